Source: an optimization exercise on an open RTL-to-GDS flow (aim: small area). Production flows keep margins and buffers that such runs may drop. Where RTL was checked, it was by simulation tests only, not by an equivalence proof against the original. Order is by start time. A run may have started before the one above it ended, and the first run may already hold edits. Some runs may be left out. An edit can pass the tests and still lose a function that they never use. Function not checked in runs 8 and 9: the RTL went through the layout flow alone. The clock port is modelled as an ideal driver; clocking choices that lean on that would not hold on a real chip.

File: flow/design.v
`timescale 1ns/10ps
module ooo_core
(
    input  logic        clk_in,
    input  logic        rst_in,
    input  logic        rdy_in,         
    input  logic        issue_valid,
    input  logic        issue_use_imm,
    input  logic [3:0]  issue_op,
    input  logic [4:0]  issue_rs1,
    input  logic [4:0]  issue_rs2,
    input  logic [4:0]  issue_rd,
    input  logic [31:0] issue_imm,
    output logic        issue_ready,
    output logic        commit_valid,
    output logic [4:0]  commit_rd,
    output logic [31:0] commit_value
);
    localparam logic [2:0] S_CLEAR  = 3'd0;    
    localparam logic [2:0] S_IDLE   = 3'd1;    
    localparam logic [2:0] S_LOAD   = 3'd2;    
    localparam logic [2:0] S_EXEC   = 3'd3;    
    localparam logic [2:0] S_ROT    = 3'd4;    
    localparam logic [2:0] S_WB     = 3'd5;    
    localparam logic [2:0] S_COMMIT = 3'd6;    
    logic [2:0]  state;
    logic [4:0]  t;
    logic [31:0] res;
    logic        carry;
    logic [4:0]  shamt;
    logic        last;        
    logic        first;       
    logic        rbit;        
    logic        bbit;        
    logic        abit;
    logic        op_sub, op_sll, op_slt, op_sltu, op_xor, op_srl, op_sra, op_or, op_and;
    logic        op_shift, op_srx, op_cmp;
    logic        cin, bx, sum, cout, lt;
    logic        alu_bit;
    logic        cmp;         
    logic        hold_res;
    logic        res_in;
    logic        wdata;
    logic        wen;
    logic        clr;
    logic        accept;
    logic [31:0] col;         
    logic [4:0]  rsel;
    assign last  = (t == 5'd31);
    assign first = (t == 5'd0);
    assign op_sub   = (issue_op == 4'd1);
    assign op_sll   = (issue_op == 4'd2);
    assign op_slt   = (issue_op == 4'd3);
    assign op_sltu  = (issue_op == 4'd4);
    assign op_xor   = (issue_op == 4'd5);
    assign op_srl   = (issue_op == 4'd6);
    assign op_sra   = (issue_op == 4'd7);
    assign op_or    = (issue_op == 4'd8);
    assign op_and   = (issue_op == 4'd9);
    assign op_srx   = op_srl | op_sra;
    assign op_shift = op_sll | op_srx;
    assign op_cmp   = op_slt | op_sltu;
    assign col[0] = 1'b0;
    assign rsel   = (state == S_LOAD) ? issue_rs1 : issue_rs2;
    assign rbit   = col[rsel];
    assign clr    = (state == S_CLEAR);
    assign wen    = (state == S_WB);
    genvar gi;
    generate
        for (gi = 1; gi < 32; gi++)
        begin : g_reg
            logic [31:0] r;
            assign col[gi] = r[0];
            always_ff @(posedge clk_in)
            begin
                r <= {((wen && (issue_rd == gi)) || clr) ? wdata : r[0], r[31:1]};
            end
        end
    endgenerate
    assign abit = res[0];
    assign bbit = issue_use_imm ? issue_imm[t] : rbit;
    assign bx   = bbit ^ (op_sub | op_cmp);
    assign cin  = first ? (op_sub | op_cmp) : carry;
    assign sum  = abit ^ bx ^ cin;
    assign cout = (abit & bx) | (abit & cin) | (bx & cin);
    assign lt   = ~cout ^ (op_slt & (abit ^ bbit));
    always_comb
    begin
        if (op_xor)        alu_bit = abit ^ bbit;
        else if (op_or)    alu_bit = abit | bbit;
        else if (op_and)   alu_bit = abit & bbit;
        else if (op_cmp)   alu_bit = 1'b0;
        else if (op_shift) alu_bit = abit;
        else               alu_bit = sum;
    end
    assign cmp      = ((op_srx ? ~t : t) < shamt);
    assign hold_res = (state == S_COMMIT) || ((state == S_ROT) && (cmp ^ op_srx));
    always_comb
    begin
        if (op_shift && cmp)           wdata = op_sra & res[31];    
        else if (op_cmp && first)      wdata = carry;               
        else                           wdata = abit;
        if (clr)                       wdata = 1'b0;
    end
    always_comb
    begin
        case (state)
            S_LOAD:  res_in = rbit;
            S_EXEC:  res_in = alu_bit;
            default: res_in = wdata;
        endcase
    end
    assign issue_ready  = (state == S_COMMIT);
    assign accept       = issue_ready && issue_valid && rdy_in;
    assign commit_valid = accept;
    assign commit_rd    = issue_rd;
    assign commit_value = res;
    always_ff @(posedge clk_in)
    begin
        if (!hold_res)
        begin
            res <= {res_in, res[31:1]};
        end
        if (state == S_EXEC)
        begin
            carry <= (last && op_cmp) ? lt : cout;
            if (t < 5'd5)
            begin
                shamt <= {bbit, shamt[4:1]};
            end
        end
    end
    always_ff @(posedge clk_in)
    begin
        if (rst_in)
        begin
            t     <= '0;
            state <= S_CLEAR;
        end
        else
        begin
            t <= t + 5'd1;
            case (state)
                S_CLEAR:  if (last) state <= S_IDLE;
                S_IDLE:   if (last && issue_valid) state <= S_LOAD;
                S_LOAD:   if (last) state <= S_EXEC;
                S_EXEC:   if (last) state <= op_shift ? S_ROT : S_WB;
                S_ROT:    if (last) state <= S_WB;
                S_WB:     if (last) state <= S_COMMIT;
                S_COMMIT: if (accept) state <= S_IDLE;
                default:  state <= S_IDLE;
            endcase
        end
    end
endmodule
File: flow/run.sh
#!/bin/bash
# synth_recipe.tcl (not shown) runs the flow's synth.tcl, then flattens the netlist and writes it again
# the make line also repeats each setting of config.mk as NAME=value (left out here)
make -C /OpenROAD-flow-scripts/flow DESIGN_CONFIG=/design/flow/config.mk WORK_HOME=/design/flow/orfs CLKGATE_MAP_FILE= SYNTH_SCRIPT=/design/flow/synth_recipe.tcl finish
File: flow/config.mk
export PLATFORM = sky130hd
export DESIGN_NAME = ooo_core
export DESIGN_NICKNAME = ooo_core
export VERILOG_FILES = /design/flow/design.v
export SDC_FILE = /design/flow/constraint.sdc
export NUM_CORES = 4
export LEC_CHECK = 0
export CAP_MARGIN = 20
export CORE_MARGIN = 2
export CORE_UTILIZATION = 40
export SLEW_MARGIN = 20
File: flow/constraint.sdc
create_clock -name core_clock -period 10.0 [get_ports {clk_in}]
set_input_delay 2.0000 -clock core_clock [delete_from_list [all_inputs] [get_ports {clk_in}]]
set_output_delay 2.0000 -clock core_clock [all_outputs]
set_load 0.01 [all_outputs]
==> out/metrics.yaml, run 1 <==
status:
  status: "no timing/DRC/antenna violations"
critical_path:
  cp-start-kind: "input pin"
  crit_fanout: 10
  crit_path_top_delay_cell: "clkdlybuf4s50_1"
  crit_chain: "clkdlybuf4s50_1 -> clkdlybuf4s50_1"
  critical-path-top-delay-family: "buffers and inverters"
  critPathMostFrequentCell: "clkdlybuf4s50_1"
  cp_data_required_time_ns: 8.00
  reg2reg_from: "state[1]"
  critPathMaxStageDelay_ns: 0.81
  endpoint_kind: "primary output"
  critPathKind: "input pin to primary output"
  cp_num_buf_inv: 2
  arrival_ns: 3.46
  critPathLaunch: "issue_rd[0]"
synthesis:
  synth-main-ff-cell: "dfxtp_1"
  yosysTopAreaCell: "dfxtp_1"
  syn_avg_cell_area_um2: 16.8
  synth-async-reset-ratio_pct: 0
  netlist_instances: 1401
  netlist_area_um2: 23600
  ys_seq_elements: 1038
  yosysSeqAreaShare_pct: 89.8
  synth_edf_count: 38
  synth_nets: 1467
  synth_top_area_share_pct: 85.0
  synth_warnings: 1
  ys_types: 57
  ys_top_cells_by_area: "dfxtp_1 (85%), edfxtp_1 (4.8%), mux2i_1 (1.3%)"
min_path:
  hold_path_class: "flip-flop to flip-flop"
  hp-start: "g_reg[29].r[13]"
cts:
  cts_resized: 0
  cts_max_level: 3
  cts_tree: "built"
  clockBufferDepth: 3
  cts_buffers: 91
  clk_pin_slew_worst_paths_ns: 0.06
  hold_buffers: 0
  clockRootBuffer: "clkbuf_16"
  clock-sinks: 1038
  clk_latency_ns: 0.63
  cts_setup_buffers: 0
finish:
  nFillCells: 4822
  synthToLayoutAreaGrowth_pct: 21.0
  mostFrequentLayoutCell: "dfxtp_1"
  final_cell_mix: "dfxtp_1 (1000), clkbuf_16 (94), clkdlybuf4s50_1 (94)"
  drive_gt1_share_pct: 11.1
  nets: 1623
die:
  core_area_um2: 57900
  dieHeight_um: 247
  rows: 88
  die-area_um2: 60800
  initial_core_util_pct: 40.7
  ioPinCount: 95
  die_w_um: 247
route:
  ant_nets: 0
  dr.pass1.iters: 4
  drt_wl_total_um: 31500
  drcViolationCount: 0
  wire_per_inst_um: 13.1
  via_per_inst: 4.11
  dr_total_vias: 9844
  drtIter0Drc: 465
grt:
  antenna_found_initial: 1
  grt_pass1_wl_um: 50300
  groute.usage.overall_pct: 10.5
  grt-ovfl-total: 0
  grt_max_degree: 33
  grt_pass1_vias: 9671
placement:
  dp_hpwl_um: 18300
  port_buffers: 94
  place_ws_ns: 4.03
  gp_congestion: 0.797
run:
  cap_violations: 0
timing:
  tightestPinTransition_ns: 0.750
  slew_viol_final: 0
  timing.final.ws_setup_ns: 4.54
  fmax_mhz: 183
  setup_viol: 0
  final_hold_viol_count: 0
  rsz0062_at_grt: "false"
  slew_headroom_pct: 49.6
  finalCriticalPeriod_ns: 5.46
  tns_ns: 0
  finalClockSkew_ns: 0.0236
  post-route-period-util_pct: 54.6
[sequential cells by signal, summed over array words and instances (netlist names)]
signal  flops
res        32
carry       1
state       3
g.r       992
shamt       5
t           5
[routing by layer]
metal	routed length (um)	global-route usage, %
met5	13	0
met4	850	5.12
met3	2370	3.46
met2	12400	14.6
met1	15900	14.7
[area by class of cell]
| class | count | area, um2 | area share, % |
|---|---|---|---|
| sequential | 1038 | 21200 | 74.2 |
| tap | 765 | 957 | 3.36 |
| antenna | 4 | 10.0 | 0.0351 |
| timing repair buffer | 96 | 956 | 3.35 |
| multi-input combinational | 316 | 2170 | 7.62 |
| inverter | 14 | 52.6 | 0.184 |
| clock inverter | 39 | 515 | 1.81 |
| clock buffer | 125 | 2680 | 9.40 |
[cells by family (layout without fill, tap and decap cells)]
logic type	Yosys count	in the layout	share of synthesized area (%)
adders and majority gates	10	10	0.563
buffers and inverters	47	274	0.988
DFF	1038	1038	89.8
other	0	4	0
AOI/OAI and AO/OA	86	86	2.45
and+or+nand+nor	166	166	3.41
muxes	44	44	2.37
xor gates and xnor gates	10	10	0.372
[worst reg2reg max path, cell delays in order (launching register included)]
cell and delay, ns:
dfxtp_1 0.57, or3b_1 0.72, a21oi_4 0.45, mux2_2 0.38, a221o_1 0.33, a221oi_2 0.34
o31ai_2 0.16, xor2_1 0.25, fa_1 0.45, o221ai_1 0.21, a32o_1 0.14, o21ai_0 0.08
a211o_1 0.30
[through the flow]
stage / hold WS, ns / util, % / instance area, um2 / cells
after floorplan: 0.310 / - / 23600 / 1401
after global placement: 0.310 / 43.7 / 25300 / 2229
after detailed placement: 0.312 / 43.7 / 25300 / 2229
after CTS: 0.302 / 49.2 / 28500 / 2393
after global routing: 0.300 / 49.2 / 28500 / 2393
final: 0.302 / 49.2 / 28500 / 2397
[path summary, 6_finish.rpt]
path | cells past startpoint | slack [ns] | to
worst max-delay path | 2 | 4.54 | commit_rd[0]
worst min-delay path | 0 | 0.30 | g_reg[29].r[12]
worst max register to register | 12 | 5.38 | res[31]
worst min register to register | 0 | 0.30 | g_reg[29].r[12]
[synth_stat cells, drive strengths merged, types with 4 or more instances]
cell,instances
edfxtp,38
ha,9
nand2,43
mux2i,31
a211oi,6
nor2b,12
clkbuf,15
nor3,22
nor2,46
mux2,5
nand3b,4
dfxtp,1000
mux4,8
nand3,13
o21ai,22
nand2b,9
a21oi,25
buf,18
xnor2,8
inv,14
Power of run 1 is not shown: the default activity estimate is doubtful for this run.
==> inputs of run 2 (changes only) <==
--- a/flow/config.mk
+++ b/flow/config.mk
@@ -7,5 +7,6 @@
 export LEC_CHECK = 0
-export CAP_MARGIN = 20
+export CAP_MARGIN = 0
 export CORE_MARGIN = 2
 export CORE_UTILIZATION = 40
-export SLEW_MARGIN = 20
+export CTS_BUF_LIST = sky130_fd_sc_hd__clkbuf_4
+export SLEW_MARGIN = 0
==> out/metrics.yaml, run 2 <==
min_path:
  hp-start: "g_reg[15].r[11]"
  hold_path_class: "flip-flop to flip-flop"
timing:
  final_hold_viol_count: 0
  slew_headroom_pct: 22.8
  tns_ns: 0
  finalClockSkew_ns: 0.0445
  timing.final.ws_setup_ns: 4.53
  rsz0062_at_grt: "false"
  tightestPinTransition_ns: 1.16
  fmax_mhz: 183
  post-route-period-util_pct: 54.7
  slew_viol_final: 0
  hold_slack_ns: 0.294
  finalCriticalPeriod_ns: 5.47
  setup_viol: 0
critical_path:
  cp_data_required_time_ns: 8.00
  reg2reg_from: "state[1]"
  crit_chain: "clkdlybuf4s50_1 -> clkdlybuf4s50_1"
  critical-path-top-delay-family: "buffers and inverters"
  critPathMaxStageDelay_ns: 0.82
  cp_num_buf_inv: 2
  critPathMostFrequentCell: "clkdlybuf4s50_1"
  cp-start-kind: "input pin"
  crit_fanout: 10
  arrival_ns: 3.47
  endpoint_kind: "primary output"
  critPathKind: "input pin to primary output"
  crit_path_top_delay_cell: "clkdlybuf4s50_1"
  critPathLaunch: "issue_rd[0]"
synthesis:
  synth_top_area_share_pct: 85.0
  yosysSeqAreaShare_pct: 89.8
  synth_nets: 1467
  synth-main-ff-cell: "dfxtp_1"
  yosysTopAreaCell: "dfxtp_1"
  synth-async-reset-ratio_pct: 0
  synth_edf_count: 38
  syn_avg_cell_area_um2: 16.8
  ys_top_cells_by_area: "dfxtp_1 (85%), edfxtp_1 (4.8%), mux2i_1 (1.3%)"
  synth_common_cells: "dfxtp_1 (1000), nor2_1 (46), nand2_1 (43)"
  netlist_area_um2: 23600
  synth.most_common_cell: "dfxtp_1"
  ys_seq_elements: 1038
  netlist_instances: 1401
  ys_types: 57
  synth_warnings: 1
cts:
  clk_pin_slew_worst_paths_ns: 0.07
  cts_setup_buffers: 0
  cts_resized: 0
  clock-sinks: 1038
  cts_buffers: 228
  clockRootBuffer: "clkbuf_4"
  hold_buffers: 0
  cts_tree: "built"
  clockBufferDepth: 3
  clk_latency_ns: 0.95
  cts_max_level: 4
route:
  dr.pass1.iters: 6
  wire_per_inst_um: 12.2
  drcViolationCount: 0
  drt_wl_total_um: 32200
  via_per_inst: 4.03
  drtIter0Drc: 438
  dr_total_vias: 10600
  ant_nets: 0
finish:
  mostFrequentLayoutCell: "dfxtp_1"
  largest_reg_flops: 992
  reg_top3: "g.r: 992 flops, res: 32 flops"
  max_flop_register: "g.r"
  multi_input_comb_area_um2: 2170
  synthToLayoutAreaGrowth_pct: 20.3
  nFillCells: 4934
  final_cell_mix: "dfxtp_1 (1000), clkbuf_4 (346), clkdlybuf4s50_1 (94)"
  ff_latch_area_um2: 21200
  nets: 1760
  drive_gt1_share_pct: 21.1
die:
  core_area_um2: 57900
  die-area_um2: 60800
  initial_core_util_pct: 40.7
  ioPinCount: 95
  rows: 88
  dieHeight_um: 247
  die_w_um: 247
run:
  cap_violations: 0
placement:
  port_buffers: 94
  dp_hpwl_um: 18300
  gp_congestion: 0.797
  place_ws_ns: 4.03
grt:
  grt-ovfl-total: 0
  grt_pass1_wl_um: 52900
  antenna_found_initial: 3
  grt_pass1_vias: 11100
  grt_max_degree: 33
  groute.usage.overall_pct: 11.0
status:
  status: "no timing/DRC/antenna violations"
## run 2: cell counts after synthesis
Identical to the previous run, type by type.
## run 2: through the flow
stage               std cells  utilization, %  instance area [um2]
floorplan                1401               -                23600
global placement         2229            43.7                25300
detailed placement       2229            43.7                25300
CTS                      2633            48.9                28300
global route             2636            48.9                28300
finish                   2640            48.9                28300
## run 2: area by class of cell
class / count / area share, %
Clock inverter: 58 / 1.49
Sequential cell: 1038 / 74.7
Clock buffer: 346 / 9.17
Antenna cell: 7 / 0.0618
Multi-Input combinational cell: 316 / 7.65
Tap cell: 765 / 3.38
Inverter: 14 / 0.185
Timing Repair Buffer: 96 / 3.37
## run 2: logic make-up after synthesis
logic type | synth area share (%)
multiplexers | 2.37
flip-flops | 89.8
buffers and inverters | 0.988
XOR/XNOR | 0.372
adder cells (fa/ha/maj) | 0.563
AO/OA/AOI/OAI | 2.45
AND/OR/NAND/NOR | 3.41
## run 2: final timing paths
path | slack, ns | cells after the start | end
max | 4.53 | 2 | commit_rd[0]
min | 0.29 | 0 | g_reg[15].r[10]
max reg2reg | 5.36 | 12 | res[31]
min reg2reg | 0.29 | 0 | g_reg[15].r[10]
## run 2: metal layers
layer  GRT usage [%]  up-vias  wire length [um]
met5               0        -                13
met4            6.79        2               677
met3            4.87       57              2240
met2            14.9      270             13100
met1            14.4     4988             16200
li1                -     5313                 -
Power of run 2 is not shown: the default activity estimate is doubtful for this run.
==> inputs of run 3 (changes only) <==
--- a/flow/config.mk
+++ b/flow/config.mk
@@ -9,4 +9,6 @@
 export CORE_MARGIN = 2
-export CORE_UTILIZATION = 40
-export CTS_BUF_LIST = sky130_fd_sc_hd__clkbuf_4
+export CORE_UTILIZATION = 60
+export CTS_BUF_LIST = sky130_fd_sc_hd__clkbuf_16
+export CTS_CLUSTER_DIAMETER = 80
+export CTS_CLUSTER_SIZE = 30
 export SLEW_MARGIN = 0
==> out/metrics.yaml, run 3 <==
finish:
  drive_gt1_share_pct: 4.95
  reg_top3: "g.r: 992 flops, res: 32 flops"
  nets: 1574
  synthToLayoutAreaGrowth_pct: 11.1
  final_cell_area_um2: 26200
  final_cell_mix: "dfxtp_1 (1000), clkdlybuf4s50_1 (94), nor2_1 (46)"
  largest_reg_flops: 992
  mostFrequentLayoutCell: "dfxtp_1"
  max_flop_register: "g.r"
cts:
  clk_pin_slew_worst_paths_ns: 0.10
  hold_buffers: 0
  clk_latency_ns: 0.59
  cts_buffers: 41
  cts_max_level: 2
  clock-sinks: 1038
  cts_setup_buffers: 0
  clockRootBuffer: "clkbuf_16"
  cts_resized: 0
  clockBufferDepth: 3
  cts_tree: "built"
synthesis:
  ys_types: 57
  synth_edf_count: 38
  synth_common_cells: "dfxtp_1 (1000), nor2_1 (46), nand2_1 (43)"
  syn_avg_cell_area_um2: 16.8
  netlist_area_um2: 23600
  ys_seq_elements: 1038
  yosysTopAreaCell: "dfxtp_1"
  synth_top_area_share_pct: 85.0
  synth-main-ff-cell: "dfxtp_1"
  synth_nets: 1467
  netlist_instances: 1401
  ys_top_cells_by_area: "dfxtp_1 (85%), edfxtp_1 (4.8%), mux2i_1 (1.3%)"
  synth_warnings: 1
  synth.most_common_cell: "dfxtp_1"
  yosysSeqAreaShare_pct: 89.8
  synth-async-reset-ratio_pct: 0
critical_path:
  crit_chain: "clkdlybuf4s50_1 -> clkdlybuf4s50_1"
  cp_num_buf_inv: 2
  crit_fanout: 10
  crit_cells: 2
  critPathMostFrequentCell: "clkdlybuf4s50_1"
  critPathKind: "input pin to primary output"
  reg2reg_depth: 12
  critPathMaxStageDelay_ns: 0.79
  crit_path_top_delay_cell: "clkdlybuf4s50_1"
  arrival_ns: 3.42
  cp-start-kind: "input pin"
  cp_data_required_time_ns: 8.00
  endpoint_kind: "primary output"
  reg2reg_setup_slack_ns: 5.34
  critical-path-top-delay-family: "buffers and inverters"
die:
  rows: 72
  ioPinCount: 95
  die-area_um2: 40900
  die_w_um: 202
  initial_core_util_pct: 60.8
  core_area_um2: 38700
  dieHeight_um: 202
route:
  wire_per_inst_um: 14.8
  drtIter0Drc: 433
  drt_wl_total_um: 30000
  ant_nets: 0
  dr_total_vias: 9309
  via_per_inst: 4.57
  dr.pass1.iters: 4
  drcViolationCount: 0
timing:
  setup_viol: 0
  slew_headroom_pct: 43.7
  slew_viol_final: 0
  post-route-period-util_pct: 54.2
  fmax_mhz: 184
  finalCriticalPeriod_ns: 5.42
  final_hold_viol_count: 0
  tightestPinTransition_ns: 0.838
  tns_ns: 0
  finalClockSkew_ns: 0.0255
  rsz0062_at_grt: "false"
placement:
  port_buffers: 94
  gp_congestion: 0.803
  dpl-instance-area_um2: 25000
  dp_hpwl_um: 18600
grt:
  grt-ovfl-total: 0
  grt_max_degree: 33
  grt_pass1_wl_um: 48200
  antenna_found_initial: 0
  groute.usage.overall_pct: 15.1
  grt_pass1_vias: 9037
status:
  status: "no timing/DRC/antenna violations"
run:
  cap_violations: 0
min_path:
  whs_path_depth: 0
  hold_path_class: "flip-flop to flip-flop"
-- run 3: cell count changes in the layout (fill, tap and decap cells not counted), moves of 6 or more --
| cell | before | now |
|---|---|---|
| clkinv_2 | 7 | 1 |
| clkbuf_16 | 0 | 42 |
| clkinv_1 | 35 | 1 |
| clkbuf_4 | 346 | 0 |
-- run 3: area by class of cell --
type	instances	area [um2]
Sequential cell	1038	21200
Clock buffer	42	1050
Fill cell	2665	12600
Timing Repair Buffer	97	963
Inverter	14	52.6
Multi-Input combinational cell	316	2170
Clock inverter	9	116
Antenna cell	3	7.51
Tap cell	518	648
-- run 3: worst paths after layout --
kind / startpoint / to
setup / recovery: issue_rd[1] / commit_rd[1]
hold / removal: g_reg[13].r[9] / g_reg[13].r[8]
setup reg to reg: state[1] / res[31]
hold reg to reg: g_reg[13].r[9] / g_reg[13].r[8]
-- run 3: stage by stage --
step | std cells | worst slack (ns) | hold WS [ns] | util, %
3_3_place_gp | 1983 | 4.11 | 0.310 | 64.5
6_report | 2037 | 4.58 | 0.328 | 67.6
2_1_floorplan | 1401 | 3.67 | 0.310 | -
5_1_grt | 2034 | 4.40 | 0.330 | 67.5
4_1_cts | 2034 | 4.56 | 0.326 | 67.5
3_5_place_dp | 1983 | 4.05 | 0.312 | 64.5
-- run 3: cells by family (layout without fill, tap and decap cells) --
kind of cell | Yosys count | count (layout) | share of synthesized area, %
other cells | 0 | 3 | 0
mux | 44 | 44 | 2.37
simple gates | 166 | 166 | 3.41
compound gates | 86 | 86 | 2.45
flops | 1038 | 1038 | 89.8
fa+ha+maj | 10 | 10 | 0.563
buf+inv | 47 | 162 | 0.988
xor+xnor | 10 | 10 | 0.372
-- run 3: per-layer routing --
layer,GRT usage [%],part of all wire (%),vias up
met4,6.31,2.9,0
met5,0,0,-
met3,3.18,5.0,55
met2,21.4,40,178
li1,-,-,4708
met1,22.8,52,4368
Power of run 3 is not shown: the default activity estimate is doubtful for this run.
==> inputs of run 4 (changes only) <==
--- a/flow/config.mk
+++ b/flow/config.mk
@@ -10,5 +10,5 @@
 export CORE_UTILIZATION = 60
-export CTS_BUF_LIST = sky130_fd_sc_hd__clkbuf_16
-export CTS_CLUSTER_DIAMETER = 80
-export CTS_CLUSTER_SIZE = 30
+export CTS_BUF_LIST = sky130_fd_sc_hd__clkbuf_8
+export CTS_CLUSTER_DIAMETER = 50
+export CTS_CLUSTER_SIZE = 20
 export SLEW_MARGIN = 0
==> out/metrics.yaml, run 4 <==
grt:
  grt-ovfl-total: 0
  grt_pass1_vias: 9232
  groute.usage.overall_pct: 15.2
  grt_max_degree: 33
  antenna_found_initial: 0
  grt_pass1_wl_um: 48200
cts:
  cts_max_level: 3
  clock-sinks: 1038
  clk_latency_ns: 0.64
  clockBufferDepth: 3
  clk_pin_slew_worst_paths_ns: 0.10
  cts_tree: "built"
  cts_buffers: 67
  cts_resized: 0
  clockRootBuffer: "clkbuf_8"
  hold_buffers: 0
  cts_setup_buffers: 0
placement:
  gp_congestion: 0.803
  dp_hpwl_um: 18600
  port_buffers: 94
synthesis:
  synth_nets: 1467
  ys_seq_elements: 1038
  synth-main-ff-cell: "dfxtp_1"
  yosysTopAreaCell: "dfxtp_1"
  synth-async-reset-ratio_pct: 0
  synth.most_common_cell: "dfxtp_1"
  netlist_instances: 1401
  synth_top_area_share_pct: 85.0
  ys_types: 57
  ys_top_cells_by_area: "dfxtp_1 (85%), edfxtp_1 (4.8%), mux2i_1 (1.3%)"
  synth_common_cells: "dfxtp_1 (1000), nor2_1 (46), nand2_1 (43)"
  syn_avg_cell_area_um2: 16.8
  synth_warnings: 1
  synth_edf_count: 38
  netlist_area_um2: 23600
  yosysSeqAreaShare_pct: 89.8
critical_path:
  critPathKind: "input pin to primary output"
  crit_chain: "clkdlybuf4s50_1 -> clkdlybuf4s50_1"
  arrival_ns: 3.42
  critical-path-top-delay-family: "buffers and inverters"
  crit_fanout: 10
  critPathMostFrequentCell: "clkdlybuf4s50_1"
  critPathMaxStageDelay_ns: 0.78
  crit_path_top_delay_cell: "clkdlybuf4s50_1"
  cp-start-kind: "input pin"
  cp_num_buf_inv: 2
  endpoint_kind: "primary output"
  cp_data_required_time_ns: 8.00
finish:
  reg_top3: "g.r: 992 flops, res: 32 flops"
  max_flop_register: "g.r"
  largest_reg_flops: 992
  mostFrequentLayoutCell: "dfxtp_1"
  multi_input_comb_area_um2: 2170
  ff_latch_area_um2: 21200
  synthToLayoutAreaGrowth_pct: 11.1
  final_cell_mix: "dfxtp_1 (1000), clkdlybuf4s50_1 (94), clkbuf_8 (69)"
  nFillCells: 2689
  drive_gt1_share_pct: 7.16
  nets: 1600
die:
  dieHeight_um: 202
  rows: 72
  initial_core_util_pct: 60.8
  ioPinCount: 95
  core_area_um2: 38700
  die_w_um: 202
  die-area_um2: 40900
timing:
  tns_ns: 0
  finalCriticalPeriod_ns: 5.42
  rsz0062_at_grt: "false"
  finalClockSkew_ns: 0.0304
  post-route-period-util_pct: 54.2
  final_hold_viol_count: 0
  fmax_mhz: 185
  slew_viol_final: 0
  tightestPinTransition_ns: 0.847
  setup_viol: 0
  slew_headroom_pct: 43.1
route:
  drcViolationCount: 0
  via_per_inst: 4.56
  ant_nets: 0
  dr_total_vias: 9455
  drtIter0Drc: 487
  dr.pass1.iters: 4
  wire_per_inst_um: 14.5
  drt_wl_total_um: 30000
status:
  status: "no timing/DRC/antenna violations"
run:
  cap_violations: 0
min_path:
  hold_path_class: "flip-flop to flip-flop"
-- run 4: cell counts after synthesis --
No cell type changed its count.
-- run 4: per-layer routing --
| metal | global-route usage (%) | routed length, um | vias to the layer above |
|---|---|---|---|
| met5 | 0 | 0 | - |
| met4 | 7.64 | 943 | 0 |
| met3 | 3.47 | 1470 | 68 |
| met2 | 20.9 | 11800 | 202 |
| met1 | 22.7 | 15700 | 4427 |
| li1 | - | - | 4758 |
-- run 4: layout make-up --
cell class / instances / area share [%]
flip-flops and latches: 1038 / 80.9
multi-input cells: 316 / 8.29
inverters: 14 / 0.201
clock buffers: 69 / 3.63
well taps: 518 / 2.48
diodes: 3 / 0.0287
repair buffers: 97 / 3.68
clock inverters: 17 / 0.813
-- run 4: worst paths after layout --
kind,from,cells after the start,slack [ns],to
setup / recovery,issue_rd[0],2,4.58,commit_rd[0]
hold / removal,g_reg[25].r[19],0,0.32,g_reg[25].r[18]
hold reg to reg,g_reg[25].r[19],0,0.32,g_reg[25].r[18]
setup reg to reg,state[1],12,5.35,res[31]
-- run 4: stage by stage --
stage          util, %  hold WS [ns]  cell area [um2]  cells  setup slack [ns]
3_5_place_dp      64.5         0.312            25000   1983              4.05
3_3_place_gp      64.5         0.310            25000   1983              4.11
5_1_grt           67.5         0.327            26200   2069              4.47
6_report          67.5         0.324            26200   2072              4.58
2_1_floorplan        -         0.310            23600   1401              3.67
4_1_cts           67.5         0.327            26200   2069              4.56
-- run 4: cells by family (layout without fill, tap and decap cells) --
logic type               after synthesis  count (layout)  synth area share (%)
other                                  0               3                     0
multiplexers                          44              44                  2.37
adder cells (fa/ha/maj)               10              10                 0.563
flip-flops                          1038            1038                  89.8
buffers and inverters                 47             197                 0.988
AO/OA/AOI/OAI                         86              86                  2.45
AND/OR/NAND/NOR                      166             166                  3.41
XOR/XNOR                              10              10                 0.372
Power of run 4 is not shown: the default activity estimate is doubtful for this run.
==> inputs of run 5 (changes only) <==
--- a/flow/config.mk
+++ b/flow/config.mk
@@ -10,5 +10,5 @@
 export CORE_UTILIZATION = 60
-export CTS_BUF_LIST = sky130_fd_sc_hd__clkbuf_8
-export CTS_CLUSTER_DIAMETER = 50
-export CTS_CLUSTER_SIZE = 20
+export CTS_BUF_LIST = sky130_fd_sc_hd__clkbuf_8 sky130_fd_sc_hd__clkbuf_16
+export CTS_CLUSTER_DIAMETER = 60
+export CTS_CLUSTER_SIZE = 24
 export SLEW_MARGIN = 0
==> out/metrics.yaml, run 5 <==
finish:
  final_cell_mix: "dfxtp_1 (1000), clkdlybuf4s50_1 (94), clkbuf_16 (53)"
  nets: 1586
  synthToLayoutAreaGrowth_pct: 12.6
  reg_top3: "g.r: 992 flops, res: 32 flops"
  final_cell_count_no_fill: 2052
  mostFrequentLayoutCell: "dfxtp_1"
  max_flop_register: "g.r"
  drive_gt1_share_pct: 5.88
  nFillCells: 2623
  largest_reg_flops: 992
grt:
  grt_max_degree: 33
  groute.usage.overall_pct: 15.2
  grt-ovfl-total: 0
  grt_pass1_vias: 9179
  grt_pass1_wl_um: 48600
  antenna_found_initial: 0
route:
  wire_per_inst_um: 14.7
  drcViolationCount: 0
  drtIter0Drc: 430
  via_per_inst: 4.59
  ant_nets: 0
  dr.pass1.iters: 4
  dr_total_vias: 9423
  drt_wl_total_um: 30100
cts:
  cts_tree: "built"
  cts_max_level: 2
  clk_pin_slew_worst_paths_ns: 0.09
  clk_latency_ns: 0.60
  cts_buffers: 53
  clockBufferDepth: 3
  clock-sinks: 1038
  clockRootBuffer: "clkbuf_16"
  cts_resized: 0
  cts_setup_buffers: 0
  hold_buffers: 0
synthesis:
  ys_top_cells_by_area: "dfxtp_1 (85%), edfxtp_1 (4.8%), mux2i_1 (1.3%)"
  yosysSeqAreaShare_pct: 89.8
  netlist_instances: 1401
  ys_seq_elements: 1038
  synth_nets: 1467
  synth_top_area_share_pct: 85.0
  syn_avg_cell_area_um2: 16.8
  synth-async-reset-ratio_pct: 0
  yosysTopAreaCell: "dfxtp_1"
  synth_common_cells: "dfxtp_1 (1000), nor2_1 (46), nand2_1 (43)"
  synth-main-ff-cell: "dfxtp_1"
  synth.most_common_cell: "dfxtp_1"
  netlist_area_um2: 23600
  synth_warnings: 1
  synth_edf_count: 38
  ys_types: 57
critical_path:
  critPathMostFrequentCell: "clkdlybuf4s50_1"
  reg2reg_setup_slack_ns: 5.33
  endpoint_kind: "primary output"
  r2r_end: "res[31]"
  crit_path_top_delay_cell: "clkdlybuf4s50_1"
  reg2reg_depth: 12
  cp-start-kind: "input pin"
  crit_fanout: 10
  critPathKind: "input pin to primary output"
  cp_num_buf_inv: 2
  critPathMaxStageDelay_ns: 0.81
  critical-path-top-delay-family: "buffers and inverters"
  cp_data_required_time_ns: 8.00
  arrival_ns: 3.46
  reg2reg_from: "state[1]"
  crit_chain: "clkdlybuf4s50_1 -> clkdlybuf4s50_1"
die:
  rows: 72
  dieHeight_um: 202
  ioPinCount: 95
  die-area_um2: 40900
  core_area_um2: 38700
  initial_core_util_pct: 60.8
  die_w_um: 202
timing:
  tightestPinTransition_ns: 0.850
  slew_headroom_pct: 42.9
  hold_slack_ns: 0.323
  finalClockSkew_ns: 0.0245
  fmax_mhz: 183
  final_hold_viol_count: 0
  post-route-period-util_pct: 54.6
  slew_viol_final: 0
  rsz0062_at_grt: "false"
  finalCriticalPeriod_ns: 5.46
  setup_viol: 0
  tns_ns: 0
placement:
  place_inst: 1983
  port_buffers: 94
  gp_congestion: 0.803
  dp_hpwl_um: 18600
status:
  status: "no timing/DRC/antenna violations"
min_path:
  min_to: "g_reg[18].r[9]"
  whs_path_depth: 0
  hp-start: "g_reg[18].r[10]"
  hold_path_class: "flip-flop to flip-flop"
run:
  cap_violations: 0
[run 5: final cells by class]
| cell class | count | area (um2) | area share, % |
|---|---|---|---|
| antenna | 3 | 7.51 | 0.0283 |
| clock buffer | 53 | 1330 | 5.00 |
| clock inverter | 13 | 191 | 0.722 |
| inverter | 14 | 52.6 | 0.198 |
| multi-input combinational | 316 | 2170 | 8.18 |
| sequential | 1038 | 21200 | 79.8 |
| tap | 518 | 648 | 2.44 |
| timing repair buffer | 97 | 963 | 3.63 |
[run 5: routing by layer]
layer	up-vias	track usage, %	wire length, um
li1	4729	-	-
met5	-	0	0
met3	66	3.37	1610
met4	0	6.15	891
met1	4423	22.9	15700
met2	205	21.4	11900
[run 5: worst max path at each step]
stage            startpoint           end  slack, ns  cells after the start
3_5_place_dp   issue_rs1[0]       res[31]       4.05                     13
6_report        issue_rd[0]  commit_rd[0]       4.54                      2
5_1_grt        issue_rs1[0]       res[31]       4.40                     13
2_1_floorplan   issue_op[1]        res[0]       3.67                      9
3_3_place_gp   issue_rs1[0]       res[31]       4.11                     13
4_1_cts         issue_rd[0]  commit_rd[0]       4.57                      2
[run 5: cell families after synthesis]
| kind of cell | after synthesis | share of synthesized area, % |
|---|---|---|
| XOR/XNOR | 10 | 0.372 |
| adder cells (fa/ha/maj) | 10 | 0.563 |
| AND/OR/NAND/NOR | 166 | 3.41 |
| multiplexers | 44 | 2.37 |
| flip-flops | 1038 | 89.8 |
| AO/OA/AOI/OAI | 86 | 2.45 |
| buffers and inverters | 47 | 0.988 |
[run 5: metrics by stage]
| stage | instance area (um2) | setup slack (ns) | util (%) |
|---|---|---|---|
| 2_1_floorplan | 23600 | 3.67 | - |
| 3_3_place_gp | 25000 | 4.11 | 64.5 |
| 3_5_place_dp | 25000 | 4.05 | 64.5 |
| 4_1_cts | 26500 | 4.57 | 68.4 |
| 5_1_grt | 26500 | 4.40 | 68.4 |
| 6_report | 26500 | 4.54 | 68.5 |
Power of run 5 is not shown: the default activity estimate is doubtful for this run.
==> inputs of run 6 (changes only) <==
==> flow/flow/run.sh (new file) <==
#!/bin/bash
# Standard layout, with two changes: the port buffers are the smallest
# buffer cell, and clock tree synthesis adds no dummy loads. Every tool's
# output is kept in a log file in the work folder.
set -euo pipefail
cd "$(dirname "${BASH_SOURCE[0]}")/.."
export BUFFER_PORTS_ARGS="-buffer_cell sky130_fd_sc_hd__buf_1"
export CTS_ARGS="-sink_clustering_enable -repair_clock_nets -dont_use_dummy_load -buf_list sky130_fd_sc_hd__clkbuf_16 -sink_clustering_size 35 -sink_clustering_max_diameter 90"
bash standard.sh > standard.log 2>&1
==> flow/standard.sh (new file) <==
#!/bin/bash
# synth_recipe.tcl (not shown) runs the flow's synth.tcl, then flattens the netlist and writes it again
# the make line also repeats each setting of config.mk as NAME=value (left out here)
make -C /OpenROAD-flow-scripts/flow DESIGN_CONFIG=/design/flow/config.mk WORK_HOME=/design/flow/orfs CLKGATE_MAP_FILE= SYNTH_SCRIPT=/design/flow/synth_recipe.tcl "${@:-finish}"
--- a/flow/config.mk
+++ b/flow/config.mk
@@ -10,5 +10,5 @@
 export CORE_UTILIZATION = 60
-export CTS_BUF_LIST = sky130_fd_sc_hd__clkbuf_8 sky130_fd_sc_hd__clkbuf_16
-export CTS_CLUSTER_DIAMETER = 60
-export CTS_CLUSTER_SIZE = 24
+export CTS_BUF_LIST = sky130_fd_sc_hd__clkbuf_16
+export CTS_CLUSTER_DIAMETER = 100
+export CTS_CLUSTER_SIZE = 40
 export SLEW_MARGIN = 0
removed: flow/run.sh
==> out/metrics.yaml, run 6 <==
status:
  status: "no timing/DRC/antenna violations"
synthesis:
  synth_compound_area_share_pct: 2.45
  synthSimpleGateAreaFrac_pct: 3.41
  ys_types: 57
  netlist_area_um2: 23600
  synth-main-ff-cell: "dfxtp_1"
  yosysTopAreaCell: "dfxtp_1"
  ys_seq_elements: 1038
  synth_fa_ha_area_share_pct: 0.563
  synth_warnings: 1
  synth_xor_area_share_pct: 0.372
  yosysSeqAreaShare_pct: 89.8
  synth_comb_area_leader: "simple AND/OR/NAND/NOR gates"
  synth-async-reset-ratio_pct: 0
  netlist_instances: 1401
  synth.most_common_cell: "dfxtp_1"
  syn_avg_cell_area_um2: 16.8
  ys_top_cells_by_area: "dfxtp_1 (85%), edfxtp_1 (4.8%), mux2i_1 (1.3%)"
  synth_nets: 1467
  synthMuxAreaShare_pct: 2.37
  synth_common_cells: "dfxtp_1 (1000), nor2_1 (46), nand2_1 (43)"
  synth_top_area_share_pct: 85.0
  synth_edf_count: 38
critical_path:
  crit_path_top_delay_cell: "fa_1"
  critPathMaxStageDelay_ns: 0.46
  cp-start-kind: "input pin"
  endpoint_kind: "flip-flop"
  cp_data_required_time_ns: 10.32
  arrival_ns: 5.35
  crit_fanout: 8
  crit_chain: "buf_1 -> and4bb_2 -> a21oi_4 -> mux2_2 -> a221o_1 -> a221oi_2 -> o31ai_2 -> xor2_1 -> fa_1 -> o221ai_1 -> a32o_1 -> o21ai_0 -> a211o_1"
  critPathKind: "input pin to flip-flop"
timing:
  rsz0062_at_grt: "false"
  tns_ns: 0
  slew_viol_final: 0
  hold_slack_ns: 0.274
  timing.final.ws_setup_ns: 4.98
  fmax_mhz: 199
  tightestPinTransition_ns: 1.24
  finalCriticalPeriod_ns: 5.02
  final_hold_viol_count: 0
  setup_viol: 0
  slew_headroom_pct: 17.2
  finalClockSkew_ns: 0.0491
  post-route-period-util_pct: 50.2
finish:
  reg_top3: "g.r: 992 flops, res: 32 flops"
  final_cell_mix: "dfxtp_1 (1000), buf_1 (94), nor2_1 (46)"
  largest_reg_flops: 992
  nFillCells: 2766
  nets: 1568
  drive_gt1_share_pct: 4.13
  max_flop_register: "g.r"
  mostFrequentLayoutCell: "dfxtp_1"
  synthToLayoutAreaGrowth_pct: 7.44
min_path:
  hold_path_class: "flip-flop to flip-flop"
grt:
  grt_pass1_vias: 8911
  groute.usage.overall_pct: 14.7
  antenna_found_initial: 2
  grt_max_degree: 36
  grt_pass1_wl_um: 46800
  grt-ovfl-total: 0
die:
  die-area_um2: 40900
  dieHeight_um: 202
  rows: 72
  die_w_um: 202
  core_area_um2: 38700
  initial_core_util_pct: 60.8
  ioPinCount: 95
cts:
  cts_buffers: 36
  cts_tree: "built"
  clockBufferDepth: 3
  cts_setup_buffers: 0
  cts_resized: 0
  clock-sinks: 1038
  cts_max_level: 2
  clockRootBuffer: "clkbuf_16"
  clk_latency_ns: 0.59
  clk_pin_slew_worst_paths_ns: 0.11
  hold_buffers: 0
route:
  met1_length_um: 15400
  dr.pass1.iters: 4
  drcViolationCount: 0
  drtIter0Drc: 344
  wl_met3_um: 1420
  via_per_inst: 4.61
  dr_total_vias: 9308
  ant_nets: 0
  drt_wl_total_um: 29600
  wl_met2_um: 11800
  highest_layer: "met4"
  wire_per_inst_um: 14.6
run:
  cap_violations: 0
placement:
  gp_congestion: 0.823
  dp_hpwl_um: 18600
  port_buffers: 94
  place_ws_ns: 4.44
## run 6: layout make-up
class	instances	area [um2]	area share, %
well taps	518	648	2.56
diodes	3	7.51	0.0297
repair buffers	96	368	1.45
inverters	14	52.6	0.208
multi-input cells	316	2170	8.57
flip-flops and latches	1038	21200	83.6
clock buffers	36	901	3.56
## run 6: metal layers
layer / global-route usage (%) / vias to the layer above
li1: - / 4674
met3: 2.84 / 55
met4: 6.33 / 0
met5: 0 / -
met2: 20.8 / 185
met1: 22.3 / 4394
## run 6: critical path: cells and delay by family
family	cells	cell delay [ns]
AO/OA/AOI/OAI	8	1.88
adder cells (fa/ha/maj)	1	0.46
multiplexers	1	0.37
AND/OR/NAND/NOR	1	0.31
XOR/XNOR	1	0.20
buffers and inverters	1	0.10
## run 6: per-stage QoR
step | utilization [%] | instances | area (um2)
6_report | 65.3 | 2021 | 25300
5_1_grt | 65.3 | 2018 | 25300
4_1_cts | 65.3 | 2018 | 25300
3_5_place_dp | 63.0 | 1982 | 24400
3_3_place_gp | 63.0 | 1982 | 24400
2_1_floorplan | - | 1401 | 23600
## run 6: path summary, 6_finish.rpt
kind                         from              end  slack (ns)  depth (start not counted)
setup / recovery     issue_rs1[0]          res[31]        4.98                         13
hold / removal    g_reg[25].r[21]  g_reg[25].r[20]        0.27                          0
hold reg to reg   g_reg[25].r[21]  g_reg[25].r[20]        0.27                          0
setup reg to reg         state[1]          res[31]        5.36                         12
## run 6: cells by family after synthesis
| group | Yosys count |
|---|---|
| adders and majority gates | 10 |
| and+or+nand+nor | 166 |
| DFF | 1038 |
| AOI/OAI and AO/OA | 86 |
| muxes | 44 |
| xor gates and xnor gates | 10 |
| buffers and inverters | 47 |
Power of run 6 is not shown: the default activity estimate is doubtful for this run.
==> inputs of run 7 (changes only) <==
--- a/flow/flow/run.sh
+++ b/flow/flow/run.sh
@@ -7,3 +7,3 @@
 export BUFFER_PORTS_ARGS="-buffer_cell sky130_fd_sc_hd__buf_1"
-export CTS_ARGS="-sink_clustering_enable -repair_clock_nets -dont_use_dummy_load -buf_list sky130_fd_sc_hd__clkbuf_16 -sink_clustering_size 35 -sink_clustering_max_diameter 90"
+export CTS_ARGS="-sink_clustering_enable -repair_clock_nets -dont_use_dummy_load -buf_list sky130_fd_sc_hd__clkbuf_8 -sink_clustering_size 22 -sink_clustering_max_diameter 60"
 bash standard.sh > standard.log 2>&1
==> out/metrics.yaml, run 7 <==
status:
  status: "no timing/DRC/antenna violations"
timing:
  finalClockSkew_ns: 0.149
  rsz0062_at_grt: "false"
  setup_viol: 0
  final_hold_viol_count: 0
  tightestPinTransition_ns: 1.24
  fmax_mhz: 202
  slew_viol_final: 0
  tns_ns: 0
  post-route-period-util_pct: 49.6
  finalCriticalPeriod_ns: 4.96
  slew_headroom_pct: 16.9
route:
  via_per_inst: 4.63
  dr.pass1.iters: 4
  wire_per_inst_um: 14.5
  ant_nets: 0
  drt_wl_total_um: 29600
  dr_total_vias: 9437
  drcViolationCount: 0
  drtIter0Drc: 332
finish:
  final_cell_mix: "dfxtp_1 (1000), buf_1 (94), clkbuf_8 (55)"
  nFillCells: 2815
  ff_latch_area_um2: 21200
  max_flop_register: "g.r"
  largest_reg_flops: 992
  nets: 1587
  drive_gt1_share_pct: 5.33
  reg_top3: "g.r: 992 flops, res: 32 flops"
  multi_input_comb_area_um2: 2170
  final_cell_count_no_fill: 2039
  synthToLayoutAreaGrowth_pct: 6.82
  mostFrequentLayoutCell: "dfxtp_1"
critical_path:
  r2r_end: "res[31]"
  reg2reg_depth: 12
  reg2reg_setup_slack_ns: 5.37
  cp_data_required_time_ns: 10.37
  cp-start-kind: "input pin"
  crit_fanout: 8
  endpoint: "res[31]"
  critPathLaunch: "issue_rs1[0]"
  critPathKind: "input pin to flip-flop"
  reg2reg_from: "state[1]"
  arrival_ns: 5.33
  endpoint_kind: "flip-flop"
synthesis:
  yosysTopAreaCell: "dfxtp_1"
  synth_common_cells: "dfxtp_1 (1000), nor2_1 (46), nand2_1 (43)"
  ys_top_cells_by_area: "dfxtp_1 (85%), edfxtp_1 (4.8%), mux2i_1 (1.3%)"
  synth_top_area_share_pct: 85.0
  synth_edf_count: 38
  synth_xor_area_share_pct: 0.372
  synth_nets: 1467
  ys_seq_elements: 1038
  synth.most_common_cell: "dfxtp_1"
  synth-async-reset-ratio_pct: 0
  netlist_instances: 1401
  synth_comb_area_leader: "simple AND/OR/NAND/NOR gates"
  netlist_area_um2: 23600
  synthSimpleGateAreaFrac_pct: 3.41
  ys_types: 57
  yosysSeqAreaShare_pct: 89.8
  syn_avg_cell_area_um2: 16.8
  synth-main-ff-cell: "dfxtp_1"
  synthMuxAreaShare_pct: 2.37
  synth_compound_area_share_pct: 2.45
  synth_fa_ha_area_share_pct: 0.563
  synth_warnings: 1
die:
  die_w_um: 202
  die-area_um2: 40900
  initial_core_util_pct: 60.8
  ioPinCount: 95
  core_area_um2: 38700
  dieHeight_um: 202
  rows: 72
cts:
  clock-sinks: 1038
  clk_pin_slew_worst_paths_ns: 0.11
  cts_setup_buffers: 0
  clk_latency_ns: 0.69
  cts_tree: "built"
  clockBufferDepth: 3
  hold_buffers: 0
  clockRootBuffer: "clkbuf_8"
  cts_resized: 0
  cts_buffers: 55
  cts_max_level: 2
placement:
  port_buffers: 94
  gp_congestion: 0.823
  place_inst: 1982
  dp_hpwl_um: 18600
grt:
  antenna_found_initial: 1
  groute.usage.overall_pct: 14.8
  grt_max_degree: 33
  grt_pass1_vias: 9159
  grt-ovfl-total: 0
  grt_pass1_wl_um: 47000
run:
  cap_violations: 0
min_path:
  hold_path_class: "flip-flop to flip-flop"
==> run 7: cell counts after synthesis <==
Identical to the previous run, type by type.
==> run 7: routing by layer <==
metal  part of all wire, %  track usage, %  vias up
met5                     0               0        -
met2                    40            20.9      218
met4                   2.7            6.33        0
li1                      -               -     4706
met3                   5.6            3.35       55
met1                    52            21.9     4458
==> run 7: layout make-up <==
class                           instances  area share (%)
Antenna cell                            2          0.0199
Clock buffer                           55            3.01
Inverter                               14           0.209
Multi-Input combinational cell        316            8.62
Sequential cell                      1038            84.1
Tap cell                              518            2.58
Timing Repair Buffer                   96            1.46
==> run 7: worst min-delay path by stage <==
stage	slack, ns	start	to	cells after the start
6_report	0.26	g_reg[22].r[4]	g_reg[22].r[3]	0
5_1_grt	0.26	g_reg[23].r[28]	g_reg[23].r[27]	0
4_1_cts	0.24	g_reg[22].r[4]	g_reg[22].r[3]	0
3_5_place_dp	0.31	g_reg[16].r[29]	g_reg[16].r[28]	0
3_3_place_gp	0.31	g_reg[25].r[13]	g_reg[25].r[12]	0
2_1_floorplan	0.31	g_reg[10].r[1]	g_reg[10].r[0]	0
==> run 7: logic make-up (layout without fill, tap and decap cells) <==
family                   after synthesis  in the layout
multiplexers                          44             44
XOR/XNOR                              10             10
AND/OR/NAND/NOR                      166            166
adder cells (fa/ha/maj)               10             10
other                                  0              2
buffers and inverters                 47            165
AO/OA/AOI/OAI                         86             86
flip-flops                          1038           1038
==> run 7: critical path, cell delays in order <==
cell and delay, ns:
buf_1 0.10, and4bb_2 0.31, a21oi_4 0.30, mux2_2 0.37, a221o_1 0.33, a221oi_2 0.36
o31ai_2 0.15, xor2_1 0.21, fa_1 0.46, o221ai_1 0.21, a32o_1 0.15, o21ai_0 0.07
a211o_1 0.30
==> run 7: stage by stage <==
stage	util (%)	hold slack [ns]	worst slack, ns	instance area, um2
6_report	64.9	0.257	5.04	25200
5_1_grt	64.9	0.261	4.93	25200
4_1_cts	64.9	0.245	5.12	25200
3_5_place_dp	63.0	0.312	4.44	24400
3_3_place_gp	63.0	0.310	4.51	24400
2_1_floorplan	-	0.310	3.67	23600
Power of run 7 is not shown: the default activity estimate is doubtful for this run.
==> inputs of run 8 (changes only) <==
==> flow/design.v (replaced) <==
`timescale 1ns/10ps
module ooo_core
(
    input  logic        clk_in,
    input  logic        rst_in,
    input  logic        rdy_in,         
    input  logic        issue_valid,
    input  logic        issue_use_imm,
    input  logic [3:0]  issue_op,
    input  logic [4:0]  issue_rs1,
    input  logic [4:0]  issue_rs2,
    input  logic [4:0]  issue_rd,
    input  logic [31:0] issue_imm,
    output logic        issue_ready,
    output logic        commit_valid,
    output logic [4:0]  commit_rd,
    output logic [31:0] commit_value
);
    localparam logic [2:0] S_IDLE   = 3'd0;    
    localparam logic [2:0] S_LOAD   = 3'd1;    
    localparam logic [2:0] S_EXEC   = 3'd2;    
    localparam logic [2:0] S_ROT    = 3'd3;    
    localparam logic [2:0] S_WB     = 3'd4;    
    localparam logic [2:0] S_COMMIT = 3'd5;    
    logic [2:0]  state;
    logic [4:0]  t;           
    logic [2:0]  slot;        
    logic [2:0]  slot0;       
    logic        clr;         
    logic [31:0] res;
    logic        carry;
    logic [4:0]  shamt;
    logic [255:0] ring1, ring2, ring3;
    logic [223:0] ring0;
    logic [3:0]   tap;
    logic        last;
    logic        first;
    logic [4:0]  sel;         
    logic        hit;         
    logic        rbit;
    logic        bbit;
    logic        abit;
    logic        op_sub, op_sll, op_slt, op_sltu, op_xor, op_srl, op_sra, op_or, op_and;
    logic        op_shift, op_srx, op_cmp;
    logic        cin, bx, sum, cout, lt;
    logic        alu_bit;
    logic        cmp;
    logic        hold_res;
    logic        res_in;
    logic        wdata;
    logic        wr;
    logic        accept;
    assign last  = (t == 5'd31);
    assign first = (t == 5'd0);
    assign op_sub   = (issue_op == 4'd1);
    assign op_sll   = (issue_op == 4'd2);
    assign op_slt   = (issue_op == 4'd3);
    assign op_sltu  = (issue_op == 4'd4);
    assign op_xor   = (issue_op == 4'd5);
    assign op_srl   = (issue_op == 4'd6);
    assign op_sra   = (issue_op == 4'd7);
    assign op_or    = (issue_op == 4'd8);
    assign op_and   = (issue_op == 4'd9);
    assign op_srx   = op_srl | op_sra;
    assign op_shift = op_sll | op_srx;
    assign op_cmp   = op_slt | op_sltu;
    always_comb
    begin
        case (state)
            S_LOAD:  sel = issue_rs1;
            S_EXEC:  sel = issue_rs2;
            default: sel = issue_rd;
        endcase
    end
    assign hit  = (sel == 5'd0) ||
                  ((sel[4:3] == 2'd0) ? (slot0 == sel[2:0]) : (slot == sel[2:0])) ||
                  ((state == S_EXEC) && issue_use_imm);
    assign tap  = {ring3[0], ring2[0], ring1[0], ring0[0]};
    assign rbit = !clr && (sel != 5'd0) && tap[sel[4:3]];
    assign wr   = (state == S_WB) && hit && (sel != 5'd0);
    always_ff @(posedge clk_in)
    begin
        ring0 <= {(wr && (sel[4:3] == 2'd0)) ? wdata : (!clr && ring0[0]), ring0[223:1]};
        ring1 <= {(wr && (sel[4:3] == 2'd1)) ? wdata : (!clr && ring1[0]), ring1[255:1]};
        ring2 <= {(wr && (sel[4:3] == 2'd2)) ? wdata : (!clr && ring2[0]), ring2[255:1]};
        ring3 <= {(wr && (sel[4:3] == 2'd3)) ? wdata : (!clr && ring3[0]), ring3[255:1]};
    end
    assign abit = res[0];
    assign bbit = issue_use_imm ? issue_imm[t] : rbit;
    assign bx   = bbit ^ (op_sub | op_cmp);
    assign cin  = first ? (op_sub | op_cmp) : carry;
    assign sum  = abit ^ bx ^ cin;
    assign cout = (abit & bx) | (abit & cin) | (bx & cin);
    assign lt   = ~cout ^ (op_slt & (abit ^ bbit));    
    always_comb
    begin
        if (op_xor)        alu_bit = abit ^ bbit;
        else if (op_or)    alu_bit = abit | bbit;
        else if (op_and)   alu_bit = abit & bbit;
        else if (op_cmp)   alu_bit = last & lt;         
        else if (op_shift) alu_bit = abit;
        else               alu_bit = sum;
    end
    assign cmp      = ((op_srx ? ~t : t) < shamt);
    assign hold_res = (state == S_COMMIT) || ((state == S_ROT) && (cmp ^ op_srx));
    always_comb
    begin
        if (op_shift && cmp)   wdata = op_sra & res[31];    
        else if (op_cmp)       wdata = first & res[31];     
        else                   wdata = abit;
    end
    always_comb
    begin
        if (!hit)                  res_in = abit;       
        else if (state == S_LOAD)  res_in = rbit;
        else if (state == S_EXEC)  res_in = alu_bit;
        else                       res_in = wdata;
    end
    assign issue_ready  = (state == S_COMMIT);
    assign accept       = issue_ready && issue_valid && rdy_in;
    assign commit_valid = accept;
    assign commit_rd    = issue_rd;
    assign commit_value = res;
    always_ff @(posedge clk_in)
    begin
        if (!hold_res)
        begin
            res <= {res_in, res[31:1]};
        end
        carry <= cout;    
        if ((state == S_EXEC) && hit && (t < 5'd5))
        begin
            shamt <= {bbit, shamt[4:1]};
        end
    end
    always_ff @(posedge clk_in)
    begin
        if (rst_in)
        begin
            t     <= '0;
            slot  <= '0;
            slot0 <= 3'd1;
            clr   <= 1'b1;
            state <= S_IDLE;
        end
        else
        begin
            t <= t + 5'd1;
            if (last)
            begin
                slot  <= slot + 3'd1;
                slot0 <= {slot0[1:0], slot0[2] ^ slot0[1]};    
                if (slot == 3'd7)
                begin
                    clr <= 1'b0;    
                end
            end
            case (state)
                S_IDLE:   if (last && issue_valid) state <= S_LOAD;
                S_LOAD:   if (last && hit) state <= S_EXEC;
                S_EXEC:   if (last && hit) state <= op_shift ? S_ROT : S_WB;
                S_ROT:    if (last) state <= S_WB;
                S_WB:     if (last && hit) state <= S_COMMIT;
                S_COMMIT: if (accept) state <= S_IDLE;
                default:  state <= S_IDLE;
            endcase
        end
    end
endmodule
--- a/flow/flow/run.sh
+++ b/flow/flow/run.sh
@@ -7,3 +7,3 @@
 export BUFFER_PORTS_ARGS="-buffer_cell sky130_fd_sc_hd__buf_1"
-export CTS_ARGS="-sink_clustering_enable -repair_clock_nets -dont_use_dummy_load -buf_list sky130_fd_sc_hd__clkbuf_8 -sink_clustering_size 22 -sink_clustering_max_diameter 60"
+export CTS_ARGS="-sink_clustering_enable -repair_clock_nets -dont_use_dummy_load -buf_list sky130_fd_sc_hd__clkbuf_8 -sink_clustering_size 23 -sink_clustering_max_diameter 60"
 bash standard.sh > standard.log 2>&1
--- a/flow/config.mk
+++ b/flow/config.mk
@@ -10,5 +10,2 @@
 export CORE_UTILIZATION = 60
-export CTS_BUF_LIST = sky130_fd_sc_hd__clkbuf_16
-export CTS_CLUSTER_DIAMETER = 100
-export CTS_CLUSTER_SIZE = 40
 export SLEW_MARGIN = 0
==> out/metrics.yaml, run 8 <==
status:
  status: "no timing/DRC/antenna violations"
die:
  die_w_um: 200
  dieHeight_um: 200
  die-area_um2: 40100
  ioPinCount: 95
  initial_core_util_pct: 61.2
  rows: 71
  core_area_um2: 37800
critical_path:
  reg2reg_setup_slack_ns: 5.42
  endpoint_kind: "flip-flop"
  arrival_ns: 5.43
  cp-start-kind: "input pin"
  critPathMostFrequentCell: "o32ai_1"
  crit_path_top_delay_cell: "fa_1"
  r2r_end: "res[31]"
  critPathLaunch: "issue_rd[3]"
  crit_chain: "buf_1 -> nor2b_1 -> o32ai_4 -> nor2_1 -> mux2_1 -> o2111ai_1 -> mux2_2 -> xnor2_1 -> fa_1 -> o32ai_1 -> a21oi_1 -> o221ai_1 -> and3_1 -> o32ai_1 -> mux2_4"
  crit_fanout: 4
  reg2reg_depth: 12
  critPathMaxStageDelay_ns: 0.46
  cp_data_required_time_ns: 10.32
  critPathKind: "input pin to flip-flop"
  reg2reg_from: "t[0]"
cts:
  hold_buffers: 0
  clockRootBuffer: "clkbuf_8"
  clock-sinks: 1045
  cts_max_level: 2
  clk_latency_ns: 0.64
  cts_tree: "built"
  cts_buffers: 52
  clockBufferDepth: 3
  cts_resized: 0
  clk_pin_slew_worst_paths_ns: 0.12
  cts_setup_buffers: 0
synthesis:
  ys_top_cells_by_area: "dfxtp_1 (87%), edfxtp_1 (4.8%), mux4_2 (0.98%)"
  synth_common_cells: "dfxtp_1 (1008), edfxtp_1 (37), nor2_1 (31)"
  synth-main-ff-cell: "dfxtp_1"
  synth_nets: 1343
  ys_types: 60
  yosysTopAreaCell: "dfxtp_1"
  synth_warnings: 1
  netlist_instances: 1275
  syn_avg_cell_area_um2: 18.1
  ys_seq_elements: 1045
  synth_top_area_share_pct: 87.4
  yosysSeqAreaShare_pct: 92.2
  synth.most_common_cell: "dfxtp_1"
  synth-async-reset-ratio_pct: 0
  netlist_area_um2: 23100
  synth_edf_count: 37
grt:
  grt_pass1_vias: 8126
  grt_max_degree: 33
  groute.usage.overall_pct: 12.8
  antenna_found_initial: 1
  grt_pass1_wl_um: 41600
  grt-ovfl-total: 0
timing:
  setup_viol: 0
  tns_ns: 0
  final_hold_viol_count: 0
  slew_headroom_pct: 33.4
  rsz0062_at_grt: "false"
  fmax_mhz: 196
  finalCriticalPeriod_ns: 5.11
  post-route-period-util_pct: 51.1
  finalClockSkew_ns: 0.0735
  slew_viol_final: 0
  tightestPinTransition_ns: 0.996
route:
  ant_nets: 0
  via_per_inst: 4.38
  drcViolationCount: 0
  drt_wl_total_um: 24700
  drtIter0Drc: 350
  dr_total_vias: 8369
  dr.pass1.iters: 4
  wire_per_inst_um: 12.9
min_path:
  whs_path_depth: 0
  hp-start: "ring1[252]"
  min_to: "ring1[251]"
  hold_path_class: "flip-flop to flip-flop"
finish:
  nets: 1470
  mostFrequentLayoutCell: "dfxtp_1"
  synthToLayoutAreaGrowth_pct: 6.94
  final_cell_mix: "dfxtp_1 (1008), buf_1 (94), clkbuf_8 (52)"
  reg_top3: "ring1: 256 flops, ring2: 256 flops, ring3: 256 flops"
  final_util_pct: 65.4
  antenna_cells: 0
  drive_gt1_share_pct: 5.79
placement:
  port_buffers: 94
  dp_hpwl_um: 13500
  gp_congestion: 0.789
run:
  cap_violations: 0
run 8: cell count changes after synthesis, moves of 8 or more:
cell	change
nand2_1	-25
nor3_1	-18
a21oi_1	-16
mux2i_1	-15
nor2_1	-15
o21ai_0	-12
nand3_1	-11
clkbuf_1	-8
dfxtp_1	+8
run 8: final cells by class:
class	count	area, um2
clock buffers	52	716
inverters	11	41.3
repair buffers	94	353
flip-flops and latches	1045	21300
fillers	2667	13100
well taps	511	639
multi-input cells	198	1660
run 8: kinds of logic after synthesis:
group	Yosys count	share of synthesized area, %
muxes	30	1.90
and+or+nand+nor	92	2.22
AOI/OAI and AO/OA	49	1.70
DFF	1045	92.2
adders and majority gates	12	0.683
xor gates and xnor gates	15	0.634
buffers and inverters	32	0.683
run 8: worst max path at each step:
stage                     cells after the start  slack (ns)      end
after floorplan                              12        3.63   res[0]
after global placement                       15        4.37  res[31]
after detailed placement                     13        4.31  res[31]
after CTS                                    15        4.94  res[31]
after global routing                         15        4.72  res[31]
final                                        15        4.89  res[31]
run 8: critical path: cells and delay by family:
family / cells / cell delay (ns)
fa+ha+maj: 1 / 0.46
mux: 3 / 0.87
compound gates: 6 / 1.01
xor+xnor: 1 / 0.15
simple gates: 3 / 0.71
buf+inv: 1 / 0.23
run 8: per-stage QoR:
stage | instances | worst slack (ns) | instance area, um2 | hold WS, ns
after detailed placement | 1859 | 4.31 | 24000 | 0.312
after global routing | 1911 | 4.72 | 24700 | 0.306
after CTS | 1911 | 4.94 | 24700 | 0.299
after global placement | 1859 | 4.37 | 24000 | 0.311
after floorplan | 1275 | 3.63 | 23100 | 0.310
final | 1911 | 4.89 | 24700 | 0.304
run 8: per-layer routing:
metal	wire, um	up-vias	track usage, %
li1	-	4284	-
met1	14300	3898	21.1
met2	8440	131	15.4
met3	1200	54	3.21
met4	740	2	5.76
met5	13	-	0
Power of run 8 is not shown: the default activity estimate is doubtful for this run.
==> inputs of run 9 (changes only) <==
--- a/flow/design.v
+++ b/flow/design.v
@@ -47,2 +47,4 @@
     logic        cmp;
+    logic        cmp_n;
+    logic [4:0]  cmp_s;
     logic        hold_res;
@@ -103,7 +105,10 @@
     end
-    assign cmp      = ((op_srx ? ~t : t) < shamt);
-    assign hold_res = (state == S_COMMIT) || ((state == S_ROT) && (cmp ^ op_srx));
+    assign {cmp_n, cmp_s} = {1'b0, t} + {1'b0, op_srx ? shamt : ~shamt} + {5'd0, ~op_srx};
+    assign cmp      = ~cmp_n;
+    assign hold_res = (state == S_COMMIT) || ((state == S_ROT) && cmp) ||
+                      (((state == S_LOAD) || (state == S_EXEC) || (state == S_WB)) && !hit);
     always_comb
     begin
-        if (op_shift && cmp)   wdata = op_sra & res[31];    
+        if (op_srx)            wdata = (state == S_ROT) ? (op_sra & res[31]) : abit;
+        else if (op_sll)       wdata = !cmp && abit;
         else if (op_cmp)       wdata = first & res[31];     
@@ -113,4 +118,3 @@
     begin
-        if (!hit)                  res_in = abit;       
-        else if (state == S_LOAD)  res_in = rbit;
+        if (state == S_LOAD)       res_in = rbit;       
         else if (state == S_EXEC)  res_in = alu_bit;
==> out/metrics.yaml, run 9 <==
synthesis:
  ys_seq_elements: 1045
  syn_avg_cell_area_um2: 17.8
  yosysTopAreaCell: "dfxtp_1"
  yosysSeqAreaShare_pct: 92.2
  synth_edf_count: 37
  synth_warnings: 1
  synth-main-ff-cell: "dfxtp_1"
  synth_top_area_share_pct: 87.3
  ys_top_cells_by_area: "dfxtp_1 (87%), edfxtp_1 (4.8%), mux4_2 (0.97%)"
  synth-async-reset-ratio_pct: 0
  netlist_area_um2: 23100
  synth_common_cells: "dfxtp_1 (1008), edfxtp_1 (37), nor2_1 (26)"
  ys_types: 55
  synth_nets: 1363
  synth.most_common_cell: "dfxtp_1"
  netlist_instances: 1295
finish:
  nFillCells: 2698
  synthToLayoutAreaGrowth_pct: 6.96
  final_cell_mix: "dfxtp_1 (1008), buf_1 (94), clkbuf_8 (52)"
  mostFrequentLayoutCell: "dfxtp_1"
  antenna_cells: 0
  reg_top3: "ring1: 256 flops, ring2: 256 flops, ring3: 256 flops"
  drive_gt1_share_pct: 5.14
  final_cell_area_um2: 24700
  nets: 1489
cts:
  cts_max_level: 2
  clk_pin_slew_worst_paths_ns: 0.11
  clk_latency_ns: 0.65
  cts_tree: "built"
  clockRootBuffer: "clkbuf_8"
  cts_setup_buffers: 0
  cts_buffers: 52
  cts_resized: 0
  clockBufferDepth: 3
  hold_buffers: 0
  clock-sinks: 1045
placement:
  gp_congestion: 0.794
  dpl-instance-area_um2: 24000
  port_buffers: 94
  place_ws_ns: 4.66
  dp_hpwl_um: 13300
route:
  dr.pass1.iters: 4
  met1_length_um: 14000
  wl_met3_um: 966
  wire_per_inst_um: 12.7
  drcViolationCount: 0
  wl_met2_um: 8780
  drtIter0Drc: 270
  drt_wl_total_um: 24500
  ant_nets: 0
  via_per_inst: 4.44
  highest_layer: "met4"
  dr_total_vias: 8565
timing:
  post-route-period-util_pct: 47.0
  fmax_mhz: 213
  tightestPinTransition_ns: 1.02
  slew_viol_final: 0
  slew_headroom_pct: 32.3
  rsz0062_at_grt: "false"
  finalCriticalPeriod_ns: 4.70
  finalClockSkew_ns: 0.0603
  setup_viol: 0
  final_hold_viol_count: 0
  timing.final.ws_setup_ns: 5.30
  tns_ns: 0
critical_path:
  crit_path_top_delay_cell: "a31oi_4"
  critPathLaunch: "issue_op[2]"
  arrival_ns: 4.91
  reg2reg_setup_slack_ns: 5.84
  critPathKind: "input pin to flip-flop"
  cp-start-kind: "input pin"
  cp_data_required_time_ns: 10.21
  critPathMaxStageDelay_ns: 0.79
  crit_fanout: 32
  endpoint: "res[4]"
  r2r_end: "res[31]"
  critPathMostFrequentCell: "nand2_1"
  endpoint_kind: "flip-flop"
  reg2reg_depth: 11
  reg2reg_from: "state[2]"
  crit_chain: "buf_1 -> nor2b_1 -> nand2_1 -> xor2_1 -> ha_1 -> nand2_1 -> o31ai_1 -> a31oi_1 -> a31o_2 -> a31oi_4"
grt:
  antenna_found_initial: 0
  grt_pass1_wl_um: 41500
  grt_max_degree: 33
  grt_pass1_vias: 8341
  groute.usage.overall_pct: 12.7
  grt-ovfl-total: 0
die:
  rows: 71
  initial_core_util_pct: 61.2
  die_w_um: 200
  ioPinCount: 95
  die-area_um2: 40100
  dieHeight_um: 200
  core_area_um2: 37800
min_path:
  hp-start: "ring0[3]"
  hold_path_class: "flip-flop to flip-flop"
status:
  status: "no timing/DRC/antenna violations"
run:
  cap_violations: 0
[run 9: changes by cell type in the layout (fill, tap and decap cells not counted), sizes merged, moves of 4 or more]
| cell | delta |
|---|---|
| nor2 | -5 |
| nand2 | +5 |
| xor2 | +4 |
| nor2b | +4 |
| xnor2 | -8 |
| nand3 | +9 |
[run 9: cells by family (layout without fill, tap and decap cells)]
family / after synthesis / in the layout / synth area share, %
DFF: 1045 / 1045 / 92.2
and+or+nand+nor: 96 / 96 / 2.10
muxes: 30 / 30 / 1.86
adders and majority gates: 12 / 12 / 0.682
AOI/OAI and AO/OA: 66 / 66 / 2.06
xor gates and xnor gates: 11 / 11 / 0.417
buffers and inverters: 35 / 159 / 0.726
[run 9: cell type report]
cell class / instances / area (um2) / share of cell area (%)
flip-flops and latches: 1045 / 21300 / 86.2
inverters: 12 / 45.0 / 0.182
clock buffers: 52 / 716 / 2.90
well taps: 511 / 639 / 2.59
multi-input cells: 215 / 1660 / 6.71
repair buffers: 95 / 360 / 1.46
[run 9: metal layers]
| layer | up-vias | global-route usage (%) |
|---|---|---|
| met3 | 64 | 2.80 |
| met4 | 0 | 5.78 |
| li1 | 4366 | - |
| met5 | - | 0 |
| met1 | 4023 | 20.6 |
| met2 | 112 | 15.9 |
[run 9: critical path, delay by kind of cell]
kind	cells	cell delay (ns)
compound gates	4	1.57
xor+xnor	1	0.21
fa+ha+maj	1	0.31
buf+inv	1	0.28
simple gates	3	0.53
[run 9: metrics by stage]
stage / std cells / hold slack [ns] / util [%]
after floorplan: 1295 / 0.310 / -
after CTS: 1930 / 0.279 / 65.4
final: 1930 / 0.283 / 65.4
after detailed placement: 1878 / 0.312 / 63.6
after global placement: 1878 / 0.311 / 63.6
after global routing: 1930 / 0.276 / 65.4
[run 9: worst min-delay path by stage]
stage	end	slack, ns	depth (start not counted)
after floorplan	ring0[0]	0.31	0
after global placement	ring3[38]	0.31	0
after detailed placement	ring0[100]	0.31	0
after CTS	ring0[2]	0.28	0
after global routing	ring0[2]	0.28	0
final	ring0[2]	0.28	0
Power of run 9 is not shown: the default activity estimate is doubtful for this run.

## separate check: timing with driven ports
In the flow no input, the clock included, has a driving cell. The finished layouts below were timed again as built, in two steps. Step 1 assumes that a clkbuf_16 drives the clock port and a buf_2 every other input. Step 2, shift: input delay + t, output delay - t, t = (earliest + latest rising clock arrival at the registers) / 2. This alone moves slack from input paths to output paths. a / b / c = no drivers / after step 1 / after step 2; a / b = the first two.
| run | t, ns | setup slack, ns | clock arrival spread, ns | worst register clock-pin slew, ns |
|---|---|---|---|---|
| run 1 | 0.670 | 4.537 / 4.489 / 3.994 | 0.027 / 0.026 | 0.07 / 0.07 |
| run 2 | 0.982 | 4.535 / 4.488 / 4.000 | 0.045 / 0.045 | 0.07 / 0.07 |
| run 3 | 0.636 | 4.579 / 4.554 / 3.973 | 0.026 / 0.026 | 0.10 / 0.10 |
| run 4 | 0.680 | 4.583 / 4.554 / 3.980 | 0.038 / 0.038 | 0.11 / 0.11 |
| run 5 | 0.647 | 4.544 / 4.516 / 3.966 | 0.024 / 0.025 | 0.09 / 0.09 |
| run 6 | 0.613 | 4.977 / 4.962 / 4.350 | 0.053 / 0.053 | 0.12 / 0.12 |
| run 7 | 0.661 | 5.042 / 5.034 / 4.373 | 0.148 / 0.148 | 0.12 / 0.12 |
| run 8 | 0.661 | 4.893 / 4.919 / 4.257 | 0.097 / 0.097 | 0.13 / 0.13 |
| run 9 | 0.669 | 5.303 / 5.315 / 4.646 | 0.061 / 0.062 | 0.12 / 0.12 |
After both steps every run listed still meets setup and hold. For run 7, which loses most, drivers alone change the setup slack by -0.008 ns; drivers and shift together by -0.669 ns.
